Context: an optimization exercise on an open-source flow, tuned for small area. The choices shown serve that exercise and are no tape-out recipe. In this exercise RTL edits were held to simulation tests only and were not proved equivalent to the original. The runs stand in the order in which they began. Some may have run side by side, so a run need not build on the results above it, and the first need not be the original design. The series may have gaps, and a smaller design here may also do less where the tests do not look. Power figures rest on the tool's default switching activity, not on a simulated workload.

## design/flow/run.sh

```bash
#!/bin/bash
# synth_recipe.tcl (not shown) runs the flow's synth.tcl, then flattens the netlist and writes it again
# the make line also repeats each setting of config.mk as NAME=value (left out here)
make -C /OpenROAD-flow-scripts/flow DESIGN_CONFIG=/design/flow/config.mk WORK_HOME=/design/flow/orfs CLKGATE_MAP_FILE= SYNTH_SCRIPT=/design/flow/synth_recipe.tcl finish
```

## design/flow/config.mk

```make
export PLATFORM = sky130hd
export DESIGN_NAME = reg_file_sweep
export DESIGN_NICKNAME = reg_file_sweep
export VERILOG_FILES = /design/flow/design.v
export SDC_FILE = /design/flow/constraint.sdc
export NUM_CORES = 4
export LEC_CHECK = 0
export CAP_MARGIN = 20
export CORE_MARGIN = 2
export CORE_UTILIZATION = 30
export PLACE_DENSITY = 0.5
export SLEW_MARGIN = 20
```

## design/flow/constraint.sdc

```tcl
create_clock -name core_clock -period 8.0 [get_ports {clk}]
set_input_delay 1.6000 -clock core_clock [delete_from_list [all_inputs] [get_ports {clk}]]
set_output_delay 1.6000 -clock core_clock [all_outputs]
set_load 0.01 [all_outputs]
```

## design/flow/design.v

```verilog
package reg_file_pkg;
   typedef enum logic {
      IDLE  = 1'b0,
      SWEEP = 1'b1
   } state_t;
   localparam int DEF_WIDTH = 32;
   localparam int DEF_DEPTH = 16;
   localparam int R0_IDX    = 0;
endpackage
module reg_file_read_port
#(
   parameter int WIDTH   = reg_file_pkg::DEF_WIDTH,
   parameter int DEPTH   = reg_file_pkg::DEF_DEPTH,
   parameter int ADDR_W  = $clog2(DEPTH),
   parameter int R0_ZERO = 1,
   parameter int BYPASS  = 1
) (
   input  logic [ADDR_W-1:0] addr,
   input  logic [WIDTH-1:0]  stored,
   input  logic              wr_fire,
   input  logic [ADDR_W-1:0] wr_addr,
   input  logic [WIDTH-1:0]  wr_data,
   output logic [WIDTH-1:0]  data
);
   logic in_range;
   logic is_r0;
   assign in_range = int'(addr) < DEPTH;
   assign is_r0    = (R0_ZERO != 0) && (addr == ADDR_W'(reg_file_pkg::R0_IDX));
   always_comb begin
      data = stored;
      if ((BYPASS != 0) && wr_fire && (addr == wr_addr)) begin
         data = wr_data;
      end
      if (is_r0 || !in_range) begin
         data = '0;
      end
   end
endmodule
module reg_file_sweep
#(
   parameter int WIDTH   = reg_file_pkg::DEF_WIDTH,
   parameter int DEPTH   = reg_file_pkg::DEF_DEPTH,
   parameter int ADDR_W  = $clog2(DEPTH),
   parameter int R0_ZERO = 1,
   parameter int BYPASS  = 1
) (
   input  logic              clk,
   input  logic              clr,
   input  logic              wr_en,
   input  logic [ADDR_W-1:0] wr_addr,
   input  logic [WIDTH-1:0]  wr_data,
   input  logic [ADDR_W-1:0] rd_addr_a,
   output logic [WIDTH-1:0]  rd_data_a,
   input  logic [ADDR_W-1:0] rd_addr_b,
   output logic [WIDTH-1:0]  rd_data_b,
   input  logic              bulk_clr_req,
   output logic              busy,
   output logic              wr_drop,
   output reg_file_pkg::state_t fsm_state
);
   localparam logic [ADDR_W-1:0] LAST = ADDR_W'(DEPTH - 1);
   logic [WIDTH-1:0]  mem [DEPTH];
   reg_file_pkg::state_t            state;
   reg_file_pkg::state_t            state_next;
   logic [ADDR_W-1:0] ptr;
   logic [ADDR_W-1:0] ptr_next;
   logic              idle;
   logic              wr_in_range;
   logic              wr_is_r0;
   logic              wr_fire;
   logic              drop_next;
   assign idle        = (state == reg_file_pkg::IDLE);
   assign wr_in_range = int'(wr_addr) < DEPTH;
   assign wr_is_r0    = (R0_ZERO != 0) && (wr_addr == ADDR_W'(reg_file_pkg::R0_IDX));
   assign wr_fire     = wr_en && idle && wr_in_range && !wr_is_r0;
   assign drop_next   = wr_en && !wr_fire && !(wr_is_r0 && idle);
   assign busy      = (state == reg_file_pkg::SWEEP);
   assign fsm_state = state;
   always_comb begin
      state_next = state;
      ptr_next   = ptr;
      case (state)
         reg_file_pkg::IDLE: begin
            if (bulk_clr_req) begin
               state_next = reg_file_pkg::SWEEP;
               ptr_next   = '0;
            end
         end
         reg_file_pkg::SWEEP: begin
            if (ptr == LAST) begin
               state_next = reg_file_pkg::IDLE;
               ptr_next   = '0;
            end else begin
               ptr_next = ptr + 1'b1;
            end
         end
         default: begin
            state_next = reg_file_pkg::IDLE;
            ptr_next   = '0;
         end
      endcase
   end
   always_ff @(posedge clk or negedge clr) begin
      if (!clr) begin
         state   <= reg_file_pkg::IDLE;
         ptr     <= '0;
         wr_drop <= 1'b0;
      end else begin
         state   <= state_next;
         ptr     <= ptr_next;
         wr_drop <= drop_next;
      end
   end
   always_ff @(posedge clk or negedge clr) begin
      if (!clr) begin
         for (int i = 0; i < DEPTH; i++) begin
            mem[i] <= '0;
         end
      end else begin
         if (wr_fire) begin
            mem[wr_addr] <= wr_data;
         end
         if (state == reg_file_pkg::SWEEP) begin
            mem[ptr] <= '0;
         end
      end
   end
   reg_file_read_port #(
      .WIDTH(WIDTH), .DEPTH(DEPTH), .ADDR_W(ADDR_W),
      .R0_ZERO(R0_ZERO), .BYPASS(BYPASS)
   ) u_port_a (
      .addr(rd_addr_a), .stored(mem[rd_addr_a]), .wr_fire(wr_fire),
      .wr_addr(wr_addr), .wr_data(wr_data), .data(rd_data_a)
   );
   reg_file_read_port #(
      .WIDTH(WIDTH), .DEPTH(DEPTH), .ADDR_W(ADDR_W),
      .R0_ZERO(R0_ZERO), .BYPASS(BYPASS)
   ) u_port_b (
      .addr(rd_addr_b), .stored(mem[rd_addr_b]), .wr_fire(wr_fire),
      .wr_addr(wr_addr), .wr_data(wr_data), .data(rd_data_b)
   );
endmodule
```

==> flow_summary.yaml, run 1 <==
floorplan:
  die_y_um: 312
  fp-row-count: 112
  design.die.area_um2: 97200
  die_width_um: 312
  start_util: 0.304
  fp.coreArea_um2: 93600
  ios: 115
clock_network:
  cts-root-to-sink-buffers: 3
  tritoncts_clock_tree: "done"
  cts.sinks: 486
  cts_root_buffer: "clkbuf_16"
  clkTransAtPathRegs_ns: 0.06
  cts_inserted_buffers: 57
  cts.hold.buffers_added: 0
  depth_of_the_cts_h_tree: 2
  clock_latency_ns: 0.67
  post_cts_resized: 0
  postcts_setup_bufs: 0
global_routing:
  grt_start_max_net_pins: 144
  grt_usage: 0.355
  grt.overflow.total: 0
  met2_usage: 0.489
  grt.met3_usage: 0.137
  first_global_vias: 29400
  met1_usage: 0.447
  grt-busiest-layer: "met2"
  grt_first_pass_wirelength_um: 244000
  grt_antenna_before_repair: 16
worst_setup_path:
  critical_path.max_fanout: 22
  worstPathRequired_ns: 6.40
  worstReg2RegEnd: "mem[11][28]"
  reg2regPathDepth: 6
  worstSetupPathType: "primary input to output port"
  kind_of_capture_point_of_the_worst_setup_path: "output port"
  regToRegStartpoint: "state"
  reg2reg_slack_ns: 4.78
  cp_data_arrival_time_ns: 5.17
  worstSetupStartpointType: "primary input"
finish:
  area.growth.synth_to_final_pct: 16.6
  drive_above_1_share: 0.122
  layout_commonest_cell: "nand2_1"
  final_cell_mix: "1,036 x nand2_1, 517 x a21oi_1, 486 x dfrtp_1"
  final_nets: 3484
  fin_cells: 4748
  design_area_um2: 33100
pwr:
  power.static_leakage_uw: 0.0130
  power.ir.vdd_worst_v: 0.000191
  power.density_nw_per_um2: 248
routing:
  ant_nets: 0
  finalWirelength_um: 179000
  avgViaCountPerCell: 6.68
  drcViolationCount: 0
  detail_route.iter0.violations: 5670
  firstDrtPassIters: 9
  dr_total_vias: 31700
  post_drt_wl_per_cell_um: 37.7
timing:
  post-route-worst-setup-slack_ns: 1.23
  slew_viol_final: 0
  timing.final.crit_period_ns: 6.77
  tightest_slew_ns: 1.31
  hold_violations: 0
  fin_setup_tns_ns: 0
  maxSlewHeadroom: 0.124
  setup_violations: 0
  rsz0062_at_grt: "false"
  fin_worst_hold_slack_ns: 0.546
  worst_clock_skew_ns: 0.0202
  min_period_over_period: 0.846
  max_clock_freq_ghz: 0.148
hold_path:
  timing.hold.worst_path_depth: 2
  whs_endpoint: "mem[11][30]"
  hp-start: "mem[11][30]"
  holdCritPathClass: "flop to flop"
placement:
  dp_hpwl_um: 109000
  place_inst: 4625
  placement.setup.worst_slack_ns: 1.38
  dpl-instance-area_um2: 31000
  place.port_buffers: 114
  gp_congestion: 1.01
status:
  outcome: "finished clean"
yosys:
  yosys_register_bits: 486
  synth_enable_flop_cells: 0
  yosysWarningCount: 4
  synth.yosys.seq_area_share: 0.428
  synth_async_sr_flop_share: 1.00
  syn-cell-area_um2: 28400
  synthDistinctLibCells: 82
  syn_inst: 3462
  synth-main-ff-cell: "dfrtp_1"
  synth_area_per_cell_um2: 8.21
  synthesis.nets: 3514
run:
  cap_violations: 0
==> report_power, final <==
group	total, uW	internal, uW	switching, uW
registers	3290	2850	444
logic	2010	628	1380
clock network	2910	1720	1190
total	8210	5190	3020
==> per-layer routing <==
layer,vias up,wire [um],part of all wire
li1,12300,-,-
met1,15400,65100,0.36
met2,3074,71200,0.40
met3,958,26000,0.15
met4,18,16400,0.092
met5,-,148,0.00083
==> cells by family (layout without fill, tap and decap cells) <==
| logic type | after synthesis | in the layout | share of synthesized area |
|---|---|---|---|
| flip-flops | 486 | 486 | 0.428 |
| buffers and inverters | 375 | 391 | 0.0610 |
| AO/OA/AOI/OAI | 1118 | 1118 | 0.260 |
| adder cells (fa/ha/maj) | 4 | 4 | 0.00176 |
| XOR/XNOR | 9 | 9 | 0.00277 |
| multiplexers | 136 | 136 | 0.0527 |
| AND/OR/NAND/NOR | 1334 | 1334 | 0.194 |
| other | 0 | 16 | 0 |
==> flip-flops by register name (all words and copies together) (netlist names) <==
register  count
ptr           4
mem         480
state         1
wr_drop       1
==> synth_stat cells (9+ instances only) <==
library cell / number / area, um^2
nand3_1: 26 / 130
a32oi_1: 47 / 412
o22a_1: 12 / 105
a211oi_1: 14 / 105
dfrtp_1: 486 / 12200
nor2b_1: 24 / 150
nor3b_1: 9 / 67.6
mux2i_1: 74 / 741
nand2_1: 1047 / 3930
a22o_1: 71 / 622
a222oi_1: 13 / 130
a221oi_1: 52 / 455
nand2b_1: 15 / 93.8
buf_4: 32 / 240
buf_2: 85 / 425
a22oi_1: 151 / 1130
nor3_1: 23 / 115
buf_6: 13 / 146
clkbuf_1: 231 / 867
nor2_1: 122 / 458
o221ai_1: 23 / 201
o32ai_1: 13 / 114
and2_1: 10 / 62.6
a31oi_1: 42 / 263
and3b_1: 10 / 87.6
a32o_1: 22 / 220
o21ai_0: 37 / 185
o22ai_1: 40 / 250
a21oi_1: 517 / 2590
mux2_2: 56 / 631
==> how the worst max path moves through the flow <==
stage / start / endpoint / slack (ns)
CTS: wr_addr[1] / rd_data_a[16] / 1.36
floorplan: rd_addr_b[1] / rd_data_b[30] / 3.43
finish: wr_addr[1] / rd_data_b[30] / 1.23
global route: wr_addr[1] / rd_data_b[30] / 1.17
global placement: wr_addr[1] / rd_data_a[16] / 1.40
detailed placement: wr_addr[1] / rd_data_a[16] / 1.38
==> through the flow <==
| stage | total power [uW] | utilization |
|---|---|---|
| after CTS | 8090 | 0.353 |
| after global placement | 5200 | 0.332 |
| after floorplan | 4160 | - |
| after global routing | 8380 | 0.354 |
| after detailed placement | 5210 | 0.332 |
| final | 8210 | 0.354 |
==> layout make-up <==
class                   instances  area (um^2)
flip-flops and latches        486        12200
diodes                         16         40.0
clock buffers                  79         1640
inverters                      10         37.5
repair buffers                276         2420
clock inverters                26          397
fillers                      9770        60500
well taps                    1254         1570
multi-input cells            2601        14900
==> worst max-delay path, cell delays in order <==
cell             delay, ns
clkdlybuf4s50_1       0.63
nor2_1                0.54
a2111oi_4             0.16
nand3_4               0.38
buf_4                 0.40
nor2_1                0.07
a31oi_1               0.67
clkdlybuf4s50_1       0.69
==> run 2: changes to the inputs <==
--- a/design/flow/design.v
+++ b/design/flow/design.v
@@ -8,4 +8,88 @@
    localparam int R0_IDX    = 0;
 endpackage
+module reg_file_aoi222
+(
+   input  logic a1, a2, b1, b2, c1, c2,
+   output logic y
+);
+   assign y = !((a1 && a2) || (b1 && b2) || (c1 && c2));
+endmodule
+module reg_file_aoi22
+(
+   input  logic a1, a2, b1, b2,
+   output logic y
+);
+   assign y = !((a1 && a2) || (b1 && b2));
+endmodule
+module reg_file_nand2
+(
+   input  logic a, b,
+   output logic y
+);
+   assign y = !(a && b);
+endmodule
+module reg_file_andn
+#(
+   parameter int N = 3
+) (
+   input  logic [N-1:0] a,
+   output logic         y
+);
+   assign y = &a;
+endmodule
+module reg_file_nandn
+#(
+   parameter int N = 4
+) (
+   input  logic [N-1:0] a,
+   output logic         y
+);
+   assign y = !(&a);
+endmodule
+module reg_file_or_groups
+#(
+   parameter int N = 6
+) (
+   input  logic [N-1:0] a,
+   output logic         y
+);
+   if (N <= 4) begin : g_one
+      reg_file_nandn #(.N(N)) u_nand (.a(a), .y(y));
+   end else begin : g_two
+      logic lo;
+      reg_file_andn #(.N(N-3)) u_and (.a(a[N-4:0]), .y(lo));
+      reg_file_nandn #(.N(4)) u_nand (.a({a[N-1:N-3], lo}), .y(y));
+   end
+endmodule
+module reg_file_rd_bit
+#(
+   parameter int N = 16
+) (
+   input  logic [N-1:0] sel,
+   input  logic [N-1:0] d,
+   output logic         y
+);
+   localparam int G3 = N / 3;
+   localparam int R  = N % 3;
+   localparam int G  = G3 + ((R != 0) ? 1 : 0);
+   logic [G-1:0] grp_n;
+   for (genvar g = 0; g < G3; g++) begin : g_aoi
+      reg_file_aoi222 u_aoi (
+         .a1(sel[3*g]),   .a2(d[3*g]),
+         .b1(sel[3*g+1]), .b2(d[3*g+1]),
+         .c1(sel[3*g+2]), .c2(d[3*g+2]),
+         .y(grp_n[g])
+      );
+   end
+   if (R == 2) begin : g_r2
+      reg_file_aoi22 u_aoi (
+         .a1(sel[3*G3]), .a2(d[3*G3]), .b1(sel[3*G3+1]), .b2(d[3*G3+1]),
+         .y(grp_n[G3])
+      );
+   end else if (R == 1) begin : g_r1
+      reg_file_nand2 u_nand (.a(sel[3*G3]), .b(d[3*G3]), .y(grp_n[G3]));
+   end
+   reg_file_or_groups #(.N(G)) u_or (.a(grp_n), .y(y));
+endmodule
 module reg_file_read_port
 #(
@@ -16,23 +100,40 @@
    parameter int BYPASS  = 1
 ) (
-   input  logic [ADDR_W-1:0] addr,
-   input  logic [WIDTH-1:0]  stored,
-   input  logic              wr_fire,
-   input  logic [ADDR_W-1:0] wr_addr,
-   input  logic [WIDTH-1:0]  wr_data,
-   output logic [WIDTH-1:0]  data
-);
-   logic in_range;
-   logic is_r0;
-   assign in_range = int'(addr) < DEPTH;
-   assign is_r0    = (R0_ZERO != 0) && (addr == ADDR_W'(reg_file_pkg::R0_IDX));
+   input  logic [ADDR_W-1:0]      addr,
+   input  logic [DEPTH*WIDTH-1:0] stored,
+   input  logic [DEPTH-1:0]       valid,
+   input  logic                   wr_fire,
+   input  logic [ADDR_W-1:0]      wr_addr,
+   input  logic [WIDTH-1:0]       wr_data,
+   output logic [WIDTH-1:0]       data
+);
+   localparam int R0 = reg_file_pkg::R0_IDX;
+   localparam int NT = (R0_ZERO != 0) ? DEPTH : DEPTH + 1;
+   localparam int BT = (R0_ZERO != 0) ? R0 : DEPTH;
+   logic          is_r0;
+   logic          byp;
+   logic [NT-1:0] sel;
+   assign is_r0 = (R0_ZERO != 0) && (int'(addr) == R0);
+   assign byp   = (BYPASS != 0) && wr_fire && (addr == wr_addr) && !is_r0;
    always_comb begin
-      data = stored;
-      if ((BYPASS != 0) && wr_fire && (addr == wr_addr)) begin
-         data = wr_data;
-      end
-      if (is_r0 || !in_range) begin
-         data = '0;
-      end
+      sel = '0;
+      for (int i = 0; i < DEPTH; i++) begin
+         if (!((R0_ZERO != 0) && (i == R0))) begin
+            sel[i] = (int'(addr) == i) && valid[i] && !byp;
+         end
+      end
+      sel[BT] = byp;
+   end
+   for (genvar b = 0; b < WIDTH; b++) begin : g_bit
+      logic [NT-1:0] d;
+      always_comb begin
+         for (int i = 0; i < DEPTH; i++) begin
+            if (!((R0_ZERO != 0) && (i == R0))) begin
+               d[i] = stored[i*WIDTH + b];
+            end
+         end
+         d[BT] = wr_data[b];
+      end
+      reg_file_rd_bit #(.N(NT)) u_bit (.sel(sel), .d(d), .y(data[b]));
    end
 endmodule
@@ -60,5 +161,6 @@
 );
    localparam logic [ADDR_W-1:0] LAST = ADDR_W'(DEPTH - 1);
-   logic [WIDTH-1:0]  mem [DEPTH];
+   logic [DEPTH*WIDTH-1:0] stored;
+   logic [DEPTH-1:0]  valid;
    reg_file_pkg::state_t            state;
    reg_file_pkg::state_t            state_next;
@@ -66,4 +168,5 @@
    logic [ADDR_W-1:0] ptr_next;
    logic              idle;
+   logic              sweeping;
    logic              wr_in_range;
    logic              wr_is_r0;
@@ -71,9 +174,10 @@
    logic              drop_next;
    assign idle        = (state == reg_file_pkg::IDLE);
+   assign sweeping    = (state == reg_file_pkg::SWEEP);
    assign wr_in_range = int'(wr_addr) < DEPTH;
    assign wr_is_r0    = (R0_ZERO != 0) && (wr_addr == ADDR_W'(reg_file_pkg::R0_IDX));
    assign wr_fire     = wr_en && idle && wr_in_range && !wr_is_r0;
    assign drop_next   = wr_en && !wr_fire && !(wr_is_r0 && idle);
-   assign busy      = (state == reg_file_pkg::SWEEP);
+   assign busy      = sweeping;
    assign fsm_state = state;
    always_comb begin
@@ -114,14 +218,29 @@
    always_ff @(posedge clk or negedge clr) begin
       if (!clr) begin
+         valid <= '0;
+      end else begin
          for (int i = 0; i < DEPTH; i++) begin
-            mem[i] <= '0;
-         end
-      end else begin
-         if (wr_fire) begin
-            mem[wr_addr] <= wr_data;
-         end
-         if (state == reg_file_pkg::SWEEP) begin
-            mem[ptr] <= '0;
-         end
+            if (!((R0_ZERO != 0) && (i == reg_file_pkg::R0_IDX))) begin
+               if (wr_fire && (int'(wr_addr) == i)) begin
+                  valid[i] <= 1'b1;
+               end
+               if (sweeping && (int'(ptr) == i)) begin
+                  valid[i] <= 1'b0;
+               end
+            end
+         end
+      end
+   end
+   for (genvar i = 0; i < DEPTH; i++) begin : g_reg
+      if ((R0_ZERO != 0) && (i == reg_file_pkg::R0_IDX)) begin : g_r0
+         assign stored[i*WIDTH +: WIDTH] = '0;
+      end else begin : g_data
+         logic [WIDTH-1:0] q;
+         always_ff @(posedge clk) begin
+            if (wr_fire && (int'(wr_addr) == i)) begin
+               q <= wr_data;
+            end
+         end
+         assign stored[i*WIDTH +: WIDTH] = q;
       end
    end
@@ -130,5 +249,5 @@
       .R0_ZERO(R0_ZERO), .BYPASS(BYPASS)
    ) u_port_a (
-      .addr(rd_addr_a), .stored(mem[rd_addr_a]), .wr_fire(wr_fire),
+      .addr(rd_addr_a), .stored(stored), .valid(valid), .wr_fire(wr_fire),
       .wr_addr(wr_addr), .wr_data(wr_data), .data(rd_data_a)
    );
@@ -137,5 +256,5 @@
       .R0_ZERO(R0_ZERO), .BYPASS(BYPASS)
    ) u_port_b (
-      .addr(rd_addr_b), .stored(mem[rd_addr_b]), .wr_fire(wr_fire),
+      .addr(rd_addr_b), .stored(stored), .valid(valid), .wr_fire(wr_fire),
       .wr_addr(wr_addr), .wr_data(wr_data), .data(rd_data_b)
    );
--- a/design/flow/config.mk
+++ b/design/flow/config.mk
@@ -8,5 +8,6 @@
 export CAP_MARGIN = 20
 export CORE_MARGIN = 2
-export CORE_UTILIZATION = 30
-export PLACE_DENSITY = 0.5
+export CORE_UTILIZATION = 60
+export PLACE_DENSITY = 0.7
 export SLEW_MARGIN = 20
+export SYNTH_HIERARCHICAL = 1
==> run 2 against run 1 <==
  * Non-clock buffer count shrank 106
  * Die area decreased by 64%
  * Clock-buffer cell count is 14 lower
  * Global-route usage grew 0.75 points
  * Combinational power shrank 77%
  * Critical path depth grew 3
  * Via count down 52%
  * Still clean
  * Fmax is 4.2% lower
  * Highest routed layer unchanged
  * Wire length fell by 64%
==> flow_summary.yaml, run 2 <==
status:
  outcome: "finished clean"
worst_setup_path:
  critical_path.max_fanout: 21
  worstReg2RegEnd: "g_reg[10].g_data.q[10]"
  reg2reg_slack_ns: 5.33
  worstSetupStartpointType: "primary input"
  path_buf_inv: 3
  crit_path_max_incr_delay_ns: 0.72
  regToRegStartpoint: "state"
  worst_path_dominant_cell_family: "simple AND/OR/NAND/NOR gates"
  worstPathRequired_ns: 6.40
  cp_data_arrival_time_ns: 5.47
  worstSetupPathType: "primary input to output port"
  timing.critical_path.slowest_stage_cell: "and4_1"
  reg2regPathDepth: 3
  kind_of_capture_point_of_the_worst_setup_path: "output port"
  crit_chain: "clkdlybuf4s50_1 > or4_1 > and3_1 > nor2b_1 > nand4_1 > and4_1 > buf_12 > a222oi_1 > and3_1 > nand4_1 > clkdlybuf4s50_1"
pwr:
  intPower_uw: 4410
  power.ir.vdd_worst_v: 0.000182
  share_comb_of_total_power: 0.083
  seqPwrFrac: 0.525
  power.density_nw_per_um2: 235
  total_switching_power_uw: 1270
  switching_share: 0.224
  power_frac_clock: 0.392
  power.static_leakage_uw: 0.00733
floorplan:
  die_width_um: 187
  ios: 115
  start_util: 0.605
  fp-row-count: 67
  die_y_um: 187
  fp.coreArea_um2: 33400
  design.die.area_um2: 35100
finish:
  drive_above_1_share: 0.107
  layout_commonest_cell: "edfxtp_1"
  final_nets: 1440
  top_registers: "g.g_data.q: 480 flops, valid: 15 flops, ptr: 4 flops"
  top_register: "g.g_data.q"
  antenna_cells_inserted: 0
  n_fill_cell: 2185
  final_cell_mix: "480 x edfxtp_1, 320 x a222oi_1, 114 x clkdlybuf4s50_1"
  area.growth.synth_to_final_pct: 19.5
  largest_register_ff_count: 480
routing:
  avgViaCountPerCell: 8.14
  dr_total_vias: 15300
  ant_nets: 0
  drcViolationCount: 0
  post_drt_wl_per_cell_um: 34.6
  detail_route.iter0.violations: 3887
  finalWirelength_um: 64900
  firstDrtPassIters: 13
global_routing:
  grt_first_pass_wirelength_um: 93600
  first_global_vias: 15100
  grt_antenna_before_repair: 1
  grt_start_max_net_pins: 34
  grt_usage: 0.363
  grt.overflow.total: 0
clock_network:
  tritoncts_clock_tree: "done"
  cts_inserted_buffers: 49
  depth_of_the_cts_h_tree: 2
  cts-root-to-sink-buffers: 3
  postcts_setup_bufs: 0
  clock_latency_ns: 0.57
  cts_root_buffer: "clkbuf_16"
  cts.hold.buffers_added: 0
  post_cts_resized: 0
  clkTransAtPathRegs_ns: 0.06
  cts.sinks: 501
timing:
  slew_viol_final: 0
  tightest_slew_ns: 1.09
  hold_violations: 0
  max_clock_freq_ghz: 0.141
  fin_setup_tns_ns: 0
  worst_clock_skew_ns: 0.0175
  post-route-worst-setup-slack_ns: 0.933
  min_period_over_period: 0.883
  rsz0062_at_grt: "false"
  setup_violations: 0
  timing.final.crit_period_ns: 7.07
  maxSlewHeadroom: 0.269
hold_path:
  holdCritPathClass: "flop to flop"
  timing.hold.worst_path_depth: 1
  whs_endpoint: "valid[4]"
  hp-start: "valid[4]"
yosys:
  syn-cell-area_um2: 20200
  synth_area_per_cell_um2: 17.2
  yosysWarningCount: 8
  synthesis.nets: 1225
  syn_inst: 1173
placement:
  gp_congestion: 0.881
  place.port_buffers: 114
  placement.setup.worst_slack_ns: 1.05
  dp_hpwl_um: 34900
run:
  cap_violations: 0
run 2: final cells by class:
type                       count  area [um^2]  area share
tap                          448          561      0.0232
sequential                   501        14900       0.619
multi-input combinational    662         5400       0.224
clock inverter                25          225     0.00933
timing repair buffer         170         1690      0.0699
clock buffer                  65         1310      0.0542
inverter                       4         15.0    0.000622
run 2: how the worst max path moves through the flow:
stage / start / endpoint / slack [ns] / depth (start not counted)
floorplan: wr_addr[1] / rd_data_a[0] / 1.43 / 9
global placement: wr_addr[0] / rd_data_b[9] / 1.11 / 11
detailed placement: wr_addr[0] / rd_data_a[9] / 1.05 / 11
CTS: wr_addr[0] / rd_data_a[9] / 1.05 / 11
global route: wr_addr[0] / rd_data_a[9] / 0.85 / 11
finish: wr_addr[0] / rd_data_a[9] / 0.93 / 11
run 2: routing by layer:
layer  vias up  part of all wire  global-route usage
li1       6104                 -                   -
met1      7463              0.34               0.472
met2      1426              0.47               0.579
met3       266              0.14              0.0874
met4         2             0.047               0.178
met5         -           0.00018                   0
run 2: power by group through the flow:
stage / combinational [uW] / clock, uW / sequential [uW]
after CTS: 463 / 2230 / 2980
after floorplan: 232 / 0 / 3000
after global routing: 500 / 2330 / 2990
after global placement: 452 / 0 / 3030
final: 470 / 2230 / 2980
after detailed placement: 461 / 0 / 3030
run 2: worst reg2reg max path, cell delays in order (launching register included):
cell	delay, ns
dfrtp_1	0.57
nand4bb_1	0.55
nor2_4	0.62
buf_4	0.55
run 2: per-stage QoR:
step	std cells	hold slack (ns)	utilization	cell area, um^2	power (uW)
4_1_cts	1875	0.551	0.723	24100	5670
3_5_place_dp	1785	0.537	0.677	22600	3490
6_report	1875	0.552	0.723	24100	5680
2_1_floorplan	1173	0.476	-	20200	3240
3_3_place_gp	1785	0.522	0.677	22600	3480
5_1_grt	1875	0.567	0.723	24100	5820
==> run 3: changes to the inputs <==
--- a/design/flow/config.mk
+++ b/design/flow/config.mk
@@ -8,6 +8,7 @@
 export CAP_MARGIN = 20
 export CORE_MARGIN = 2
-export CORE_UTILIZATION = 60
-export PLACE_DENSITY = 0.7
+export CORE_UTILIZATION = 70
+export CTS_BUF_LIST = sky130_fd_sc_hd__clkbuf_4 sky130_fd_sc_hd__clkbuf_8
+export PLACE_DENSITY = 0.8
 export SLEW_MARGIN = 20
 export SYNTH_HIERARCHICAL = 1
==> run 3 against run 2 <==
  * Still clean on timing, DRC and antenna
  * Register-to-register slack got worse by 0.09 ns
  * Area after synthesis unchanged
  * Die area decreased by 14%
  * Highest routed layer is now met4
==> flow_summary.yaml, run 3 <==
status:
  outcome: "finished clean"
clock_network:
  cts_inserted_buffers: 75
  cts-root-to-sink-buffers: 3
  post_cts_resized: 0
  clock_latency_ns: 0.61
  cts.hold.buffers_added: 0
  clkTransAtPathRegs_ns: 0.06
  tritoncts_clock_tree: "done"
  cts.sinks: 501
  postcts_setup_bufs: 0
  depth_of_the_cts_h_tree: 3
  cts_root_buffer: "clkbuf_8"
routing:
  post_drt_wl_per_cell_um: 34.7
  finalWirelength_um: 64100
  dr_total_vias: 15800
  ant_nets: 0
  drcViolationCount: 0
  avgViaCountPerCell: 8.57
  firstDrtPassIters: 11
  detail_route.iter0.violations: 4518
worst_setup_path:
  reg2reg_slack_ns: 5.24
  kind_of_capture_point_of_the_worst_setup_path: "output port"
  worstSetupPathType: "primary input to output port"
  worstSetupStartpointType: "primary input"
  timing.critical_path.slowest_stage_cell: "and4_1"
  worstPathRequired_ns: 6.40
  cp_data_arrival_time_ns: 5.50
  crit_chain: "clkdlybuf4s50_1 > or4_1 > and3_1 > nor2b_1 > nand4_1 > and4_1 > buf_4 > a222oi_1 > and3_1 > nand4_1 > clkdlybuf4s50_1"
  critical_path.max_fanout: 15
  crit_path_max_incr_delay_ns: 0.64
floorplan:
  design.die.area_um2: 30200
  fp.coreArea_um2: 28500
  start_util: 0.707
  ios: 115
  fp-row-count: 62
  die_width_um: 174
  die_y_um: 174
placement:
  dp_hpwl_um: 34800
  gp_congestion: 0.877
  place_inst: 1726
  placement.setup.worst_slack_ns: 1.06
  place.port_buffers: 114
global_routing:
  grt_first_pass_wirelength_um: 93500
  grt_start_max_net_pins: 34
  grt.overflow.total: 0
  grt_antenna_before_repair: 0
  first_global_vias: 16000
  grt_usage: 0.420
timing:
  rsz0062_at_grt: "false"
  tightest_slew_ns: 0.939
  timing.final.crit_period_ns: 7.10
  post-route-worst-setup-slack_ns: 0.903
  hold_violations: 0
  worst_clock_skew_ns: 0.0280
  fin_setup_tns_ns: 0
  maxSlewHeadroom: 0.372
  max_clock_freq_ghz: 0.141
  slew_viol_final: 0
  setup_violations: 0
  min_period_over_period: 0.887
finish:
  largest_register_ff_count: 480
  top_register: "g.g_data.q"
  layout_commonest_cell: "edfxtp_1"
  fin_cells: 1849
  area.growth.synth_to_final_pct: 18.0
  final_nets: 1471
  final_cell_mix: "480 x edfxtp_1, 320 x a222oi_1, 114 x clkdlybuf4s50_1"
  antenna_cells_inserted: 0
  drive_above_1_share: 0.140
  top_registers: "g.g_data.q: 480 flops, valid: 15 flops, ptr: 4 flops"
yosys:
  yosysWarningCount: 8
  synthesis.nets: 1225
  synth_area_per_cell_um2: 17.2
  syn-cell-area_um2: 20200
  syn_inst: 1173
run:
  cap_violations: 0
pwr:
  power.static_leakage_uw: 0.00731
  power.ir.vdd_worst_v: 0.000233
  power.density_nw_per_um2: 227
hold_path:
  holdCritPathClass: "flop to flop"
run 3: critical path, delay by kind of cell:
family | cells | cell delay (ns)
buf+inv | 3 | 1.54
compound gates | 1 | 0.16
simple gates | 7 | 2.18
run 3: metal layers:
metal | track usage | part of all wire | vias up
li1 | - | - | 6153
met1 | 0.541 | 0.31 | 7466
met2 | 0.642 | 0.45 | 1841
met3 | 0.127 | 0.18 | 379
met4 | 0.245 | 0.060 | 0
met5 | 0 | 0 | -
run 3: worst paths after layout:
check,endpoint,cells past startpoint,start
worst max register to register,g_reg[15].g_data.q[7],3,state
min in group asynchronous,valid[2],1,clr
worst min-delay path,valid[2],1,valid[2]
worst max-delay path,rd_data_b[18],11,wr_addr[0]
worst min register to register,valid[2],1,valid[2]
max in group asynchronous,valid[10],1,clr
run 3: layout make-up:
cell class,count,area [um^2]
multi-input cells,662,5400
well taps,384,480
fillers,1509,4720
flip-flops and latches,501,14900
inverters,4,15.0
repair buffers,175,1610
clock buffers,104,1280
clock inverters,19,103
run 3: power by group:
group / total, uW / internal (uW) / switching (uW)
logic: 470 / 206 / 264
registers: 2980 / 2930 / 58.3
clock network: 1960 / 1030 / 931
run 3: through the flow:
stage / area [um^2] / total power, uW / hold WS [ns] / util
2_1_floorplan: 20200 / 3240 / 0.476 / -
3_3_place_gp: 22400 / 3470 / 0.522 / 0.786
3_5_place_dp: 22400 / 3490 / 0.528 / 0.786
4_1_cts: 23800 / 5400 / 0.541 / 0.835
5_1_grt: 23800 / 5550 / 0.558 / 0.835
6_report: 23800 / 5410 / 0.551 / 0.835
==> run 4: changes to the inputs <==
==> design/flow/flow/run.sh (new file) <==
#!/bin/bash
set -e
export BUFFER_PORTS_ARGS="-buffer_cell sky130_fd_sc_hd__buf_1"
export CTS_ARGS="-sink_clustering_enable -repair_clock_nets -dont_use_dummy_load -buf_list {sky130_fd_sc_hd__clkbuf_8} -sink_clustering_size 18 -sink_clustering_max_diameter 70"
bash standard.sh > standard.log 2>&1
==> design/flow/standard.sh (new file) <==
#!/bin/bash
# synth_recipe.tcl (not shown) runs the flow's synth.tcl, then flattens the netlist and writes it again
# the make line also repeats each setting of config.mk as NAME=value (left out here)
make -C /OpenROAD-flow-scripts/flow DESIGN_CONFIG=/design/flow/config.mk WORK_HOME=/design/flow/orfs CLKGATE_MAP_FILE= SYNTH_SCRIPT=/design/flow/synth_recipe.tcl "${@:-finish}"
==> design/flow/config.mk (replaced) <==
export PLATFORM = sky130hd
export DESIGN_NAME = reg_file_sweep
export DESIGN_NICKNAME = reg_file_sweep
export VERILOG_FILES = /design/flow/design.v
export SDC_FILE = /design/flow/constraint.sdc
export NUM_CORES = 4
export LEC_CHECK = 0
export CAP_MARGIN = 10
export CORE_MARGIN = 2
export CORE_UTILIZATION = 70
export PLACE_DENSITY = 0.8
export SLEW_MARGIN = 10
export SYNTH_HIERARCHICAL = 1
removed: design/flow/run.sh
==> run 4 against run 3 <==
  * Still clean
  * Clock-buffer cell count is 70 lower
  * Largest cell class unchanged
  * Critical endpoint unchanged
  * Design area decreased by 6.9%
  * Die area unchanged
==> flow_summary.yaml, run 4 <==
status:
  outcome: "finished clean"
routing:
  drcViolationCount: 0
  ant_nets: 0
  post_drt_wl_per_cell_um: 35.2
  avgViaCountPerCell: 8.68
  firstDrtPassIters: 11
  detail_route.iter0.violations: 3969
  finalWirelength_um: 62000
  dr_total_vias: 15300
timing:
  setup_violations: 0
  max_clock_freq_ghz: 0.150
  rsz0062_at_grt: "false"
  hold_violations: 0
  fin_setup_tns_ns: 0
  slew_viol_final: 0
  timing.final.crit_period_ns: 6.68
  maxSlewHeadroom: 0.226
  tightest_slew_ns: 1.16
  worst_clock_skew_ns: 0.0300
  min_period_over_period: 0.835
hold_path:
  whs_endpoint: "valid[2]"
  timing.hold.worst_path_depth: 1
  hp-start: "valid[2]"
  holdCritPathClass: "flop to flop"
pwr:
  seqPwrFrac: 0.662
  share_comb_of_total_power: 0.087
  power.density_nw_per_um2: 203
  power.static_leakage_uw: 0.00655
  intPower_uw: 3440
  total_switching_power_uw: 1060
  power_frac_clock: 0.251
  switching_share: 0.235
  power.ir.vdd_worst_v: 0.000215
finish:
  n_fill_cell: 1672
  layout_commonest_cell: "edfxtp_1"
  drive_above_1_share: 0.0930
  top_registers: "g.g_data.q: 480 flops, valid: 15 flops, ptr: 4 flops"
  final_nets: 1430
  final-seq-area_um2: 14900
  top_register: "g.g_data.q"
  largest_register_ff_count: 480
  final_cell_mix: "480 x edfxtp_1, 320 x a222oi_1, 113 x buf_1"
  multi_input_area_um2: 5400
  design_area_um2: 22200
  area.growth.synth_to_final_pct: 9.87
global_routing:
  grt.overflow.total: 0
  grt_first_pass_wirelength_um: 90300
  grt_start_max_net_pins: 34
  first_global_vias: 15300
  grt_antenna_before_repair: 1
  grt_usage: 0.404
worst_setup_path:
  worstSetupPathType: "primary input to output port"
  reg2regPathDepth: 3
  kind_of_capture_point_of_the_worst_setup_path: "output port"
  worstPathRequired_ns: 6.40
  worstSetupStartpoint: "wr_addr[0]"
  cp_data_arrival_time_ns: 5.08
  regToRegStartpoint: "state"
  worstSetupStartpointType: "primary input"
  critical_path.max_fanout: 18
  reg2reg_slack_ns: 5.21
  worstReg2RegEnd: "g_reg[10].g_data.q[20]"
placement:
  dpl-instance-area_um2: 21700
  gp_congestion: 0.867
  place.port_buffers: 114
  dp_hpwl_um: 34700
clock_network:
  cts_inserted_buffers: 34
  cts-root-to-sink-buffers: 3
  postcts_setup_bufs: 0
  post_cts_resized: 0
  tritoncts_clock_tree: "done"
  cts_root_buffer: "clkbuf_8"
  cts.sinks: 501
  depth_of_the_cts_h_tree: 2
  cts.hold.buffers_added: 0
  clkTransAtPathRegs_ns: 0.07
  clock_latency_ns: 0.56
floorplan:
  fp.coreArea_um2: 28500
  design.die.area_um2: 30200
  die_width_um: 174
  die_y_um: 174
  fp-row-count: 62
  start_util: 0.707
  ios: 115
run:
  cap_violations: 0
yosys:
  yosysWarningCount: 8
  syn-cell-area_um2: 20200
  syn_inst: 1173
  synthesis.nets: 1225
  synth_area_per_cell_um2: 17.2
## run 4: how the worst max path moves through the flow
stage / endpoint / slack [ns] / cells past startpoint
2_1_floorplan: rd_data_a[0] / 1.43 / 9
5_1_grt: rd_data_b[5] / 1.28 / 11
6_report: rd_data_b[18] / 1.32 / 10
4_1_cts: rd_data_b[2] / 1.51 / 11
3_5_place_dp: rd_data_b[2] / 1.53 / 11
3_3_place_gp: rd_data_b[2] / 1.58 / 11
## run 4: per-layer routing
layer | GRT usage | part of all wire
met5 | 0 | 0
met3 | 0.105 | 0.17
met2 | 0.637 | 0.46
met1 | 0.523 | 0.32
met4 | 0.215 | 0.057
## run 4: cell type report
type | instances | area share
tap | 384 | 0.0217
clock buffer | 34 | 0.0211
sequential | 501 | 0.673
multi-input combinational | 662 | 0.243
inverter | 4 | 0.000677
antenna | 1 | 0.000113
timing repair buffer | 175 | 0.0400
## run 4: stage by stage
stage               power [uW]  std cells  hold WS, ns   util  worst slack, ns
global placement          3400       1726        0.528  0.761             1.58
detailed placement        3410       1726        0.535  0.761             1.53
finish                    4500       1761        0.559  0.777             1.32
CTS                       4470       1760        0.553  0.777             1.51
global route              4610       1761        0.577  0.777             1.28
floorplan                 3240       1173        0.476      -             1.43
## run 4: power by group through the flow
stage / logic [uW] / registers [uW] / clock network [uW]
floorplan: 232 / 3000 / 0
global placement: 371 / 3030 / 0
detailed placement: 381 / 3030 / 0
CTS: 382 / 2970 / 1120
global route: 420 / 2980 / 1200
finish: 392 / 2980 / 1130
## run 4: critical path, stage by stage
cell and delay, ns:
buf_1 0.23, or4_1 0.56, and3_1 0.26, nor2b_1 0.15
nand4_1 0.20, and4_1 0.99, buf_4 0.44, a222oi_1 0.17
nand4_1 0.26, buf_1 0.18
==> run 5: changes to the inputs <==
--- a/design/flow/design.v
+++ b/design/flow/design.v
@@ -112,17 +112,30 @@
    localparam int BT = (R0_ZERO != 0) ? R0 : DEPTH;
    logic          is_r0;
+   logic          eq;
    logic          byp;
+   logic          keep;
+   logic [3:0]    dec_lo;
+   logic [DEPTH/4-1:0] dec_hi;
    logic [NT-1:0] sel;
    assign is_r0 = (R0_ZERO != 0) && (int'(addr) == R0);
-   assign byp   = (BYPASS != 0) && wr_fire && (addr == wr_addr) && !is_r0;
+   assign eq    = (BYPASS != 0) && (addr == wr_addr) && !is_r0;
+   assign keep  = !(wr_fire && eq);
    always_comb begin
-      sel = '0;
-      for (int i = 0; i < DEPTH; i++) begin
-         if (!((R0_ZERO != 0) && (i == R0))) begin
-            sel[i] = (int'(addr) == i) && valid[i] && !byp;
-         end
-      end
-      sel[BT] = byp;
-   end
+      for (int j = 0; j < 4; j++) begin
+         dec_lo[j] = (int'(addr[1:0]) == j);
+      end
+      for (int k = 0; k < DEPTH / 4; k++) begin
+         dec_hi[k] = ((int'(addr) >> 2) == k);
+      end
+   end
+   reg_file_andn #(.N(2)) u_byp (.a({wr_fire, eq}), .y(byp));
+   for (genvar i = 0; i < DEPTH; i++) begin : g_sel
+      if (!((R0_ZERO != 0) && (i == R0))) begin : g_reg
+         reg_file_andn #(.N(4)) u_sel (
+            .a({dec_lo[i % 4], dec_hi[i / 4], valid[i], keep}), .y(sel[i])
+         );
+      end
+   end
+   assign sel[BT] = byp;
    for (genvar b = 0; b < WIDTH; b++) begin : g_bit
       logic [NT-1:0] d;
@@ -173,4 +186,7 @@
    logic              wr_fire;
    logic              drop_next;
+   logic [3:0]        wdec_lo;
+   logic [DEPTH/4-1:0] wdec_hi;
+   logic [DEPTH-1:0]  we;
    assign idle        = (state == reg_file_pkg::IDLE);
    assign sweeping    = (state == reg_file_pkg::SWEEP);
@@ -216,4 +232,19 @@
       end
    end
+   always_comb begin
+      for (int j = 0; j < 4; j++) begin
+         wdec_lo[j] = wr_fire && (int'(wr_addr[1:0]) == j);
+      end
+      for (int k = 0; k < DEPTH / 4; k++) begin
+         wdec_hi[k] = ((int'(wr_addr) >> 2) == k);
+      end
+   end
+   for (genvar i = 0; i < DEPTH; i++) begin : g_we
+      if ((R0_ZERO != 0) && (i == reg_file_pkg::R0_IDX)) begin : g_r0
+         assign we[i] = 1'b0;
+      end else begin : g_and
+         reg_file_andn #(.N(2)) u_we (.a({wdec_lo[i % 4], wdec_hi[i / 4]}), .y(we[i]));
+      end
+   end
    always_ff @(posedge clk or negedge clr) begin
       if (!clr) begin
@@ -221,11 +252,9 @@
       end else begin
          for (int i = 0; i < DEPTH; i++) begin
-            if (!((R0_ZERO != 0) && (i == reg_file_pkg::R0_IDX))) begin
-               if (wr_fire && (int'(wr_addr) == i)) begin
-                  valid[i] <= 1'b1;
-               end
-               if (sweeping && (int'(ptr) == i)) begin
-                  valid[i] <= 1'b0;
-               end
+            if (we[i]) begin
+               valid[i] <= 1'b1;
+            end
+            if (sweeping && (int'(ptr) == i)) begin
+               valid[i] <= 1'b0;
             end
          end
@@ -238,5 +267,5 @@
          logic [WIDTH-1:0] q;
          always_ff @(posedge clk) begin
-            if (wr_fire && (int'(wr_addr) == i)) begin
+            if (we[i]) begin
                q <= wr_data;
             end
==> run 5 against run 4 <==
  * Still clean on timing, DRC and antenna
  * Die area grew 0.17%
  * Sequential share of layout area up 1.2 points
  * Sequential cell count unchanged
  * Register-to-register slack worse by 0.14 ns
  * Utilization down 1.4 points
  * First-iteration DRC count is 6.6% lower
  * Critical path type unchanged
  * Critical endpoint is now rd_data_a[13]
  * Largest cell class unchanged
  * Largest power group unchanged
==> flow_summary.yaml, run 5 <==
status:
  outcome: "finished clean"
global_routing:
  grt_start_max_net_pins: 34
  grt_antenna_before_repair: 1
  first_global_vias: 15000
  grt_usage: 0.402
  grt_first_pass_wirelength_um: 90200
  grt.overflow.total: 0
timing:
  setup_violations: 0
  tightest_slew_ns: 1.25
  hold_violations: 0
  min_period_over_period: 0.778
  rsz0062_at_grt: "false"
  maxSlewHeadroom: 0.164
  worst_clock_skew_ns: 0.0229
  max_clock_freq_ghz: 0.161
  timing.final.crit_period_ns: 6.23
  post-route-worst-setup-slack_ns: 1.77
  slew_viol_final: 0
  fin_setup_tns_ns: 0
pwr:
  power.density_nw_per_um2: 203
  power.static_leakage_uw: 0.00645
  design_power_total_uw: 4430
  power.ir.vdd_worst_v: 0.000183
clock_network:
  cts-root-to-sink-buffers: 3
  clkTransAtPathRegs_ns: 0.11
  cts_inserted_buffers: 31
  post_cts_resized: 0
  cts.hold.buffers_added: 0
  tritoncts_clock_tree: "done"
  cts.sinks: 501
  depth_of_the_cts_h_tree: 1
  clock_latency_ns: 0.65
  cts_root_buffer: "clkbuf_8"
  postcts_setup_bufs: 0
finish:
  final_cell_mix: "480 x edfxtp_1, 320 x a222oi_1, 113 x buf_1"
  top_register: "g.g_data.q"
  area.growth.synth_to_final_pct: 7.76
  final_nets: 1381
  top_registers: "g.g_data.q: 480 flops, valid: 15 flops, ptr: 4 flops"
  layout.core_utilization: 0.764
  fin_cells: 1711
  drive_above_1_share: 0.0693
  layout_commonest_cell: "edfxtp_1"
  largest_register_ff_count: 480
  antenna_cells_inserted: 0
hold_path:
  holdCritPathClass: "flop to flop"
placement:
  dp_hpwl_um: 33400
  placement.setup.worst_slack_ns: 1.96
  place_inst: 1680
  place.port_buffers: 114
  gp_congestion: 0.875
floorplan:
  start_util: 0.709
  die_width_um: 174
  fp.coreArea_um2: 28500
  ios: 115
  die_y_um: 174
  design.die.area_um2: 30300
  fp-row-count: 62
yosys:
  syn-cell-area_um2: 20200
  synth_area_per_cell_um2: 17.5
  synthesis.nets: 1205
  yosysWarningCount: 8
  syn_inst: 1153
routing:
  ant_nets: 0
  dr_total_vias: 15100
  avgViaCountPerCell: 8.80
  finalWirelength_um: 62200
  detail_route.iter0.violations: 3707
  firstDrtPassIters: 14
  post_drt_wl_per_cell_um: 36.3
  drcViolationCount: 0
worst_setup_path:
  worstPathRequired_ns: 6.40
  kind_of_capture_point_of_the_worst_setup_path: "output port"
  cp_data_arrival_time_ns: 4.63
  worstSetupPathType: "primary input to output port"
  critical_path.max_fanout: 17
  worstSetupStartpointType: "primary input"
run:
  cap_violations: 0
-- run 5: final cells by class --
cell class,count,area (um^2)
well taps,384,480
multi-input cells,644,5260
flip-flops and latches,501,14900
clock buffers,31,427
fillers,1693,6750
repair buffers,147,677
inverters,4,15.0
-- run 5: critical path, stage by stage --
cell and delay (ns):
buf_1 0.23, nor2_1 0.14, a21oi_1 0.30, nand3b_1 0.37
and4_1 0.69, buf_4 0.41, a222oi_1 0.40, nand4_1 0.27
buf_1 0.20
-- run 5: final timing paths --
kind / startpoint / endpoint / slack [ns] / depth (start not counted)
setup / recovery: wr_addr[2] / rd_data_a[13] / 1.77 / 9
hold / removal: valid[6] / valid[6] / 0.54 / 1
setup reg to reg: state / g_reg[9].g_data.q[11] / 5.07 / 4
hold reg to reg: valid[6] / valid[6] / 0.54 / 1
max in group asynchronous: clr / valid[14] / 6.74 / 1
min in group asynchronous: clr / ptr[1] / 0.91 / 1
-- run 5: per-stage QoR --
stage	hold WS, ns	area (um^2)
after floorplan	0.478	20200
after global placement	0.510	21400
after detailed placement	0.511	21400
after CTS	0.534	21800
after global routing	0.564	21800
final	0.539	21800
-- run 5: layer usage --
layer | wire length [um] | GRT usage | part of all wire | up-vias
met1 | 19300 | 0.524 | 0.31 | 7171
met5 | 16 | 0 | 0.00026 | -
met4 | 3550 | 0.217 | 0.057 | 2
li1 | - | - | - | 5892
met2 | 28900 | 0.637 | 0.47 | 1674
met3 | 10400 | 0.0971 | 0.17 | 317
-- run 5: power breakdown --
part / switching [uW] / total [uW] / internal (uW) / leakage, uW
Sequential: 53.9 / 2970 / 2920 / 0.00459
Combinational: 249 / 382 / 133 / 0.00164
Clock: 730 / 1080 / 346 / 0.000223
Total: 1030 / 4430 / 3400 / 0.00645
==> run 6: changes to the inputs <==
==> design/flow/flow/run.sh (replaced) <==
#!/bin/bash
set -e
export BUFFER_PORTS_ARGS="-buffer_cell sky130_fd_sc_hd__buf_1"
export PRE_GLOBAL_PLACE_TCL="$(pwd)/flow/pre_gpl.tcl"
export CTS_ARGS="-sink_clustering_enable -repair_clock_nets -dont_use_dummy_load -buf_list {sky130_fd_sc_hd__clkbuf_8} -sink_clustering_size 18 -sink_clustering_max_diameter 70"
bash standard.sh > standard.log 2>&1
==> design/flow/flow/pre_gpl.tcl (new file) <==
# Before global placement: upsize the AND gates that drive high-fanout
# nets (the read-port select lines and the write enables) to drive strength 2,
# so that placement sizes them instead of buffering them.
set n 0
foreach net [[ord::get_db_block] getNets] {
  set loads 0; set drv ""
  foreach it [$net getITerms] {
    if {[$it isOutputSignal]} { set drv [$it getInst] } elseif {[$it isInputSignal]} { incr loads }
  }
  if {$drv == "" || $loads < 24} continue
  set m [[$drv getMaster] getName]
  if {[regexp {^sky130_fd_sc_hd__(and[234])_1$} $m -> base]} {
    replace_cell [$drv getName] sky130_fd_sc_hd__${base}_2
    incr n
  }
}
puts "upsized $n select drivers"
==> run 6 against run 5 <==
  * Clock-buffer cell count rose by 3
  * Design area decreased by 0.58%
  * Sequential power hardly changed
  * Hold slack got worse by 0.014 ns
  * Worst setup slack improved by 0.12 ns
  * Largest power group unchanged
  * Area after synthesis stayed put
  * Still clean on timing, DRC and antenna
  * Total power grew 0.59%
  * Register-to-register slack better by 0.02 ns
  * Critical path type unchanged
==> flow_summary.yaml, run 6 <==
worst_setup_path:
  worstPathRequired_ns: 6.40
  crit_chain: "buf_1 > nor2_1 > a21oi_1 > nand3b_1 > and4_2 > a222oi_1 > and3_1 > nand4_1 > buf_1"
  critical_path.max_fanout: 32
  worstSetupPathType: "primary input to output port"
  critical-path-top-cell-by-count: "buf_1"
  reg2reg_slack_ns: 5.09
  worstSetupStartpointType: "primary input"
  regToRegStartpoint: "state"
  cp_data_arrival_time_ns: 4.50
  crit_path_max_incr_delay_ns: 0.68
  worstReg2RegEnd: "g_reg[14].g_data.q[29]"
  timing.critical_path.slowest_stage_cell: "and4_2"
  reg2regPathDepth: 4
  kind_of_capture_point_of_the_worst_setup_path: "output port"
clock_network:
  clkTransAtPathRegs_ns: 0.05
  cts-root-to-sink-buffers: 3
  tritoncts_clock_tree: "done"
  cts.sinks: 501
  cts_root_buffer: "clkbuf_8"
  cts_inserted_buffers: 34
  postcts_setup_bufs: 0
  clock_latency_ns: 0.58
  depth_of_the_cts_h_tree: 2
  post_cts_resized: 0
  cts.hold.buffers_added: 0
placement:
  dp_hpwl_um: 30700
  gp_congestion: 0.827
  placement.setup.worst_slack_ns: 2.09
  dpl-instance-area_um2: 21200
  place.port_buffers: 114
finish:
  design_area_um2: 21700
  multi_input_area_um2: 5300
  layout.core_utilization: 0.759
  top_register: "g.g_data.q"
  area.growth.synth_to_final_pct: 7.14
  final-seq-area_um2: 14900
  final_nets: 1356
  drive_above_1_share: 0.0745
  largest_register_ff_count: 480
  top_registers: "g.g_data.q: 480 flops, valid: 15 flops, ptr: 4 flops"
  final_cell_mix: "480 x edfxtp_1, 320 x a222oi_1, 113 x buf_1"
  layout_commonest_cell: "edfxtp_1"
  n_fill_cell: 1723
pwr:
  switching_share: 0.230
  intPower_uw: 3430
  power_frac_clock: 0.250
  share_comb_of_total_power: 0.084
  total_switching_power_uw: 1020
  power.static_leakage_uw: 0.00632
  seqPwrFrac: 0.666
  power.density_nw_per_um2: 206
  power.ir.vdd_worst_v: 0.000215
routing:
  firstDrtPassIters: 17
  detail_route.iter0.violations: 3685
  post_drt_wl_per_cell_um: 35.8
  drcViolationCount: 0
  finalWirelength_um: 60500
  avgViaCountPerCell: 8.77
  ant_nets: 0
  dr_total_vias: 14800
global_routing:
  grt_first_pass_wirelength_um: 87500
  grt_usage: 0.392
  grt.overflow.total: 0
  grt_start_max_net_pins: 34
  first_global_vias: 14500
  grt_antenna_before_repair: 2
timing:
  min_period_over_period: 0.763
  setup_violations: 0
  rsz0062_at_grt: "false"
  tightest_slew_ns: 1.29
  timing.final.crit_period_ns: 6.10
  post-route-worst-setup-slack_ns: 1.90
  fin_setup_tns_ns: 0
  maxSlewHeadroom: 0.138
  worst_clock_skew_ns: 0.0600
  hold_violations: 0
  max_clock_freq_ghz: 0.164
  slew_viol_final: 0
hold_path:
  holdCritPathClass: "flop to flop"
  hp-start: "valid[9]"
  timing.hold.worst_path_depth: 1
  whs_endpoint: "valid[9]"
floorplan:
  fp.coreArea_um2: 28500
  die_width_um: 174
  fp-row-count: 62
  ios: 115
  start_util: 0.709
  design.die.area_um2: 30300
  die_y_um: 174
yosys:
  syn_inst: 1153
  synthesis.nets: 1205
  syn-cell-area_um2: 20200
  synth_area_per_cell_um2: 17.5
  yosysWarningCount: 8
run:
  cap_violations: 0
status:
  outcome: "finished clean"
-- run 6: area by class of cell --
type                            instances  share of cell area
Clock buffer                           34              0.0216
Antenna cell                            2            0.000231
Tap cell                              384              0.0222
Inverter                                4            0.000693
Sequential cell                       501               0.689
Multi-Input combinational cell        644               0.245
Timing Repair Buffer                  119              0.0215
-- run 6: worst max path at each step --
stage | start | endpoint | slack, ns | cells past startpoint
2_1_floorplan | wr_addr[3] | rd_data_a[0] | 3.00 | 7
3_3_place_gp | wr_addr[3] | rd_data_b[24] | 2.16 | 9
3_5_place_dp | wr_addr[3] | rd_data_a[24] | 2.09 | 9
4_1_cts | wr_addr[3] | rd_data_a[24] | 2.09 | 9
5_1_grt | wr_addr[3] | rd_data_a[23] | 1.77 | 9
6_report | wr_addr[3] | rd_data_b[24] | 1.90 | 9
-- run 6: power groups by stage --
stage / Clock, uW / Combinational (uW) / Sequential (uW)
after floorplan: 0 / 240 / 3000
after global placement: 0 / 357 / 3020
after detailed placement: 0 / 365 / 3030
after CTS: 1110 / 366 / 2970
after global routing: 1190 / 400 / 2980
final: 1110 / 375 / 2970
-- run 6: layer usage --
| metal | vias to the layer above | part of all wire | global-route usage |
|---|---|---|---|
| li1 | 5853 | - | - |
| met1 | 7117 | 0.32 | 0.501 |
| met2 | 1572 | 0.47 | 0.624 |
| met3 | 254 | 0.16 | 0.116 |
| met4 | 0 | 0.050 | 0.191 |
| met5 | - | 0 | 0 |
-- run 6: worst max-delay path: cells and delay by family --
| family | cells | cell delay (ns) |
|---|---|---|
| simple gates | 5 | 1.59 |
| compound gates | 2 | 0.86 |
| buf+inv | 2 | 0.43 |
-- run 6: per-stage QoR --
| step | hold WS, ns | total power (uW) | instances |
|---|---|---|---|
| after global routing | 0.556 | 4570 | 1687 |
| after detailed placement | 0.512 | 3390 | 1652 |
| after CTS | 0.529 | 4440 | 1686 |
| final | 0.525 | 4460 | 1688 |
| after global placement | 0.504 | 3380 | 1652 |
| after floorplan | 0.478 | 3240 | 1153 |
==> run 7: changes to the inputs <==
--- a/design/flow/config.mk
+++ b/design/flow/config.mk
@@ -8,6 +8,6 @@
 export CAP_MARGIN = 10
 export CORE_MARGIN = 2
-export CORE_UTILIZATION = 70
-export PLACE_DENSITY = 0.8
+export CORE_UTILIZATION = 60
+export PLACE_DENSITY = 0.7
 export SLEW_MARGIN = 10
 export SYNTH_HIERARCHICAL = 1
==> run 7 against run 6 <==
  * Still clean
  * Area after synthesis did not move
  * Register-to-register slack improved by 0.08 ns
  * Utilization fell by 11 points
  * Critical path type unchanged
  * Largest power group unchanged
==> flow_summary.yaml, run 7 <==
status:
  outcome: "finished clean"
floorplan:
  ios: 115
  start_util: 0.606
  die_y_um: 188
  die_width_um: 188
  fp.coreArea_um2: 33400
  design.die.area_um2: 35200
  fp-row-count: 67
finish:
  area.growth.synth_to_final_pct: 7.62
  antenna_cells_inserted: 0
  largest_register_ff_count: 480
  final-seq-area_um2: 14900
  drive_above_1_share: 0.0766
  top_registers: "g.g_data.q: 480 flops, valid: 15 flops, ptr: 4 flops"
  layout_commonest_cell: "edfxtp_1"
  final_cell_mix: "480 x edfxtp_1, 320 x a222oi_1, 113 x buf_1"
  final_nets: 1359
  multi_input_area_um2: 5300
  top_register: "g.g_data.q"
  n_fill_cell: 2360
routing:
  finalWirelength_um: 60900
  firstDrtPassIters: 10
  detail_route.iter0.violations: 3190
  dr_total_vias: 14500
  drcViolationCount: 0
  avgViaCountPerCell: 8.28
  ant_nets: 0
  post_drt_wl_per_cell_um: 34.7
global_routing:
  grt_first_pass_wirelength_um: 88800
  grt_start_max_net_pins: 34
  grt_usage: 0.341
  grt_antenna_before_repair: 0
  grt.overflow.total: 0
  first_global_vias: 14200
run:
  cap_violations: 0
hold_path:
  hp-start: "valid[7]"
  timing.hold.worst_path_depth: 1
  holdCritPathClass: "flop to flop"
  whs_endpoint: "valid[7]"
clock_network:
  cts_root_buffer: "clkbuf_8"
  clkTransAtPathRegs_ns: 0.11
  depth_of_the_cts_h_tree: 2
  cts_inserted_buffers: 34
  cts.sinks: 501
  clock_latency_ns: 0.59
  cts-root-to-sink-buffers: 3
  cts.hold.buffers_added: 0
  tritoncts_clock_tree: "done"
  post_cts_resized: 0
  postcts_setup_bufs: 0
yosys:
  syn_inst: 1153
  synthesis.nets: 1205
  synth_area_per_cell_um2: 17.5
  syn-cell-area_um2: 20200
  yosysWarningCount: 8
worst_setup_path:
  kind_of_capture_point_of_the_worst_setup_path: "output port"
  regToRegStartpoint: "state"
  worstSetupStartpoint: "wr_addr[3]"
  reg2regPathDepth: 4
  worstReg2RegEnd: "g_reg[13].g_data.q[10]"
  worstPathRequired_ns: 6.40
  worstSetupPathType: "primary input to output port"
  reg2reg_slack_ns: 5.17
  worstSetupStartpointType: "primary input"
  critical-path-top-cell-by-count: "buf_1"
  crit_path_max_incr_delay_ns: 0.70
  critical_path.max_fanout: 32
  timing.critical_path.slowest_stage_cell: "and4_2"
  crit_chain: "buf_1 > nor2_1 > a21oi_1 > nand3b_1 > and4_2 > a222oi_1 > and3_1 > nand4_1 > buf_1"
  cp_data_arrival_time_ns: 4.46
timing:
  min_period_over_period: 0.758
  hold_violations: 0
  maxSlewHeadroom: 0.185
  tightest_slew_ns: 1.22
  worst_clock_skew_ns: 0.0773
  fin_setup_tns_ns: 0
  setup_violations: 0
  max_clock_freq_ghz: 0.165
  rsz0062_at_grt: "false"
  timing.final.crit_period_ns: 6.06
  slew_viol_final: 0
pwr:
  design_power_total_uw: 4460
  power.density_nw_per_um2: 205
  power.static_leakage_uw: 0.00634
  power.ir.vdd_worst_v: 0.000187
placement:
  place.port_buffers: 114
  dp_hpwl_um: 30100
  gp_congestion: 0.851
==> run 7: changes by cell type in the layout (fill, tap and decap cells not counted), sizes merged <==
| cell | previous run | this run |
|---|---|---|
| buf | 118 | 121 |
| diode | 2 | 0 |
==> run 7: worst max-delay path by stage <==
| stage | endpoint | slack, ns |
|---|---|---|
| floorplan | rd_data_a[0] | 3.00 |
| detailed placement | rd_data_a[10] | 2.09 |
| global route | rd_data_a[8] | 1.82 |
| CTS | rd_data_a[10] | 2.09 |
| finish | rd_data_b[8] | 1.94 |
| global placement | rd_data_b[22] | 2.14 |
==> run 7: per-layer routing <==
metal | vias up | part of all wire | global-route usage
met5 | - | 0 | 0
met4 | 0 | 0.034 | 0.139
met3 | 191 | 0.15 | 0.0640
met2 | 1311 | 0.48 | 0.554
met1 | 7167 | 0.34 | 0.459
li1 | 5853 | - | -
==> run 7: worst max-delay path: cells and delay by family <==
kind | cells | cell delay [ns]
buffers and inverters | 2 | 0.39
AO/OA/AOI/OAI | 2 | 0.84
AND/OR/NAND/NOR | 5 | 1.61
==> run 7: layout make-up <==
type,count,area share
multi-input combinational,644,0.243
timing repair buffer,122,0.0225
inverter,4,0.000690
tap,448,0.0257
clock buffer,34,0.0215
sequential,501,0.686
==> run 7: per-stage QoR <==
step | hold WS (ns) | instance area (um^2) | setup slack [ns] | utilization | instances
2_1_floorplan | 0.478 | 20200 | 3.00 | - | 1153
3_3_place_gp | 0.508 | 21300 | 2.14 | 0.638 | 1719
3_5_place_dp | 0.505 | 21300 | 2.09 | 0.638 | 1719
4_1_cts | 0.530 | 21800 | 2.09 | 0.653 | 1753
5_1_grt | 0.551 | 21800 | 1.82 | 0.653 | 1753
6_report | 0.529 | 21800 | 1.94 | 0.653 | 1753
==> run 7: where the power goes <==
group | internal [uW] | total [uW] | switching, uW
clock network | 385 | 1120 | 736
logic | 131 | 375 | 244
registers | 2920 | 2970 | 49.8
==> run 8: changes to the inputs <==
==> design/flow/flow/run.sh (replaced) <==
#!/bin/bash
set -e
export BUFFER_PORTS_ARGS="-buffer_cell sky130_fd_sc_hd__buf_1"
export PRE_GLOBAL_PLACE_TCL="$(pwd)/flow/pre_gpl.tcl"
export CTS_ARGS="-sink_clustering_enable -repair_clock_nets -dont_use_dummy_load -buf_list {sky130_fd_sc_hd__clkbuf_8} -sink_clustering_size 18 -sink_clustering_max_diameter 90"
bash standard.sh > standard.log 2>&1
--- a/design/flow/config.mk
+++ b/design/flow/config.mk
@@ -8,6 +8,6 @@
 export CAP_MARGIN = 10
 export CORE_MARGIN = 2
-export CORE_UTILIZATION = 60
-export PLACE_DENSITY = 0.7
+export CORE_UTILIZATION = 70
+export PLACE_DENSITY = 0.8
 export SLEW_MARGIN = 10
 export SYNTH_HIERARCHICAL = 1
==> run 8 against run 7 <==
  * Clock skew decreased by 0.060 ns
  * Still clean
  * Worst setup slack got worse by 0.083 ns
  * Fmax decreased by 1.3%
  * Global-route usage increased by 4.9 points
==> flow_summary.yaml, run 8 <==
timing:
  timing.final.crit_period_ns: 6.15
  fin_setup_tns_ns: 0
  worst_clock_skew_ns: 0.0173
  setup_violations: 0
  min_period_over_period: 0.768
  maxSlewHeadroom: 0.112
  hold_violations: 0
  rsz0062_at_grt: "false"
  slew_viol_final: 0
  tightest_slew_ns: 1.33
  max_clock_freq_ghz: 0.163
  fin_worst_hold_slack_ns: 0.540
yosys:
  syn_inst: 1153
  yosysWarningCount: 8
  synth_area_per_cell_um2: 17.5
  synthesis.nets: 1205
  syn-cell-area_um2: 20200
pwr:
  power.density_nw_per_um2: 204
  power.ir.vdd_worst_v: 0.000214
  power.static_leakage_uw: 0.00630
clock_network:
  postcts_setup_bufs: 0
  clkTransAtPathRegs_ns: 0.11
  depth_of_the_cts_h_tree: 1
  clock_latency_ns: 0.64
  cts-root-to-sink-buffers: 3
  cts_root_buffer: "clkbuf_8"
  cts.sinks: 501
  tritoncts_clock_tree: "done"
  post_cts_resized: 0
  cts_inserted_buffers: 31
  cts.hold.buffers_added: 0
hold_path:
  holdCritPathClass: "flop to flop"
global_routing:
  grt_antenna_before_repair: 1
  grt.overflow.total: 0
  grt_usage: 0.390
  first_global_vias: 14400
  grt_first_pass_wirelength_um: 87500
  grt_start_max_net_pins: 34
finish:
  top_register: "g.g_data.q"
  multi_input_area_um2: 5300
  largest_register_ff_count: 480
  final-seq-area_um2: 14900
  n_fill_cell: 1729
  fin_cells: 1683
  final_cell_mix: "480 x edfxtp_1, 320 x a222oi_1, 113 x buf_1"
  drive_above_1_share: 0.0724
  final_nets: 1353
  layout.core_utilization: 0.758
  top_registers: "g.g_data.q: 480 flops, valid: 15 flops, ptr: 4 flops"
  area.growth.synth_to_final_pct: 6.91
  design_area_um2: 21600
  layout_commonest_cell: "edfxtp_1"
  antenna_cells_inserted: 0
worst_setup_path:
  kind_of_capture_point_of_the_worst_setup_path: "output port"
  crit_chain: "buf_1 > nor2_1 > a21oi_1 > nand3b_1 > and4_2 > a222oi_1 > and3_1 > nand4_1 > buf_1"
  worstSetupStartpointType: "primary input"
  worstSetupPathType: "primary input to output port"
  critical-path-top-cell-by-count: "buf_1"
  timing.critical_path.slowest_stage_cell: "and4_2"
  crit_path_max_incr_delay_ns: 0.68
  critical_path.max_fanout: 32
  cp_data_arrival_time_ns: 4.55
  worstPathRequired_ns: 6.40
routing:
  detail_route.iter0.violations: 3711
  post_drt_wl_per_cell_um: 35.9
  met2_length_um: 28400
  top_layer: "met5"
  finalWirelength_um: 60400
  avgViaCountPerCell: 8.80
  ant_nets: 0
  wirelength_met1_um: 18800
  dr_total_vias: 14800
  met3_layer_wire_length_in_the_routed_design_um: 10300
  drcViolationCount: 0
  firstDrtPassIters: 13
floorplan:
  fp.coreArea_um2: 28500
  start_util: 0.709
  die_y_um: 174
  die_width_um: 174
  design.die.area_um2: 30300
  fp-row-count: 62
  ios: 115
placement:
  dpl-instance-area_um2: 21200
  gp_congestion: 0.827
  dp_hpwl_um: 30700
  place.port_buffers: 114
  place_inst: 1652
status:
  outcome: "finished clean"
run:
  cap_violations: 0
[run 8: layer usage]
metal,track usage,vias to the layer above
met5,0,-
met4,0.181,2
met3,0.114,248
met2,0.626,1657
met1,0.499,7058
li1,-,5840
[run 8: critical path, delay by kind of cell]
| family | cells | cell delay (ns) |
|---|---|---|
| AOI/OAI and AO/OA | 2 | 0.87 |
| buffers and inverters | 2 | 0.43 |
| and+or+nand+nor | 5 | 1.62 |
[run 8: area by class of cell]
class	instances	area share
Clock buffer	31	0.0197
Inverter	4	0.000694
Multi-Input combinational cell	644	0.245
Sequential cell	501	0.691
Tap cell	384	0.0222
Timing Repair Buffer	119	0.0216
[run 8: worst paths after layout]
check                            from                     end  slack, ns  cells after the start
setup reg to reg                state  g_reg[14].g_data.q[17]       5.08                      4
hold reg to reg              valid[8]                valid[8]       0.54                      1
max in group asynchronous         clr                valid[9]       6.75                      1
setup / recovery           wr_addr[3]           rd_data_b[24]       1.85                      9
min in group asynchronous         clr                  ptr[1]       0.90                      1
hold / removal               valid[8]                valid[8]       0.54                      1
[run 8: report_power, final]
group          internal [uW]  total [uW]  switching [uW]
Clock                    346        1070             723
Combinational            130         375             246
Sequential              2920        2970            52.0
[run 8: per-stage QoR]
step	setup slack, ns	total power (uW)
2_1_floorplan	3.00	3240
6_report	1.85	4410
3_3_place_gp	2.16	3380
3_5_place_dp	2.09	3390
4_1_cts	2.09	4390
5_1_grt	1.77	4520
==> run 9: changes to the inputs <==
==> design/flow/flow/run.sh (replaced) <==
#!/bin/bash
set -e
export BUFFER_PORTS_ARGS="-buffer_cell sky130_fd_sc_hd__buf_1"
export RECOVER_POWER=100
export PRE_GLOBAL_PLACE_TCL="$(pwd)/flow/pre_gpl.tcl"
export CTS_ARGS="-sink_clustering_enable -repair_clock_nets -dont_use_dummy_load -buf_list {sky130_fd_sc_hd__clkbuf_8} -sink_clustering_size 18 -sink_clustering_max_diameter 90"
bash standard.sh > standard.log 2>&1
==> run 9 against run 8 <==
  * Largest cell class unchanged
  * Critical path depth unchanged
  * Worst setup slack worse by 0.58 ns
  * Highest routed layer is now met4
  * First-iteration DRC count decreased by 0.57%
  * The layout now fails its checks (capacitance limit, slew limit)
==> flow_summary.yaml, run 9 <==
status:
  outcome: "failed layout checks"
  so_faults: "capacitance limit, slew limit"
finish:
  top_register: "g.g_data.q"
  layout_commonest_cell: "edfxtp_1"
  final-seq-area_um2: 14900
  n_fill_cell: 1739
  layout.core_utilization: 0.756
  top_registers: "g.g_data.q: 480 flops, valid: 15 flops, ptr: 4 flops"
  multi_input_area_um2: 5280
  drive_above_1_share: 0.0554
  fin_cells: 1684
  final_cell_mix: "480 x edfxtp_1, 320 x a222oi_1, 80 x buf_1"
  area.growth.synth_to_final_pct: 6.72
  design_area_um2: 21600
  final_nets: 1353
  largest_register_ff_count: 480
clock_network:
  cts_inserted_buffers: 31
  tritoncts_clock_tree: "done"
  postcts_setup_bufs: 0
  clock_latency_ns: 0.64
  cts_root_buffer: "clkbuf_8"
  post_cts_resized: 0
  clkTransAtPathRegs_ns: 0.11
  depth_of_the_cts_h_tree: 1
  cts-root-to-sink-buffers: 3
  cts.hold.buffers_added: 0
  cts.sinks: 501
timing:
  fin_setup_tns_ns: 0
  hold_violations: 0
  tightest_slew_ns: 3.51
  min_period_over_period: 0.841
  rsz0062_at_grt: "false"
  maxSlewHeadroom: -1.34
  worst_clock_skew_ns: 0.0151
  slew_viol_final: 537
  setup_violations: 0
  timing.final.crit_period_ns: 6.73
  max_clock_freq_ghz: 0.149
  post-route-worst-setup-slack_ns: 1.27
routing:
  finalWirelength_um: 60500
  post_drt_wl_per_cell_um: 35.9
  detail_route.iter0.violations: 3690
  firstDrtPassIters: 13
  drcViolationCount: 0
  dr_total_vias: 14900
  ant_nets: 0
  avgViaCountPerCell: 8.87
placement:
  dpl-instance-area_um2: 21200
  dp_hpwl_um: 30700
  place_inst: 1652
  gp_congestion: 0.827
  placement.setup.worst_slack_ns: 2.09
  place.port_buffers: 114
global_routing:
  first_global_vias: 14400
  grt_antenna_before_repair: 1
  grt_first_pass_wirelength_um: 87500
  grt_usage: 0.390
  grt_start_max_net_pins: 34
  grt.overflow.total: 0
floorplan:
  fp.coreArea_um2: 28500
  die_y_um: 174
  ios: 115
  design.die.area_um2: 30300
  die_width_um: 174
  fp-row-count: 62
  start_util: 0.709
yosys:
  yosysWarningCount: 8
  syn-cell-area_um2: 20200
  syn_inst: 1153
  synth_area_per_cell_um2: 17.5
  synthesis.nets: 1205
pwr:
  power.static_leakage_uw: 0.00625
  power.density_nw_per_um2: 204
  power.ir.vdd_worst_v: 0.000216
worst_setup_path:
  critical_path.max_fanout: 32
  kind_of_capture_point_of_the_worst_setup_path: "output port"
  worstSetupStartpointType: "primary input"
  cp_data_arrival_time_ns: 5.13
  worstPathRequired_ns: 6.40
  worstSetupPathType: "primary input to output port"
hold_path:
  holdCritPathClass: "flop to flop"
run:
  cap_violations: 17
==> run 9: layer usage <==
layer | GRT usage | routed length, um
met1 | 0.499 | 19200
met2 | 0.626 | 28300
met3 | 0.114 | 9950
met4 | 0.181 | 3090
met5 | 0 | 0
==> run 9: stage by stage <==
| stage | power (uW) | hold slack, ns |
|---|---|---|
| 3_5_place_dp | 3390 | 0.512 |
| 6_report | 4410 | 0.549 |
| 3_3_place_gp | 3380 | 0.504 |
| 2_1_floorplan | 3240 | 0.478 |
| 4_1_cts | 4390 | 0.538 |
| 5_1_grt | 4520 | 0.556 |
==> run 9: worst max-delay path, stage by stage <==
cell and delay, ns:
clkbuf_1 0.16, nor2_1 0.28, a21oi_1 0.18, nand3b_1 0.35
and4_1 1.54, a222oi_1 0.41, and3_1 0.25, nand4_1 0.16
buf_1 0.18
==> run 9: cell type report <==
cell class / instances / area share
flip-flops and latches: 501 / 0.692
multi-input cells: 644 / 0.245
well taps: 384 / 0.0223
repair buffers: 119 / 0.0207
clock buffers: 31 / 0.0198
inverters: 4 / 0.000695
diodes: 1 / 0.000116
==> run 9: path summary, 6_finish.rpt <==
path | cells after the start | slack, ns | start | endpoint
max | 9 | 1.27 | wr_addr[3] | rd_data_b[24]
min | 1 | 0.55 | valid[9] | valid[9]
max reg2reg | 5 | 3.43 | state | valid[14]
min reg2reg | 1 | 0.55 | valid[9] | valid[9]
max in group asynchronous | 1 | 6.20 | clr | valid[9]
min in group asynchronous | 1 | 1.14 | clr | ptr[1]
==> run 9: where the power goes <==
group	internal, uW	switching (uW)	total (uW)
sequential	2920	52.1	2970
combinational	128	246	374
clock	346	721	1070
total	3390	1020	4410

[what the ideal ports hide]
The flow's constraints put no driver on any port. The routed layouts listed below were extracted and timed again, unchanged, in two steps.
Step 1: set_driving_cell puts a clkbuf_16 on clk and a buf_2 on each other input, an assumption about the parent block.
Step 2 times the ports against the registers' clock, not the clock port: input delays grow and output delays shrink by t, the midpoint of the rising clock arrivals with the driver on.
Slacks: ideal ports / drivers / drivers and shift; pairs: ideal ports / drivers.
| run | t (ns) | setup WS [ns] | latest minus earliest clock arrival (ns) | worst data-port slew with drivers (ns) |
|---|---|---|---|---|
| run 1 | 0.721 | 1.229 / 1.208 / 1.208 | 0.029 / 0.030 | 0.19 |
| run 2 | 0.610 | 0.933 / 0.912 / 0.912 | 0.022 / 0.022 | 0.07 |
| run 3 | 0.641 | 0.903 / 0.873 / 0.873 | 0.031 / 0.031 | 0.08 |
| run 4 | 0.598 | 1.318 / 1.293 / 1.293 | 0.043 / 0.042 | 0.09 |
| run 5 | 0.684 | 1.773 / 1.751 / 1.751 | 0.036 / 0.036 | 0.09 |
| run 6 | 0.599 | 1.897 / 1.871 / 1.871 | 0.061 / 0.060 | 0.09 |
| run 7 | 0.606 | 1.936 / 1.915 / 1.915 | 0.078 / 0.078 | 0.06 |
| run 8 | 0.682 | 1.853 / 1.827 / 1.827 | 0.020 / 0.021 | 0.08 |
| run 9 | 0.680 | 1.270 / 1.247 / 1.247 | 0.019 / 0.020 | 0.08 |
The setup slack of run 3, which loses most, moves by -0.030 ns with the drivers and by -0.030 ns with both steps.
